Source: an optimization exercise on an open RTL-to-GDS flow (aim: small area, a short achievable clock period and few clock cycles per item). Production flows keep margins and buffers that such runs may drop. Function was checked by simulation only, so behaviour that the tests miss may differ from the original. The runs stand in the order in which they began. Some may have run side by side, so a run need not build on the results above it, and the first need not be the original design. Not every run is shown, and edits may drop behaviour that the tests do not exercise.

File: flow/config.mk
export PLATFORM = sky130hd
export DESIGN_NAME = alu_muldiv_control
export DESIGN_NICKNAME = alu_muldiv_control
export VERILOG_FILES = /design/flow/design.v
export SDC_FILE = /design/flow/constraint.sdc
export NUM_CORES = 4
export LEC_CHECK = 0
export CAP_MARGIN = 20
export CORE_MARGIN = 2
export CORE_UTILIZATION = 40
export SLEW_MARGIN = 20
File: flow/constraint.sdc
create_clock -name core_clock -period 8.0 [get_ports {clk}]
set_input_delay 1.6000 -clock core_clock [delete_from_list [all_inputs] [get_ports {clk}]]
set_output_delay 1.6000 -clock core_clock [all_outputs]
set_load 0.01 [all_outputs]
File: flow/design.v
package alu_muldiv_control_pkg;
    localparam logic [3:0] ALU_AND  = 4'b0000;
    localparam logic [3:0] ALU_OR   = 4'b0001;
    localparam logic [3:0] ALU_ADD  = 4'b0010;
    localparam logic [3:0] ALU_XOR  = 4'b0011;
    localparam logic [3:0] ALU_SLL  = 4'b0100;
    localparam logic [3:0] ALU_SRL  = 4'b0101;
    localparam logic [3:0] ALU_SUB  = 4'b0110;
    localparam logic [3:0] ALU_SRA  = 4'b0111;
    localparam logic [3:0] ALU_SLT  = 4'b1000;
    localparam logic [3:0] ALU_SLTU = 4'b1001;
    localparam logic [1:0] ALUOP_MEM   = 2'b00;
    localparam logic [1:0] ALUOP_BR    = 2'b01;
    localparam logic [1:0] ALUOP_RTYPE = 2'b10;
    localparam logic [1:0] ALUOP_ITYPE = 2'b11;
    localparam logic [6:0] FUNCT7_BASE   = 7'b0000000;
    localparam logic [6:0] FUNCT7_ALT    = 7'b0100000;
    localparam logic [6:0] FUNCT7_MULDIV = 7'b0000001;
    localparam logic [2:0] F3_MUL    = 3'b000;
    localparam logic [2:0] F3_MULH   = 3'b001;
    localparam logic [2:0] F3_MULHSU = 3'b010;
    localparam logic [2:0] F3_MULHU  = 3'b011;
    localparam logic [2:0] F3_DIV    = 3'b100;
    localparam logic [2:0] F3_DIVU   = 3'b101;
    localparam logic [2:0] F3_REM    = 3'b110;
    localparam logic [2:0] F3_REMU   = 3'b111;
    typedef enum logic [1:0] {
        ST_IDLE = 2'b00,
        ST_BUSY = 2'b01,
        ST_DONE = 2'b10
    } md_state_t;
endpackage
import alu_muldiv_control_pkg::*;
module alu_muldiv_control_muldiv_iter #(
    parameter int XLEN = 64
) (
    input  logic            clk,
    input  logic            rst_n,
    input  logic            i_start,
    input  logic            i_step,
    input  logic            i_finish,
    input  logic [2:0]      i_funct3,
    input  logic [XLEN-1:0] i_op_a,
    input  logic [XLEN-1:0] i_op_b,
    output logic            o_special,
    output logic [XLEN-1:0] o_result
);
    localparam logic [XLEN-1:0] MOST_NEG = {1'b1, {(XLEN-1){1'b0}}};
    logic [2*XLEN-1:0] r_acc;
    logic [XLEN-1:0]   r_mag_b;
    logic              r_is_div;
    logic              r_sel_upper;
    logic              r_neg;
    logic [XLEN-1:0]   r_result;
    logic            w_is_div, w_a_signed, w_b_signed, w_sa, w_sb;
    logic [XLEN-1:0] w_mag_a, w_mag_b, w_special_result;
    assign w_is_div   = i_funct3[2];
    assign w_a_signed = w_is_div ? !i_funct3[0] : (i_funct3 == F3_MULH || i_funct3 == F3_MULHSU);
    assign w_b_signed = w_is_div ? !i_funct3[0] : (i_funct3 == F3_MULH);
    assign w_sa       = w_a_signed && i_op_a[XLEN-1];
    assign w_sb       = w_b_signed && i_op_b[XLEN-1];
    assign w_mag_a    = w_sa ? -i_op_a : i_op_a;
    assign w_mag_b    = w_sb ? -i_op_b : i_op_b;
    assign o_special = w_is_div && ((i_op_b == '0) ||
                       (!i_funct3[0] && i_op_a == MOST_NEG && i_op_b == '1));
    assign w_special_result = (i_op_b == '0) ? (i_funct3[1] ? i_op_a : '1)
                                             : (i_funct3[1] ? '0 : i_op_a);
    logic [XLEN:0]     w_mul_sum;
    logic [2*XLEN-1:0] w_mul_next;
    assign w_mul_sum  = {1'b0, r_acc[2*XLEN-1:XLEN]} +
                        (r_acc[0] ? {1'b0, r_mag_b} : {(XLEN+1){1'b0}});
    assign w_mul_next = {w_mul_sum, r_acc[XLEN-1:1]};
    logic [XLEN:0]     w_rem_sh, w_diff;
    logic              w_qbit;
    logic [2*XLEN-1:0] w_div_next;
    assign w_rem_sh   = r_acc[2*XLEN-1:XLEN-1];
    assign w_diff     = w_rem_sh - {1'b0, r_mag_b};
    assign w_qbit     = !w_diff[XLEN];
    assign w_div_next = {(w_qbit ? w_diff[XLEN-1:0] : w_rem_sh[XLEN-1:0]),
                         r_acc[XLEN-2:0], w_qbit};
    logic [2*XLEN-1:0] w_acc_next, w_prod_fix;
    logic [XLEN-1:0]   w_div_part, w_final;
    assign w_acc_next = r_is_div ? w_div_next : w_mul_next;
    assign w_prod_fix = r_neg ? -w_mul_next : w_mul_next;
    assign w_div_part = r_sel_upper ? w_div_next[2*XLEN-1:XLEN] : w_div_next[XLEN-1:0];
    assign w_final    = r_is_div ? (r_neg ? -w_div_part : w_div_part)
                                 : (r_sel_upper ? w_prod_fix[2*XLEN-1:XLEN] : w_prod_fix[XLEN-1:0]);
    always_ff @(posedge clk) begin
        if (!rst_n) begin
            r_acc       <= '0;
            r_mag_b     <= '0;
            r_is_div    <= 1'b0;
            r_sel_upper <= 1'b0;
            r_neg       <= 1'b0;
            r_result    <= '0;
        end else if (i_start) begin
            r_acc       <= {{XLEN{1'b0}}, w_mag_a};
            r_mag_b     <= w_mag_b;
            r_is_div    <= w_is_div;
            r_sel_upper <= w_is_div ? i_funct3[1] : (i_funct3 != F3_MUL);
            r_neg       <= (w_is_div && i_funct3[1]) ? w_sa : (w_sa ^ w_sb);
            if (o_special) begin
                r_result <= w_special_result;
            end
        end else if (i_step || i_finish) begin
            r_acc <= w_acc_next;
            if (i_finish) begin
                r_result <= w_final;
            end
        end
    end
    assign o_result = r_result;
endmodule
import alu_muldiv_control_pkg::*;
module alu_muldiv_control #(
    parameter int XLEN     = 64,
    parameter bit ENABLE_M = 1'b1
) (
    input  logic            clk,
    input  logic            rst_n,
    input  logic [1:0]      alu_op,
    input  logic [6:0]      funct7,
    input  logic [2:0]      funct3,
    input  logic            in_valid,
    output logic            in_ready,
    input  logic [XLEN-1:0] op_a,
    input  logic [XLEN-1:0] op_b,
    input  logic            flush,
    output logic [3:0]      alu_control_signal,
    output logic            illegal,
    output logic            stall,
    output logic            out_valid,
    input  logic            out_ready,
    output logic [XLEN-1:0] md_result
);
    localparam int CW = $clog2(XLEN + 1);
    function automatic logic [3:0] alu_func_code(input logic [2:0] f3,
                                                 input logic       alt,
                                                 input logic       is_rtype);
        case (f3)
            3'b000:  alu_func_code = (alt && is_rtype) ? ALU_SUB : ALU_ADD;
            3'b001:  alu_func_code = ALU_SLL;
            3'b010:  alu_func_code = ALU_SLT;
            3'b011:  alu_func_code = ALU_SLTU;
            3'b100:  alu_func_code = ALU_XOR;
            3'b101:  alu_func_code = alt ? ALU_SRA : ALU_SRL;
            3'b110:  alu_func_code = ALU_OR;
            default: alu_func_code = ALU_AND;
        endcase
    endfunction
    logic [3:0] w_alu_code;
    logic       w_illegal, w_f7_std, w_m_op;
    assign w_f7_std = (funct7 == FUNCT7_BASE) || (funct7 == FUNCT7_ALT);
    assign w_m_op   = ENABLE_M && (alu_op == ALUOP_RTYPE) && (funct7 == FUNCT7_MULDIV);
    always_comb begin
        w_alu_code = ALU_ADD;
        w_illegal  = 1'b0;
        case (alu_op)
            ALUOP_MEM: w_alu_code = ALU_ADD;
            ALUOP_BR:  w_alu_code = ALU_SUB;
            ALUOP_RTYPE: begin
                if (w_f7_std) begin
                    w_alu_code = alu_func_code(funct3, funct7[5], 1'b1);
                end else if (funct7 == FUNCT7_MULDIV) begin
                    w_illegal = !ENABLE_M;
                end else begin
                    w_illegal = 1'b1;
                end
            end
            default: w_alu_code = alu_func_code(funct3, funct7[5], 1'b0);
        endcase
    end
    assign alu_control_signal = w_alu_code;
    assign illegal            = w_illegal;
    alu_muldiv_control_pkg::md_state_t r_state;
    logic [CW-1:0] r_cnt;
    logic          r_in_ready, r_out_valid;
    logic          w_start, w_step, w_finish, w_special;
    assign w_start  = !flush && (r_state == ST_IDLE) && in_valid && w_m_op;
    assign w_step   = !flush && (r_state == ST_BUSY) && (r_cnt != CW'(1));
    assign w_finish = !flush && (r_state == ST_BUSY) && (r_cnt == CW'(1));
    always_ff @(posedge clk) begin
        if (!rst_n || flush) begin
            r_state     <= ST_IDLE;
            r_cnt       <= '0;
            r_in_ready  <= 1'b1;
            r_out_valid <= 1'b0;
        end else begin
            case (r_state)
                ST_IDLE: begin
                    if (w_start) begin
                        r_in_ready <= 1'b0;
                        if (w_special) begin
                            r_state     <= ST_DONE;
                            r_out_valid <= 1'b1;
                        end else begin
                            r_state <= ST_BUSY;
                            r_cnt   <= CW'(XLEN);
                        end
                    end
                end
                ST_BUSY: begin
                    r_cnt <= r_cnt - CW'(1);
                    if (r_cnt == CW'(1)) begin
                        r_state     <= ST_DONE;
                        r_out_valid <= 1'b1;
                    end
                end
                default: begin
                    if (out_ready) begin
                        r_state     <= ST_IDLE;
                        r_in_ready  <= 1'b1;
                        r_out_valid <= 1'b0;
                    end
                end
            endcase
        end
    end
    assign in_ready  = r_in_ready;
    assign out_valid = r_out_valid;
    assign stall     = ((r_state != ST_IDLE) && !((r_state == ST_DONE) && out_ready)) ||
                       ((r_state == ST_IDLE) && in_valid && w_m_op);
    alu_muldiv_control_muldiv_iter #(.XLEN(XLEN)) u_muldiv (
        .clk       (clk),
        .rst_n     (rst_n),
        .i_start   (w_start),
        .i_step    (w_step),
        .i_finish  (w_finish),
        .i_funct3  (funct3),
        .i_op_a    (op_a),
        .i_op_b    (op_b),
        .o_special (w_special),
        .o_result  (md_result)
    );
endmodule
File: flow/run.sh
#!/bin/bash
# synth_recipe.tcl (not shown) runs the flow's synth.tcl, then flattens the netlist and writes it again
# the make line also repeats each setting of config.mk as NAME=value (left out here)
make -C /OpenROAD-flow-scripts/flow DESIGN_CONFIG=/design/flow/config.mk WORK_HOME=/design/flow/orfs CLKGATE_MAP_FILE= SYNTH_SCRIPT=/design/flow/synth_recipe.tcl finish
==> results of run 1 <==
Yosys cell counts, types with 27 or more instances:
master,number
ha_1,135
a21o_1,67
and2_1,89
a211oi_1,226
o41ai_1,33
clkbuf_1,302
o21a_1,40
a311oi_1,32
xnor2_1,207
nand4_1,92
or3_1,70
buf_1,36
or4_1,35
or2_2,29
a21oi_1,454
nand2_1,465
buf_2,27
nand3_1,117
and3_1,27
nor3_1,152
inv_1,130
mux2i_1,106
nand2b_1,43
xor2_1,124
o21ai_0,331
dfxtp_1,270
o31ai_1,65
nor2_1,536
o211ai_1,88
a31oi_1,53
nor4_1,63
cell type report:
cell class	instances	area (sq um)
Tap cell	1070	1340
Fill cell	8628	44800
Antenna cell	1	2.50
Clock buffer	56	1140
Clock inverter	14	158
Timing Repair Buffer	283	2720
Multi-Input combinational cell	4069	25600
Inverter	132	498
Sequential cell	270	5420
sequential cells by signal, summed over array words and instances, names as in the netlist:
signal	cells
r_cnt	7
r_in_ready	1
r_out_valid	1
r_state	2
u_muldiv.r_acc	128
u_muldiv.r_is_div	1
u_muldiv.r_mag_b	64
u_muldiv.r_neg	1
u_muldiv.r_result	64
u_muldiv.r_sel_upper	1
cells by family after synthesis:
group                      after synthesis  synth area share
and+or+nand+nor                       1822             0.268
adders and majority gates              137            0.0526
muxes                                  122            0.0378
buffers and inverters                  503            0.0593
xor gates and xnor gates               331            0.0882
AOI/OAI and AO/OA                     1657             0.330
DFF                                    270             0.164
worst max-delay path, cell delays in order (launching register included):
cell and delay, ps:
dfxtp_1 410, inv_1 120, ha_1 230, fa_1 410, nand2b_1 210, a21oi_2 390
o2111a_1 360, o211a_1 350, o2111ai_1 250, o211ai_1 260, buf_12 320, o21ai_0 170
a21oi_1 230, ha_1 230, nand2_1 80, nor3b_1 210, a221oi_1 130, or3_1 450
or4_1 620, or4_1 640, nor3_1 280, mux2i_1 120, nor4_1 270, nor3_1 70
layer usage:
metal  GRT usage  up-vias
li1            -    17878
met1       0.459    18301
met2       0.566     1876
met3      0.0418      402
met4       0.203        6
met5           0        -
metrics by stage:
step	setup slack (ps)	instances	hold WS, ps	instance area [sq um]	utilization
after floorplan	1480	4842	440	32900	-
after global placement	1040	5824	455	35600	0.435
after detailed placement	921	5824	455	35600	0.435
after CTS	1140	5894	462	36900	0.451
after global routing	580	5894	487	36900	0.451
final	976	5895	460	36900	0.451
final timing paths:
check	startpoint	to	slack (ps)	cells after the start
setup reg to reg	u_muldiv.r_acc[63]	u_muldiv.r_result[52]	980	23
hold / removal	u_muldiv.r_result[11]	u_muldiv.r_result[11]	460	2
hold reg to reg	u_muldiv.r_result[11]	u_muldiv.r_result[11]	460	2
setup / recovery	u_muldiv.r_acc[63]	u_muldiv.r_result[52]	980	23
==> summary.md, run 1 <==
| Metric | Value |
|---|---|
| Outcome | `complete, no violations` |
| CTS tree | `done` |
| Min-delay worst type | `flip-flop to flip-flop` |
| Critical Path AT | `7480 ps` |
| Synth Instances | `4842` |
| Post-layout min period | `7020 ps` |
| # rows | `105` |
| Largest net degree at the start of global routing | `169` |
| Final #Nets | `5077` |
| Worst-Skew Late Latency | `590 ps` |
| DR iter-0 viols | `4156` |
| Clk_skew | `16.8 ps` |
| Top-area cell type share of the netlist area | `0.164` |
| Vias per cell | `6.52` |
| Initial core utilization | `0.402` |
| Initial antenna violation count | `9` |
| Vias in the first global route | `35174` |
| Part of the cycle the worst path needs | `0.878` |
| DPL Wire Length | `123000 um` |
| Total die area | `0.0845 sq mm` |
| Number of synthesized flops with an enable pin | `0` |
| Commonest non-fill, non-tap cell in the layout | `nor2_1` |
| Sequential area share after synthesis | `0.164` |
| H-tree depth | `2` |
| Die W | `291 um` |
| CP Launch Type | `flip-flop` |
| Die Y | `291 um` |
| Routed via count | `38463` |
| Synth area leader | `dfxtp_1` |
| Hold buffers post-CTS | `0` |
| Critical Path Sink Type | `flip-flop` |
| Synth unique cells | `98` |
| First-pass GRT wire length | `229000 um` |
| Asr flop ratio synth | `0` |
| Setup TNS | `0 ps` |
| Post-Syn Nets | `5124` |
| RD Place Congestion | `1.01` |
| Commonest non-fill, non-tap cells in the layout | `nor2_1, nand2_1, a21oi_1` |
| Yosys warns | `2` |
| Synthesized cell area | `0.0329 sq mm` |
| Final WL | `157000 um` |
| Total clock sinks | `270` |
| Met3 wire length | `12500 um` |
| Cts repair resizes | `0` |
| #FFs+latches synth | `270` |
| GRT Overall Usage | `0.354` |
| WL met1 | `63800 um` |
| Final setup fails | `0` |
| CP Class | `flip-flop to flip-flop` |
| Top layer in use | `met5` |
| Max Transition Viols Final | `0` |
| Synth Flop Type | `dfxtp_1` |
| CTS Buffer Depth | `3` |
| Required time worst endpoint | `8460 ps` |
| Total grt overflow | `0` |
| Post-CTS setup buffer count | `0` |
| Worst-Margin Slew | `1200 ps` |
| Synth area leaders | `dfxtp_1, a21oi_1, nor2_1` |
| Core area | `0.0817 sq mm` |
| Area growth from synthesis to layout | `12.2%` |
| Final hold vios | `0` |
| Slew Limit Headroom | `0.198` |
| Mean Syn Cell Area | `6.79 sq um` |
| # DRC | `0` |
| Antenna violation net count after detailed routing | `0` |
| WL met2 | `70200 um` |
| WL/cell | `26.6 um` |
| Max Cap Viol | `0` |
| CTS Buf Count | `39` |
| Worst-path clk slew | `60 ps` |
| CTS Root Cell | `clkbuf_16` |
| Fraction of layout cells with a size suffix above 1 | `0.0481` |
| RSZ-0062 raised after global routing | `false` |
| CP Max Fanout | `62` |
| FMAX | `142 MHz` |
| First-pass DRT Iterations | `8` |
| Ports | `217` |
| Port Buffers | `216` |
Testbench counts, summed over its fixed seeds: cycles 158,400, ops 2,400.
Power of run 1 is not shown: the default activity estimate is doubtful for this run.
==> run 2, diff against run 1 <==
==> flow/design.v (replaced) <==
package alu_muldiv_control_pkg;
    localparam logic [3:0] ALU_AND  = 4'b0000;
    localparam logic [3:0] ALU_OR   = 4'b0001;
    localparam logic [3:0] ALU_ADD  = 4'b0010;
    localparam logic [3:0] ALU_XOR  = 4'b0011;
    localparam logic [3:0] ALU_SLL  = 4'b0100;
    localparam logic [3:0] ALU_SRL  = 4'b0101;
    localparam logic [3:0] ALU_SUB  = 4'b0110;
    localparam logic [3:0] ALU_SRA  = 4'b0111;
    localparam logic [3:0] ALU_SLT  = 4'b1000;
    localparam logic [3:0] ALU_SLTU = 4'b1001;
    localparam logic [1:0] ALUOP_MEM   = 2'b00;
    localparam logic [1:0] ALUOP_BR    = 2'b01;
    localparam logic [1:0] ALUOP_RTYPE = 2'b10;
    localparam logic [1:0] ALUOP_ITYPE = 2'b11;
    localparam logic [6:0] FUNCT7_BASE   = 7'b0000000;
    localparam logic [6:0] FUNCT7_ALT    = 7'b0100000;
    localparam logic [6:0] FUNCT7_MULDIV = 7'b0000001;
    localparam logic [2:0] F3_MUL    = 3'b000;
    localparam logic [2:0] F3_MULH   = 3'b001;
    localparam logic [2:0] F3_MULHSU = 3'b010;
    localparam logic [2:0] F3_MULHU  = 3'b011;
    localparam logic [2:0] F3_DIV    = 3'b100;
    localparam logic [2:0] F3_DIVU   = 3'b101;
    localparam logic [2:0] F3_REM    = 3'b110;
    localparam logic [2:0] F3_REMU   = 3'b111;
    typedef enum logic [2:0] {
        ST_IDLE = 3'b000,
        ST_PREP = 3'b001,
        ST_BUSY = 3'b010,
        ST_FIX  = 3'b011,
        ST_DONE = 3'b100
    } md_state_t;
endpackage
import alu_muldiv_control_pkg::*;
module alu_muldiv_control_add #(
    parameter int N = 66
) (
    input  logic [N-1:0] a,
    input  logic [N-1:0] b,
    input  logic         ci,
    output logic [N-1:0] s,
    output logic         co
);
    localparam int L = $clog2(N);
    logic [(L+1)*N-1:0] g, p;
    logic [N-1:0] p0, c;
    assign p0 = a ^ b;
    assign g[N-1:0] = a & b;
    assign p[N-1:0] = p0;
    for (genvar l = 0; l < L; l++) begin : g_lvl
        for (genvar i = 0; i < N; i++) begin : g_bit
            if (((i >> l) % 2) == 1) begin : g_node
                localparam int J = ((i >> l) << l) - 1;
                assign g[(l+1)*N+i] = g[l*N+i] | (p[l*N+i] & g[l*N+J]);
                assign p[(l+1)*N+i] = p[l*N+i] & p[l*N+J];
            end else begin : g_pass
                assign g[(l+1)*N+i] = g[l*N+i];
                assign p[(l+1)*N+i] = p[l*N+i];
            end
        end
    end
    assign c  = g[L*N +: N] | (p[L*N +: N] & {N{ci}});
    assign s  = p0 ^ {c[N-2:0], ci};
    assign co = c[N-1];
endmodule
module alu_muldiv_control_blen (
    input  logic [63:0] x,
    output logic        v,
    output logic [5:0]  p
);
    logic [31:0] v1, p1;
    logic [15:0] v2; logic [31:0] p2;
    logic [7:0]  v3; logic [23:0] p3;
    logic [3:0]  v4; logic [15:0] p4;
    logic [1:0]  v5; logic [9:0]  p5;
    logic        v6; logic [5:0]  p6;
    for (genvar i = 0; i < 32; i++) begin : g1
        assign v1[i] = x[2*i+1] | x[2*i];
        assign p1[i] = x[2*i+1];
    end
    for (genvar i = 0; i < 16; i++) begin : g2
        assign v2[i] = v1[2*i+1] | v1[2*i];
        assign p2[2*i +: 2] = v1[2*i+1] ? {1'b1, p1[2*i+1]} : {1'b0, p1[2*i]};
    end
    for (genvar i = 0; i < 8; i++) begin : g3
        assign v3[i] = v2[2*i+1] | v2[2*i];
        assign p3[3*i +: 3] = v2[2*i+1] ? {1'b1, p2[2*(2*i+1) +: 2]} : {1'b0, p2[2*(2*i) +: 2]};
    end
    for (genvar i = 0; i < 4; i++) begin : g4
        assign v4[i] = v3[2*i+1] | v3[2*i];
        assign p4[4*i +: 4] = v3[2*i+1] ? {1'b1, p3[3*(2*i+1) +: 3]} : {1'b0, p3[3*(2*i) +: 3]};
    end
    for (genvar i = 0; i < 2; i++) begin : g5
        assign v5[i] = v4[2*i+1] | v4[2*i];
        assign p5[5*i +: 5] = v4[2*i+1] ? {1'b1, p4[4*(2*i+1) +: 4]} : {1'b0, p4[4*(2*i) +: 4]};
    end
    assign v6 = v5[1] | v5[0];
    assign p6 = v5[1] ? {1'b1, p5[9:5]} : {1'b0, p5[4:0]};
    assign v  = v6;
    assign p  = p6;
endmodule
module alu_muldiv_control_muldiv_iter #(
    parameter int XLEN = 64
) (
    input  logic            clk,
    input  logic            i_capture,
    input  logic            i_prep,
    input  logic            i_step,
    input  logic            i_mul_step,
    input  logic            i_div_step,
    input  logic            i_last,
    input  logic            i_last_nx,
    input  logic            i_fix,
    input  logic            i_out,
    input  logic [2:0]      i_funct3,
    input  logic [XLEN-1:0] i_op_a,
    input  logic [XLEN-1:0] i_op_b,
    output logic [6:0]      o_cnt_init,
    output logic            o_fix,
    output logic            o_div,
    output logic [XLEN-1:0] o_result
);
    localparam int W = 68;            
    logic [67:0] r_zh;
    logic [63:0] r_zl;
    logic [64:0] r_x;
    logic [2:0]  r_f3;
    logic        r_sa, r_sb;          
    logic [6:0]  r_bla, r_blb;        
    logic        r_swap;              
    logic        r_neg;               
    logic        r_hi;                
    logic        r_cm;                
    logic [5:0]  r_bd;                
    logic [14:0] r_pc, r_nc;          
    logic        r_mh;                
    logic w_is_div, w_a_signed, w_b_signed;
    assign w_is_div   = i_funct3[2];
    assign w_a_signed = w_is_div ? !i_funct3[0] : (i_funct3 != F3_MULHU);
    assign w_b_signed = w_is_div ? !i_funct3[0] : (i_funct3 == F3_MULH || i_funct3 == F3_MUL);
    logic        w_sa, w_sb, w_va, w_vb;
    logic [5:0]  w_pa, w_pb;
    assign w_sa = w_a_signed && i_op_a[63];
    assign w_sb = w_b_signed && i_op_b[63];
    alu_muldiv_control_blen u_bla (.x(i_op_a ^ {64{w_sa}}), .v(w_va), .p(w_pa));
    alu_muldiv_control_blen u_blb (.x(i_op_b ^ {64{w_sb}}), .v(w_vb), .p(w_pb));
    logic [6:0]  w_bla, w_blb;
    assign w_bla = w_va ? ({1'b0, w_pa} + 7'd1) : 7'd0;
    assign w_blb = w_vb ? ({1'b0, w_pb} + 7'd1) : 7'd0;
    logic        p_div;
    logic [6:0]  p_la, p_lm, p_k, p_n, p_mul_sh;
    logic        p_swap, p_bz, p_lt, p_cm, p_cx, p_neg;
    logic [63:0] p_mplier;
    logic [67:0] p_sh_in, p_sh_out;
    logic [6:0]  p_sh_amt;
    assign p_div = r_f3[2];
    assign o_div = p_div;
    assign p_bz  = (r_zh[63:0] == 64'd0);
    assign p_la  = r_bla + {6'd0, r_sa};
    assign p_lt  = p_la < r_blb;
    assign p_k   = p_la - r_blb;
    assign p_swap   = r_swap;
    assign p_lm     = p_swap ? r_blb : r_bla;
    assign p_cm     = p_swap ? r_sb : r_sa;
    assign p_cx     = p_swap ? r_sa : r_sb;
    assign p_mplier = (p_swap ? r_zh[63:0] : r_zl) ^ {64{p_cm}};
    assign p_n      = (p_lm == 7'd0 && !p_cm) ? 7'd0 : ((p_lm + 7'd4) >> 2);
    assign p_mul_sh = 7'd68 - {p_n[4:0], 2'b00};
    assign p_sh_in  = p_div ? {{4{r_zh[63]}}, r_zh[63:0]} : {4'd0, p_mplier};
    assign p_sh_amt = p_div ? p_k : p_mul_sh;
    assign p_sh_out = p_sh_in << p_sh_amt;
    assign p_neg = p_div ? (r_f3[1] ? r_sa : ((r_sa ^ r_sb) && !p_bz)) : (r_sa ^ r_sb);
    assign o_fix = i_prep ? (p_neg || (!p_div && r_f3[1:0] != 2'b00)) : (r_neg || r_mh);
    always_comb begin
        if (p_div) o_cnt_init = (p_bz || p_lt) ? 7'd0 : (p_k + 7'd1);
        else       o_cnt_init = p_n;
    end
    logic        s_mul, s_div, s_use_zh, s_inv, s_ci;
    logic [63:0] s_sel;
    logic [W-1:0] s_in1, s_in2, s_in3, s_sum, s_car, s_res;
    logic        s_co, s_q, m_lo0;
    assign m_lo0 = (r_zl == 64'd0);
    assign s_mul    = i_mul_step;
    assign s_div    = i_div_step;
    assign s_use_zh = (i_prep && !p_div && !p_swap) || (r_hi && i_out);
    assign s_sel    = s_use_zh ? r_zh[63:0] : r_zl;
    assign s_inv    = i_fix || (i_prep && (p_div ? r_sa : p_cx));
    function automatic logic [5:0] booth2(input logic [4:0] t);
        booth2 = {(t[4] & !t[3] & !t[2]) | (!t[4] & t[3] & t[2]), t[3] ^ t[2], t[4],
                  (t[2] & !t[1] & !t[0]) | (!t[2] & t[1] & t[0]), t[1] ^ t[0], t[2]};
    endfunction
    logic [5:0]  b_nx;
    logic        b_one0, b_two0, b_neg0, b_one1, b_two1, b_neg1;
    logic [W-1:0] b_v0, b_v1;
    assign b_nx   = i_prep ? booth2({p_sh_out[67:64], i_last_nx ? p_cm : p_sh_out[63]})
                           : booth2({r_zh[63:60], i_last_nx ? r_cm : r_zh[59]});
    assign {b_two1, b_one1, b_neg1, b_two0, b_one0, b_neg0} = r_bd;
    assign b_v0   = ({4'd0, r_x[63:0]} & {W{b_one0}}) | ({3'd0, r_x[63:0], 1'b0} & {W{b_two0}});
    assign b_v1   = ({2'd0, r_x[63:0], 2'd0} & {W{b_one1}}) | ({1'd0, r_x[63:0], 3'd0} & {W{b_two1}});
    always_comb begin
        s_in1 = {s_sel ^ {64{s_inv}}, {4{s_inv}}};
        s_in2 = '0;
        s_in3 = '0;
        s_ci  = s_inv;
        if (s_div) begin
            s_in2 = r_sb ? {r_x[63:0], 4'b0000} : {~r_x[63:0], 4'b1111};
            s_ci  = !r_sb;
        end else if (s_mul) begin
            s_in1 = {r_zl, 3'b000, b_neg0};
            s_in2 = b_v0 ^ {W{b_neg0}};
            s_in3 = b_v1 ^ {W{b_neg1}};
            s_ci  = b_neg1;
        end else if (i_fix && r_mh) begin
            s_in1 = {r_zh[63:0] ^ {64{r_neg}}, {4{r_neg}}};
            s_in2 = {m_pc ^ {64{r_neg}}, {4{r_neg && m_lo0}}};
            s_in3 = {m_nc ^ {64{!r_neg}}, r_neg ? {3'b000, m_lo0} : 4'b1111};
            s_ci  = 1'b1;
        end
    end
    assign s_sum = s_in1 ^ s_in2 ^ s_in3;
    assign s_car = (s_in1 & s_in2) | (s_in1 & s_in3) | (s_in2 & s_in3);
    alu_muldiv_control_add #(.N(W)) u_add (
        .a (s_sum),
        .b ({s_car[W-2:0], 1'b0}),
        .ci(s_ci),
        .s (s_res),
        .co(s_co)
    );
    assign s_q = s_co | s_car[W-1];
    logic        m_inc, m_dec;
    logic [1:0]  m_cs;
    logic [63:0] m_pc, m_nc;
    assign m_cs  = {1'b0, s_co} + {1'b0, s_car[W-1]};
    assign m_inc = (m_cs == 2'd1 && !b_neg0 && !b_neg1) || (m_cs == 2'd2 && (b_neg0 ^ b_neg1));
    assign m_dec = (m_cs == 2'd0 && (b_neg0 ^ b_neg1)) || (m_cs == 2'd1 && b_neg0 && b_neg1);
    for (genvar k = 0; k < 16; k++) begin : g_carry
        if (k < 15) begin : g_in
            assign m_pc[4*k+7:4*k+4] = {3'b000, r_pc[k]};
            assign m_nc[4*k+7:4*k+4] = {3'b000, r_nc[k]};
        end else begin : g_low
            assign m_pc[3:0] = 4'b0000;
            assign m_nc[3:0] = 4'b0000;
        end
    end
    always_ff @(posedge clk) begin
        if (i_capture) begin
            r_zl  <= i_op_a;
            r_zh  <= {4'd0, i_op_b};
            r_f3  <= i_funct3;
            r_sa  <= w_sa;
            r_sb  <= w_sb;
            r_bla <= w_bla;
            r_blb <= w_blb;
            r_swap <= {w_vb, w_pb} < {w_va, w_pa};
        end else if (i_prep) begin
            r_bd  <= b_nx;
            r_pc  <= 15'd0;
            r_nc  <= 15'd0;
            r_mh  <= !p_div && (r_f3[1:0] != 2'b00);
            r_neg <= p_neg;
            r_cm  <= p_cm;
            if (p_div) begin
                r_zh <= {4'd0, {64{p_bz}}};
                r_zl <= s_res[W-1:4];
                r_x  <= p_sh_out[64:0];
                r_hi <= !r_f3[1];
            end else begin
                r_zh <= (p_n == 7'd0) ? 68'd0 : p_sh_out;
                r_zl <= 64'd0;
                r_x  <= {1'b0, s_res[W-1:4]};
                r_hi <= (r_f3[1:0] != 2'b00);
            end
        end else if (i_step) begin
            if (s_div) begin
                r_zh <= {r_zh[66:0], s_q};
                if (s_q) r_zl <= s_res[W-1:4];
                r_x  <= {r_x[64], r_x[64:1]};
            end else begin
                r_bd <= b_nx;
                r_pc <= {r_pc[13:0], m_inc};
                r_nc <= {r_nc[13:0], m_dec};
                r_zh <= {r_zh[63:0], s_res[W-1:64]};
                r_zl <= s_res[63:0];
            end
        end else if (i_fix) begin
            r_zl <= s_res[W-1:4];
            r_hi <= 1'b0;
            r_mh <= 1'b0;
        end
    end
    assign o_result = s_sel;
endmodule
import alu_muldiv_control_pkg::*;
module alu_muldiv_control #(
    parameter int XLEN     = 64,
    parameter bit ENABLE_M = 1'b1
) (
    input  logic            clk,
    input  logic            rst_n,
    input  logic [1:0]      alu_op,
    input  logic [6:0]      funct7,
    input  logic [2:0]      funct3,
    input  logic            in_valid,
    output logic            in_ready,
    input  logic [XLEN-1:0] op_a,
    input  logic [XLEN-1:0] op_b,
    input  logic            flush,
    output logic [3:0]      alu_control_signal,
    output logic            illegal,
    output logic            stall,
    output logic            out_valid,
    input  logic            out_ready,
    output logic [XLEN-1:0] md_result
);
    function automatic logic [3:0] alu_func_code(input logic [2:0] f3,
                                                 input logic       alt,
                                                 input logic       is_rtype);
        case (f3)
            3'b000:  alu_func_code = (alt && is_rtype) ? ALU_SUB : ALU_ADD;
            3'b001:  alu_func_code = ALU_SLL;
            3'b010:  alu_func_code = ALU_SLT;
            3'b011:  alu_func_code = ALU_SLTU;
            3'b100:  alu_func_code = ALU_XOR;
            3'b101:  alu_func_code = alt ? ALU_SRA : ALU_SRL;
            3'b110:  alu_func_code = ALU_OR;
            default: alu_func_code = ALU_AND;
        endcase
    endfunction
    logic [3:0] w_alu_code;
    logic       w_illegal, w_f7_std, w_m_op;
    assign w_f7_std = (funct7 == FUNCT7_BASE) || (funct7 == FUNCT7_ALT);
    assign w_m_op   = ENABLE_M && (alu_op == ALUOP_RTYPE) && (funct7 == FUNCT7_MULDIV);
    always_comb begin
        w_alu_code = ALU_ADD;
        w_illegal  = 1'b0;
        case (alu_op)
            ALUOP_MEM: w_alu_code = ALU_ADD;
            ALUOP_BR:  w_alu_code = ALU_SUB;
            ALUOP_RTYPE: begin
                if (w_f7_std) begin
                    w_alu_code = alu_func_code(funct3, funct7[5], 1'b1);
                end else if (funct7 == FUNCT7_MULDIV) begin
                    w_illegal = !ENABLE_M;
                end else begin
                    w_illegal = 1'b1;
                end
            end
            default: w_alu_code = alu_func_code(funct3, funct7[5], 1'b0);
        endcase
    end
    assign alu_control_signal = w_alu_code;
    assign illegal            = w_illegal;
    alu_muldiv_control_pkg::md_state_t r_state, w_state_nx;
    logic [6:0] r_cnt;
    logic       r_last, r_prep, r_busy, r_fix, r_out, r_mul_step, r_div_step;
    logic [6:0] w_cnt_init;
    logic       w_fix, w_div, w_accept, w_in_ready, w_last_nx;
    assign w_in_ready = (r_state == ST_IDLE) || ((r_state == ST_DONE) && out_ready);
    assign w_accept   = w_in_ready && in_valid && w_m_op && !flush;
    always_comb begin
        w_state_nx = r_state;
        if (!rst_n || flush) begin
            w_state_nx = ST_IDLE;
        end else begin
            case (r_state)
                ST_IDLE: if (w_accept) w_state_nx = ST_PREP;
                ST_PREP: w_state_nx = (w_cnt_init != 7'd0) ? ST_BUSY : (w_fix ? ST_FIX : ST_DONE);
                ST_BUSY: if (r_last) w_state_nx = w_fix ? ST_FIX : ST_DONE;
                ST_FIX:  w_state_nx = ST_DONE;
                default: if (out_ready) w_state_nx = w_accept ? ST_PREP : ST_IDLE;
            endcase
        end
    end
    always_ff @(posedge clk) begin
        r_state <= w_state_nx;
        r_prep  <= (w_state_nx == ST_PREP);
        r_busy  <= (w_state_nx == ST_BUSY);
        r_fix   <= (w_state_nx == ST_FIX);
        r_out   <= (w_state_nx == ST_FIX) || (w_state_nx == ST_DONE);
        r_mul_step <= (w_state_nx == ST_BUSY) && !w_div;
        r_div_step <= (w_state_nx == ST_BUSY) && w_div;
    end
    assign w_last_nx = r_prep ? (w_cnt_init == 7'd1) : (r_cnt == 7'd2);
    always_ff @(posedge clk) begin
        if (r_prep) r_cnt <= w_cnt_init;
        else        r_cnt <= r_cnt - 7'd1;
        r_last <= w_last_nx;
    end
    assign in_ready  = w_in_ready;
    assign out_valid = (r_state == ST_DONE);
    assign stall     = ((r_state != ST_IDLE) && !((r_state == ST_DONE) && out_ready)) ||
                       (w_in_ready && in_valid && w_m_op);
    alu_muldiv_control_muldiv_iter #(.XLEN(XLEN)) u_muldiv (
        .clk       (clk),
        .i_capture (w_in_ready),
        .i_prep    (r_prep),
        .i_step    (r_busy),
        .i_mul_step(r_mul_step),
        .i_div_step(r_div_step),
        .i_last    (r_last),
        .i_last_nx (w_last_nx),
        .i_fix     (r_fix),
        .i_out     (r_out),
        .i_funct3  (funct3),
        .i_op_a    (op_a),
        .i_op_b    (op_b),
        .o_cnt_init(w_cnt_init),
        .o_fix     (w_fix),
        .o_div     (w_div),
        .o_result  (md_result)
    );
endmodule
--- a/flow/config.mk
+++ b/flow/config.mk
@@ -10,2 +10,3 @@
 export CORE_UTILIZATION = 40
+export SETUP_SLACK_MARGIN = 3
 export SLEW_MARGIN = 20
==> summary.md, run 2 <==
| Metric | Value |
|---|---|
| Min-delay worst type | `flip-flop to flip-flop` |
| Largest net degree at the start of global routing | `178` |
| Post-layout min period | `5970 ps` |
| Critical Path AT | `6260 ps` |
| Final hold vios | `0` |
| Worst-path clk slew | `60 ps` |
| Number of synthesized flops with an enable pin | `253` |
| Core area | `0.0917 sq mm` |
| Synth unique cells | `104` |
| Ports | `217` |
| Final WL | `204000 um` |
| Reg2reg end | `u_muldiv.r_zl[51]` |
| Slew Limit Headroom | `0.203` |
| Synthesized cell area | `0.0370 sq mm` |
| Worst-Margin Slew | `1190 ps` |
| CTS Root Cell | `clkbuf_16` |
| Synth area leader | `edfxtp_1` |
| WL/cell | `34.3 um` |
| Setup TNS | `0 ps` |
| Outcome | `complete, no violations` |
| # DRC | `0` |
| Initial antenna violation count | `13` |
| Area growth from synthesis to layout | `27.6%` |
| Max Cap Viol | `0` |
| # rows | `111` |
| Largest family of logic cells by synthesized area | `compound AO/OA/AOI/OAI gates` |
| Complex-gate fraction of the synthesized area | `0.272` |
| CP Class | `flip-flop to flip-flop` |
| Antenna violation net count after detailed routing | `0` |
| Post-synth top cells | `nor2_1, a21oi_1, xnor2_1, nand2_1, clkbuf_1` |
| GRT Overall Usage | `0.414` |
| Vias in the first global route | `38021` |
| Synth area leaders | `edfxtp_1, xnor2_1, mux2i_1` |
| Part of the cycle the worst path needs | `0.746` |
| ANT cells | `0` |
| Hold buffers post-CTS | `0` |
| CTS tree | `done` |
| Slowest CP cell | `edfxtp_1` |
| Yosys warns | `2` |
| Asr flop ratio synth | `0` |
| Mean Syn Cell Area | `8.14 sq um` |
| Count leader, synth | `nor2_1` |
| DPL Wire Length | `146000 um` |
| Crit path cell chain | `or3b_4 -> a21oi_4 -> nor2_4 -> clkbuf_16 -> buf_16 -> xnor2_2 -> a22oi_1 -> o21ai_2 -> fa_1 -> ha_4 -> and3_1 -> and2_4 -> a221o_1 -> a221oi_4 -> nor3_2 -> a41o_1 -> o311ai_2 -> a21boi_2 -> nor2_2 -> ha_2 -> nand3_2 -> o21ai_4 -> buf_12 -> nand2_8` |
| Initial core utilization | `0.404` |
| Final setup fails | `0` |
| FMAX | `167 MHz` |
| DR iter-0 viols | `6135` |
| Largest register FFs | `65` |
| Max Transition Viols Final | `0` |
| XOR/XNOR Fraction of Synth Area | `0.127` |
| Mux cell area share after synthesis | `0.110` |
| Worst-Skew Late Latency | `590 ps` |
| Vias per cell | `6.97` |
| RSZ-0062 raised after global routing | `true` |
| Final #Nets | `5045` |
| Hold Startpoint | `r_cnt[0]` |
| Sequential area share after synthesis | `0.214` |
| Slowest Stage Delay on Critical Path | `430 ps` |
| Critical Path Sink Type | `flip-flop` |
| Total grt overflow | `0` |
| Total clock sinks | `270` |
| Simple-gate area share of the yosys netlist | `0.145` |
| Clk_skew | `22.0 ps` |
| Adder-cell area share of the yosys netlist | `0.0691` |
| Hold Path Sink | `r_cnt[0]` |
| R2R Path Start | `u_muldiv.r_swap` |
| First-pass DRT Iterations | `9` |
| CP Max Fanout | `8` |
| Post-Syn Nets | `4855` |
| H-tree depth | `2` |
| Commonest non-fill, non-tap cells in the layout | `nor2_1, a21oi_1, nand2_1` |
| Port Buffers | `216` |
| RD Place Congestion | `1.09` |
| Top Registers | `u_muldiv.r_x x65, u_muldiv.r_zh x64, u_muldiv.r_zl x64` |
| Synth Instances | `4547` |
| CTS Buf Count | `38` |
| Fraction of layout cells with a size suffix above 1 | `0.222` |
| Routed via count | `41506` |
| First-pass GRT wire length | `285000 um` |
| Die Y | `308 um` |
| Top-area cell type share of the netlist area | `0.205` |
| Commonest non-fill, non-tap cell in the layout | `nor2_1` |
| Synth Flop Type | `edfxtp_1` |
| Cells on Worst Hold Path | `1` |
| Total die area | `0.0950 sq mm` |
| Required time worst endpoint | `8290 ps` |
| #FFs+latches synth | `270` |
| Largest register by flop count | `u_muldiv.r_x` |
| Die W | `308 um` |
| Reg2Reg Setup Slack | `2030 ps` |
| Worst-case reg-to-reg path depth | `24` |
| CTS Buffer Depth | `3` |
| CP Launch Type | `flip-flop` |
[run 2: repair_timing]
action | in CTS | in global routing
setup buffers | 104 | 71
endpoints found under the hold margin | 0 | 0
gates resized for setup | 405 | 278
endpoints found under the setup margin | 311 | 273
pin swaps | 104 | 104
cloned | 23 | 0
[run 2: layout make-up]
type / count / area, sq um
Timing Repair Buffer: 560 / 5500
Fill cell: 8667 / 44400
Clock inverter: 18 / 160
Timing Repair inverter: 2 / 17.5
Sequential cell: 270 / 7950
Tap cell: 1186 / 1480
Multi-Input combinational cell: 3740 / 30600
Clock buffer: 51 / 1030
Inverter: 125 / 510
[run 2: through the flow]
step                      utilization  hold WS [ps]  setup slack (ps)  instances  instance area (sq um)
after detailed placement        0.442           513              1020       5685                  40500
after global placement          0.442           497              1050       5683                  40500
after global routing            0.515           549              1820       5952                  47200
after floorplan                     -           459              2010       4547                  37300
after CTS                       0.492           521              2200       5881                  45100
final                           0.515           528              2030       5952                  47200
[run 2: cell families (layout without fill, tap and decap cells)]
family | count (synthesis) | after routing
AOI/OAI and AO/OA | 1505 | 1507
xor gates and xnor gates | 537 | 537
adders and majority gates | 163 | 163
buffers and inverters | 549 | 756
DFF | 270 | 270
muxes | 376 | 377
and+or+nand+nor | 1147 | 1156
[run 2: metal layers]
metal / vias up / GRT usage / wire (um)
met5: - / 0.00724 / 402
met4: 22 / 0.268 / 17400
met3: 862 / 0.144 / 28200
met2: 3278 / 0.579 / 81600
met1: 20076 / 0.537 / 76800
li1: 17268 / - / -
[run 2: critical path, delay by kind of cell, from the launching register on]
family | cells | cell delay (ps)
AO/OA/AOI/OAI | 9 | 2160
flip-flops | 1 | 430
AND/OR/NAND/NOR | 8 | 1350
buffers and inverters | 3 | 620
XOR/XNOR | 1 | 180
adder cells (fa/ha/maj) | 3 | 930
[run 2: how the worst max path moves through the flow]
stage	to	startpoint
2_1_floorplan	u_muldiv.r_zl[0]	u_muldiv.r_swap
3_3_place_gp	u_muldiv.r_zl[12]	r_prep
3_5_place_dp	u_muldiv.r_zl[12]	r_prep
4_1_cts	u_muldiv.r_zl[57]	u_muldiv.r_swap
5_1_grt	u_muldiv.r_zl[51]	u_muldiv.r_swap
6_report	u_muldiv.r_zl[51]	u_muldiv.r_swap
Testbench counts for the RTL of run 2, summed over its fixed seeds: cycles 28,151, ops 2,400.
Power of run 2 is not shown: the default activity estimate is doubtful for this run.
==> run 3, diff against run 2 <==
--- a/flow/design.v
+++ b/flow/design.v
@@ -31,2 +31,3 @@
         ST_FIX  = 3'b011,
+        ST_WAIT = 3'b101,
         ST_DONE = 3'b100
@@ -120,2 +121,3 @@
     output logic            o_fix,
+    output logic            o_wait,
     output logic            o_div,
@@ -137,2 +139,3 @@
     logic        r_mh;                
+    logic        r_use_zh, r_inv;     
     logic w_is_div, w_a_signed, w_b_signed;
@@ -148,2 +151,4 @@
     logic [6:0]  w_bla, w_blb;
+    logic        w_swap;
+    assign w_swap = {w_vb, w_pb} < {w_va, w_pa};
     assign w_bla = w_va ? ({1'b0, w_pa} + 7'd1) : 7'd0;
@@ -173,3 +178,4 @@
     assign p_neg = p_div ? (r_f3[1] ? r_sa : ((r_sa ^ r_sb) && !p_bz)) : (r_sa ^ r_sb);
-    assign o_fix = i_prep ? (p_neg || (!p_div && r_f3[1:0] != 2'b00)) : (r_neg || r_mh);
+    assign o_fix  = i_prep ? (p_neg || (!p_div && r_f3[1:0] != 2'b00)) : (r_neg || r_mh);
+    assign o_wait = r_neg && r_mh;
     always_comb begin
@@ -181,9 +187,10 @@
     logic [W-1:0] s_in1, s_in2, s_in3, s_sum, s_car, s_res;
-    logic        s_co, s_q, m_lo0;
-    assign m_lo0 = (r_zl == 64'd0);
+    logic        s_co, s_q, m_lo0, r_lo0;
+    always_ff @(posedge clk) r_lo0 <= i_prep || (r_zl == 64'd0);
+    assign m_lo0 = r_lo0;
     assign s_mul    = i_mul_step;
     assign s_div    = i_div_step;
-    assign s_use_zh = (i_prep && !p_div && !p_swap) || (r_hi && i_out);
+    assign s_use_zh = r_use_zh;
     assign s_sel    = s_use_zh ? r_zh[63:0] : r_zl;
-    assign s_inv    = i_fix || (i_prep && (p_div ? r_sa : p_cx));
+    assign s_inv    = r_inv;
     function automatic logic [5:0] booth2(input logic [4:0] t);
@@ -209,3 +216,3 @@
         end else if (s_mul) begin
-            s_in1 = {r_zl, 3'b000, b_neg0};
+            s_in1 = {s_sel, 3'b000, b_neg0};
             s_in2 = b_v0 ^ {W{b_neg0}};
@@ -214,3 +221,2 @@
         end else if (i_fix && r_mh) begin
-            s_in1 = {r_zh[63:0] ^ {64{r_neg}}, {4{r_neg}}};
             s_in2 = {m_pc ^ {64{r_neg}}, {4{r_neg && m_lo0}}};
@@ -254,4 +260,8 @@
             r_blb <= w_blb;
-            r_swap <= {w_vb, w_pb} < {w_va, w_pa};
+            r_swap <= w_swap;
+            r_use_zh <= !w_is_div && !w_swap;
+            r_inv    <= w_is_div ? w_sa : (w_swap ? w_sa : w_sb);
         end else if (i_prep) begin
+            r_use_zh <= (o_cnt_init == 7'd0) && (p_div ? !r_f3[1] : (r_f3[1:0] != 2'b00));
+            r_inv    <= (o_cnt_init == 7'd0) && ((!p_div && r_f3[1:0] != 2'b00) ? p_neg : 1'b1);
             r_bd  <= b_nx;
@@ -274,2 +284,4 @@
         end else if (i_step) begin
+            r_use_zh <= i_last && r_hi;
+            r_inv    <= i_last && (r_mh ? r_neg : 1'b1);
             if (s_div) begin
@@ -286,2 +298,3 @@
         end else if (i_fix) begin
+            r_use_zh <= 1'b0;
             r_zl <= s_res[W-1:4];
@@ -357,3 +370,3 @@
     logic [6:0] w_cnt_init;
-    logic       w_fix, w_div, w_accept, w_in_ready, w_last_nx;
+    logic       w_fix, w_wait, w_div, w_accept, w_in_ready, w_last_nx;
     assign w_in_ready = (r_state == ST_IDLE) || ((r_state == ST_DONE) && out_ready);
@@ -368,3 +381,4 @@
                 ST_PREP: w_state_nx = (w_cnt_init != 7'd0) ? ST_BUSY : (w_fix ? ST_FIX : ST_DONE);
-                ST_BUSY: if (r_last) w_state_nx = w_fix ? ST_FIX : ST_DONE;
+                ST_BUSY: if (r_last) w_state_nx = w_wait ? ST_WAIT : (w_fix ? ST_FIX : ST_DONE);
+                ST_WAIT: w_state_nx = ST_FIX;
                 ST_FIX:  w_state_nx = ST_DONE;
@@ -409,2 +423,3 @@
         .o_fix     (w_fix),
+        .o_wait    (w_wait),
         .o_div     (w_div),
==> summary.md, run 3 <==
| Metric | Value |
|---|---|
| Die Y | `302 um` |
| Final #Nets | `4751` |
| GRT Overall Usage | `0.383` |
| Largest register FFs | `65` |
| DPL Wire Length | `128000 um` |
| Top Registers | `u_muldiv.r_x x65, u_muldiv.r_zh x64, u_muldiv.r_zl x64` |
| Outcome | `complete, no violations` |
| Commonest non-fill, non-tap cell in the layout | `nor2_1` |
| Worst-path clk slew | `60 ps` |
| Post-layout util | `0.509` |
| First-pass GRT wire length | `255000 um` |
| WL/cell | `32.5 um` |
| Final WL | `183000 um` |
| Total die area | `0.0913 sq mm` |
| Total grt overflow | `0` |
| Synth Instances | `4229` |
| H-tree depth | `2` |
| Vias per cell | `6.88` |
| # rows | `109` |
| CTS tree | `done` |
| Critical Path AT | `5580 ps` |
| Vias in the first global route | `35205` |
| Asr flop ratio synth | `0` |
| Max Cap Viol | `0` |
| Routed via count | `38780` |
| Initial core utilization | `0.403` |
| Part of the cycle the worst path needs | `0.655` |
| Critical Path Sink Type | `flip-flop` |
| First-pass DRT Iterations | `6` |
| Count leader, synth | `nor2_1` |
| Final hold vios | `0` |
| Total clock sinks | `272` |
| Commonest non-fill, non-tap cells in the layout | `nor2_1, mux2i_1, a21oi_1` |
| Number of synthesized flops with an enable pin | `255` |
| Placed cells | `5381` |
| CTS Root Cell | `clkbuf_16` |
| CP Class | `flip-flop to flip-flop` |
| Mean Syn Cell Area | `8.41 sq um` |
| Synth unique cells | `103` |
| Post-layout min period | `5240 ps` |
| Clk_skew | `40.2 ps` |
| CP Max Fanout | `9` |
| Port Buffers | `216` |
| DR iter-0 viols | `5812` |
| Worst-Margin Slew | `1250 ps` |
| RSZ-0062 raised after global routing | `true` |
| Post-Syn Nets | `4537` |
| Ports | `217` |
| Slew Limit Headroom | `0.158` |
| Top-area cell type share of the netlist area | `0.215` |
| Antenna violation net count after detailed routing | `0` |
| CTS Buffer Depth | `3` |
| Min-delay worst type | `flip-flop to flip-flop` |
| Final setup fails | `0` |
| Synth area leaders | `edfxtp_1, mux2i_1, xnor2_1` |
| # DRC | `0` |
| Synth area leader | `edfxtp_1` |
| Largest net degree at the start of global routing | `113` |
| #FFs+latches synth | `272` |
| Die W | `302 um` |
| Largest register by flop count | `u_muldiv.r_x` |
| Setup TNS | `0 ps` |
| Required time worst endpoint | `8340 ps` |
| Cell Count, Final, Fillers Out | `5640` |
| Initial antenna violation count | `8` |
| Synth Flop Type | `edfxtp_1` |
| CP Launch Type | `flip-flop` |
| FMAX | `191 MHz` |
| Max Transition Viols Final | `0` |
| RD Place Congestion | `1.06` |
| Fraction of layout cells with a size suffix above 1 | `0.201` |
| CTS Buf Count | `37` |
| Post-synth top cells | `nor2_1, a21oi_1, mux2i_1, xnor2_1, nand2_1` |
| Worst-Skew Late Latency | `600 ps` |
| Synthesized cell area | `0.0356 sq mm` |
| Sequential area share after synthesis | `0.225` |
| Hold buffers post-CTS | `0` |
| Yosys warns | `2` |
| Area growth from synthesis to layout | `26.4%` |
| Core area | `0.0882 sq mm` |
## run 3: changes by cell type in the layout (fill, tap and decap cells not counted), moves of 36 or more
cell     previous run  this run
xnor2_1           257       294
mux2i_1           239       304
xor2_1            193       117
buf_4             262       198
xnor2_2            46        10
a22oi_1           238       133
## run 3: layout make-up
class                      count  area [sq um]
inverter                     102           449
clock inverter                18           216
timing repair inverter         2          17.5
sequential                   272          8010
fill                        8197         43300
clock buffer                  47          1020
tap                         1165          1460
multi-input combinational   3526         28400
timing repair buffer         502          5390
antenna                        6          15.0
## run 3: timing repair
action / CTS / global route
setup endpoints to repair: 252 / 213
resized for setup: 311 / 229
pin swaps: 70 / 82
cloned: 26 / 5
setup buffers: 103 / 54
## run 3: critical path: stages (launching register included)
cell and delay [ps]:
edfxtp_1 410, buf_12 180, bufbuf_16 300, a22oi_1 220, xnor2_1 170, a21oi_2 80
a21o_1 200, fa_2 470, ha_4 190, nor3_1 360, o21ai_2 150, a221oi_4 290
o221ai_4 200, o21ai_2 200, and4b_2 330, o31ai_4 90, a21oi_2 230, ha_4 200
nand3_4 80, o21ai_4 110, nand2_4 130, buf_12 200, clkbuf_16 170
## run 3: logic make-up (layout without fill, tap and decap cells)
kind of cell,after synthesis,count (layout),share of synthesized area
buf+inv,440,671,0.0507
compound gates,1301,1302,0.245
other cells,0,6,0
mux,465,465,0.145
fa+ha+maj,163,163,0.0719
simple gates,1158,1166,0.157
xor+xnor,430,430,0.106
flops,272,272,0.225
## run 3: path summary, 6_finish.rpt
check	slack, ps	cells past startpoint	from	endpoint
setup reg to reg	2760	22	u_muldiv.r_bd[2]	u_muldiv.r_zl[57]
setup / recovery	2760	22	u_muldiv.r_bd[2]	u_muldiv.r_zl[57]
hold / removal	500	1	r_cnt[0]	r_cnt[0]
hold reg to reg	500	1	r_cnt[0]	r_cnt[0]
## run 3: routing by layer
metal | global-route usage | routed length [um] | vias to the layer above
met5 | 0 | 30 | -
met4 | 0.245 | 14800 | 4
met3 | 0.119 | 23800 | 625
met2 | 0.552 | 75300 | 2843
met1 | 0.495 | 69200 | 18963
li1 | - | - | 16345
## run 3: metrics by stage
stage	worst slack (ps)	hold slack [ps]	cell area, sq um
4_1_cts	2960	502	43200
3_5_place_dp	1470	489	38900
5_1_grt	2640	513	44900
2_1_floorplan	2970	449	35700
6_report	2760	499	44900
3_3_place_gp	1580	475	38900
Testbench counts for the RTL of run 3, summed over its fixed seeds: cycles 28,316, ops 2,400.
Power of run 3 is not shown: the default activity estimate is doubtful for this run.
==> run 4, diff against run 3 <==
--- a/flow/design.v
+++ b/flow/design.v
@@ -163,3 +163,3 @@
     assign o_div = p_div;
-    assign p_bz  = (r_zh[63:0] == 64'd0);
+    assign p_bz  = (r_blb == 7'd0) && !r_sb;
     assign p_la  = r_bla + {6'd0, r_sa};
@@ -171,6 +171,6 @@
     assign p_cx     = p_swap ? r_sa : r_sb;
-    assign p_mplier = (p_swap ? r_zh[63:0] : r_zl) ^ {64{p_cm}};
+    assign p_mplier = p_swap ? r_zh[63:0] : r_zl;
     assign p_n      = (p_lm == 7'd0 && !p_cm) ? 7'd0 : ((p_lm + 7'd4) >> 2);
     assign p_mul_sh = 7'd68 - {p_n[4:0], 2'b00};
-    assign p_sh_in  = p_div ? {{4{r_zh[63]}}, r_zh[63:0]} : {4'd0, p_mplier};
+    assign p_sh_in  = p_div ? {{4{r_sb}}, r_zh[63:0]} : {4'd0, p_mplier};
     assign p_sh_amt = p_div ? p_k : p_mul_sh;
@@ -195,5 +195,5 @@
     assign s_inv    = r_inv;
-    function automatic logic [5:0] booth2(input logic [4:0] t);
-        booth2 = {(t[4] & !t[3] & !t[2]) | (!t[4] & t[3] & t[2]), t[3] ^ t[2], t[4],
-                  (t[2] & !t[1] & !t[0]) | (!t[2] & t[1] & t[0]), t[1] ^ t[0], t[2]};
+    function automatic logic [5:0] booth2(input logic [4:0] t, input logic ng);
+        booth2 = {(t[4] & !t[3] & !t[2]) | (!t[4] & t[3] & t[2]), t[3] ^ t[2], t[4] ^ ng,
+                  (t[2] & !t[1] & !t[0]) | (!t[2] & t[1] & t[0]), t[1] ^ t[0], t[2] ^ ng};
     endfunction
@@ -202,25 +202,23 @@
     logic [W-1:0] b_v0, b_v1;
-    assign b_nx   = i_prep ? booth2({p_sh_out[67:64], i_last_nx ? p_cm : p_sh_out[63]})
-                           : booth2({r_zh[63:60], i_last_nx ? r_cm : r_zh[59]});
+    assign b_nx   = i_prep ? booth2({p_sh_out[67:64], !i_last_nx && p_sh_out[63]}, p_cm)
+                           : booth2({r_zh[63:60], !i_last_nx && r_zh[59]}, r_cm);
     assign {b_two1, b_one1, b_neg1, b_two0, b_one0, b_neg0} = r_bd;
-    assign b_v0   = ({4'd0, r_x[63:0]} & {W{b_one0}}) | ({3'd0, r_x[63:0], 1'b0} & {W{b_two0}});
+    assign b_v0   = ({{3{r_x[64]}}, r_x} & {W{b_one0}}) | ({3'd0, r_x[63:0], 1'b0} & {W{b_two0}});
     assign b_v1   = ({2'd0, r_x[63:0], 2'd0} & {W{b_one1}}) | ({1'd0, r_x[63:0], 3'd0} & {W{b_two1}});
+    logic s_fix_mh, r_fix_mh;
+    assign s_fix_mh = r_fix_mh;
     always_comb begin
-        s_in1 = {s_sel ^ {64{s_inv}}, {4{s_inv}}};
-        s_in2 = '0;
-        s_in3 = '0;
-        s_ci  = s_inv;
-        if (s_div) begin
-            s_in2 = r_sb ? {r_x[63:0], 4'b0000} : {~r_x[63:0], 4'b1111};
-            s_ci  = !r_sb;
-        end else if (s_mul) begin
-            s_in1 = {s_sel, 3'b000, b_neg0};
+        if (s_mul) s_in1 = {s_sel, 3'b000, b_neg0};
+        else       s_in1 = {4'd0, s_sel ^ {64{s_inv}}};
+        if (s_fix_mh) begin
+            s_in2 = {4'd0, m_pc ^ {64{r_neg}}};
+            s_in3 = r_neg ? {4'd0, m_nc | {63'd0, m_lo0}} : {4'b1111, ~m_nc};
+        end else begin
             s_in2 = b_v0 ^ {W{b_neg0}};
             s_in3 = b_v1 ^ {W{b_neg1}};
-            s_ci  = b_neg1;
-        end else if (i_fix && r_mh) begin
-            s_in2 = {m_pc ^ {64{r_neg}}, {4{r_neg && m_lo0}}};
-            s_in3 = {m_nc ^ {64{!r_neg}}, r_neg ? {3'b000, m_lo0} : 4'b1111};
-            s_ci  = 1'b1;
         end
+        if (s_mul)                 s_ci = b_neg1;
+        else if (s_div)            s_ci = b_neg0;
+        else if (s_fix_mh)         s_ci = 1'b1;
+        else                       s_ci = s_inv;
     end
@@ -235,3 +233,3 @@
     );
-    assign s_q = s_co | s_car[W-1];
+    assign s_q = s_co;
     logic        m_inc, m_dec;
@@ -253,2 +251,4 @@
         if (i_capture) begin
+            r_bd  <= 6'd0;
+            r_fix_mh <= 1'b0;
             r_zl  <= i_op_a;
@@ -264,5 +264,6 @@
         end else if (i_prep) begin
+            r_bd <= (o_cnt_init == 7'd0) ? 6'd0 : (p_div ? {3'b000, 1'b0, 1'b1, !r_sb} : b_nx);
+            r_fix_mh <= (o_cnt_init == 7'd0) && !p_div && (r_f3[1:0] != 2'b00);
             r_use_zh <= (o_cnt_init == 7'd0) && (p_div ? !r_f3[1] : (r_f3[1:0] != 2'b00));
             r_inv    <= (o_cnt_init == 7'd0) && ((!p_div && r_f3[1:0] != 2'b00) ? p_neg : 1'b1);
-            r_bd  <= b_nx;
             r_pc  <= 15'd0;
@@ -274,3 +275,3 @@
                 r_zh <= {4'd0, {64{p_bz}}};
-                r_zl <= s_res[W-1:4];
+                r_zl <= s_res[63:0];
                 r_x  <= p_sh_out[64:0];
@@ -280,3 +281,3 @@
                 r_zl <= 64'd0;
-                r_x  <= {1'b0, s_res[W-1:4]};
+                r_x  <= {1'b0, s_res[63:0]};
                 r_hi <= (r_f3[1:0] != 2'b00);
@@ -285,2 +286,3 @@
             r_use_zh <= i_last && r_hi;
+            r_fix_mh <= i_last && r_mh;
             r_inv    <= i_last && (r_mh ? r_neg : 1'b1);
@@ -288,6 +290,7 @@
                 r_zh <= {r_zh[66:0], s_q};
-                if (s_q) r_zl <= s_res[W-1:4];
+                if (s_q) r_zl <= s_res[63:0];
+                if (i_last) r_bd <= 6'd0;
                 r_x  <= {r_x[64], r_x[64:1]};
             end else begin
-                r_bd <= b_nx;
+                r_bd <= i_last ? 6'd0 : b_nx;
                 r_pc <= {r_pc[13:0], m_inc};
@@ -299,3 +302,4 @@
             r_use_zh <= 1'b0;
-            r_zl <= s_res[W-1:4];
+            r_fix_mh <= 1'b0;
+            r_zl <= s_res[63:0];
             r_hi <= 1'b0;
==> summary.md, run 4 <==
| Metric | Value |
|---|---|
| Outcome | `complete, no violations` |
| Top Family by Delay on Critical Path | `compound AO/OA/AOI/OAI gates` |
| First-pass GRT wire length | `240000 um` |
| Routed via count | `37353` |
| Worst-path clk slew | `60 ps` |
| Reg area | `0.00800 sq mm` |
| RD Place Congestion | `1.03` |
| Top layer in use | `met5` |
| CP Max Fanout | `8` |
| DPL Wire Length | `124000 um` |
| Top Registers | `u_muldiv.r_x x65, u_muldiv.r_zh x64, u_muldiv.r_zl x64` |
| Max Transition Viols Final | `0` |
| CTS Buf Count | `38` |
| Post-Syn Nets | `4735` |
| Adder-cell area share of the yosys netlist | `0.0748` |
| Met3 wire length | `21100 um` |
| RSZ-0062 raised after global routing | `true` |
| CTS tree | `done` |
| #FFs+latches synth | `273` |
| Final setup fails | `0` |
| Commonest non-fill, non-tap cells in the layout | `nor2_1, nand2_1, a21oi_1` |
| Worst-Margin Slew | `1190 ps` |
| Die W | `296 um` |
| Number of synthesized flops with an enable pin | `249` |
| Simple-gate area share of the yosys netlist | `0.198` |
| Slew Limit Headroom | `0.198` |
| Total die area | `0.0874 sq mm` |
| CP Launch Type | `flip-flop` |
| Largest family of logic cells by synthesized area | `compound AO/OA/AOI/OAI gates` |
| Sequential area share after synthesis | `0.234` |
| Final #Nets | `4900` |
| Slowest Stage Delay on Critical Path | `470 ps` |
| # rows | `106` |
| Hold buffers post-CTS | `0` |
| Critical Path AT | `5630 ps` |
| Final hold vios | `0` |
| # fillers | `8202` |
| Count leader, synth | `nor2_1` |
| CTS Buffer Depth | `3` |
| Top-area cell type share of the netlist area | `0.220` |
| Slowest CP cell | `o41a_4` |
| Synth Instances | `4428` |
| Asr flop ratio synth | `0` |
| Max Cap Viol | `0` |
| WL met1 | `64900 um` |
| Initial antenna violation count | `8` |
| Synth area leader | `edfxtp_1` |
| Area growth from synthesis to layout | `22.8%` |
| Required time worst endpoint | `8310 ps` |
| Vias per cell | `6.49` |
| CTS Root Cell | `clkbuf_16` |
| Fraction of layout cells with a size suffix above 1 | `0.147` |
| Largest net degree at the start of global routing | `118` |
| FMAX | `188 MHz` |
| Mean Syn Cell Area | `7.68 sq um` |
| Antenna violation net count after detailed routing | `0` |
| Port Buffers | `216` |
| Yosys warns | `2` |
| CP bufs+invs | `7` |
| First-pass DRT Iterations | `7` |
| Total grt overflow | `0` |
| Commonest non-fill, non-tap cell in the layout | `nor2_1` |
| H-tree depth | `2` |
| GRT Overall Usage | `0.376` |
| Initial core utilization | `0.405` |
| Total clock sinks | `273` |
| Ports | `217` |
| WL met2 | `71400 um` |
| Area of the multi-input gates | `0.0256 sq mm` |
| CP Class | `flip-flop to flip-flop` |
| Synthesized cell area | `0.0340 sq mm` |
| Largest register by flop count | `u_muldiv.r_x` |
| Post-layout min period | `5320 ps` |
| Synth Flop Type | `edfxtp_1` |
| Synth unique cells | `94` |
| Post-synth top cells | `nor2_1, nand2_1, a21oi_1, o21ai_0, inv_1` |
| Worst-Skew Late Latency | `600 ps` |
| Die Y | `296 um` |
| DR iter-0 viols | `5183` |
| Clk_skew | `28.9 ps` |
| Crit path cell chain | `buf_12 -> clkbuf_16 -> buf_16 -> mux2i_4 -> nand2_1 -> o21ai_2 -> fa_1 -> inv_1 -> ha_4 -> a21o_1 -> a221o_1 -> a211o_4 -> o21ai_4 -> a211o_1 -> a31o_2 -> nand2b_1 -> a21oi_2 -> inv_2 -> buf_4 -> buf_6 -> o41a_4` |
| Core area | `0.0840 sq mm` |
| Min-delay worst type | `flip-flop to flip-flop` |
| Vias in the first global route | `33710` |
| # DRC | `0` |
| Part of the cycle the worst path needs | `0.665` |
| Final WL | `171000 um` |
| XOR/XNOR Fraction of Synth Area | `0.0819` |
| Largest register FFs | `65` |
| Critical Path Sink Type | `flip-flop` |
| Synth area leaders | `edfxtp_1, mux2i_1, xnor2_1` |
| WL/cell | `29.7 um` |
| Setup TNS | `0 ps` |
| Mux cell area share after synthesis | `0.0925` |
| Complex-gate fraction of the synthesized area | `0.250` |
-- run 4: cells by family after synthesis --
| logic type | after synthesis |
|---|---|
| adders and majority gates | 162 |
| DFF | 273 |
| buffers and inverters | 604 |
| and+or+nand+nor | 1443 |
| muxes | 303 |
| AOI/OAI and AO/OA | 1325 |
| xor gates and xnor gates | 318 |
-- run 4: layout make-up --
class,count,share of cell area
Tap cell,1134,0.0340
Timing Repair Buffer,442,0.106
Timing Repair inverter,4,0.000569
Sequential cell,273,0.191
Inverter,275,0.0259
Antenna cell,2,0.000120
Clock inverter,22,0.00530
Multi-Input combinational cell,3559,0.612
Clock buffer,46,0.0245
-- run 4: worst paths after layout --
path	startpoint	endpoint	slack (ps)	cells past startpoint
max reg2reg	u_muldiv.r_use_zh	u_muldiv.r_zl[63]	2680	21
min	r_cnt[0]	r_cnt[0]	500	1
min reg2reg	r_cnt[0]	r_cnt[0]	500	1
max	u_muldiv.r_use_zh	u_muldiv.r_zl[63]	2680	21
-- run 4: routing by layer --
metal / global-route usage / vias to the layer above
met5: 0 / -
met4: 0.248 / 6
met3: 0.102 / 547
met2: 0.552 / 2510
met1: 0.484 / 17893
li1: - / 16397
-- run 4: what timing repair did --
item,CTS,global route
pin swaps,30,41
setup buffers,69,49
gates cloned,15,6
setup endpoints to repair,247,159
hold endpoints to repair,0,0
resized for setup,274,173
-- run 4: through the flow --
step           hold WS [ps]  instances  area, sq um  worst slack [ps]   util
6_report                498       5757        41800              2680  0.498
5_1_grt                 536       5755        41800              2520  0.498
4_1_cts                 502       5700        40600              2800  0.484
3_5_place_dp            477       5548        37300              1450  0.444
3_3_place_gp            473       5548        37300              1530  0.444
2_1_floorplan           450       4428        34100              3000      -
Testbench counts for the RTL of run 4, summed over its fixed seeds: cycles 28,316, ops 2,400.
Power of run 4 is not shown: the default activity estimate is doubtful for this run.
==> run 5, diff against run 4 <==
--- a/flow/config.mk
+++ b/flow/config.mk
@@ -7,2 +7,3 @@
 export LEC_CHECK = 0
+export ABC_AREA = 1
 export CAP_MARGIN = 20
==> summary.md, run 5 <==
| Metric | Value |
|---|---|
| Initial antenna violation count | `5` |
| Largest register FFs | `65` |
| Vias per cell | `5.98` |
| Part of the cycle the worst path needs | `0.615` |
| Complex-gate fraction of the synthesized area | `0.220` |
| Dpl cell area | `0.0371 sq mm` |
| CTS tree | `done` |
| Synth Instances | `5498` |
| Dpl ws | `1650 ps` |
| Largest family of logic cells by synthesized area | `simple AND/OR/NAND/NOR gates` |
| Total grt overflow | `0` |
| RD Place Congestion | `1.07` |
| Post-layout min period | `4920 ps` |
| #FFs+latches synth | `273` |
| Commonest non-fill, non-tap cells in the layout | `nand2_1, inv_1, nand3_1` |
| DPL Wire Length | `127000 um` |
| Ports | `217` |
| First-pass GRT wire length | `242000 um` |
| Asr flop ratio synth | `0` |
| CTS Buf Count | `39` |
| Adder-cell area share of the yosys netlist | `0.0746` |
| First-pass DRT Iterations | `7` |
| CP Class | `input pin to primary output` |
| Mux cell area share after synthesis | `0.00235` |
| Commonest non-fill, non-tap cell in the layout | `nand2_1` |
| Total die area | `0.0877 sq mm` |
| Port Buffers | `216` |
| Post-Syn Nets | `5805` |
| Worst-path clk slew | `60 ps` |
| Hold Startpoint | `r_cnt[0]` |
| Final hold vios | `0` |
| Reg2reg end | `u_muldiv.r_zh[54]` |
| Synthesized cell area | `0.0341 sq mm` |
| Routed via count | `40511` |
| Post-layout util | `0.473` |
| Outcome | `complete, no violations` |
| CTS Root Cell | `clkbuf_16` |
| Initial core utilization | `0.402` |
| R2R Path Start | `u_muldiv.r_sa` |
| Critical Path Sink Type | `primary output` |
| Fin area | `0.0401 sq mm` |
| WL/cell | `25.2 um` |
| Final setup fails | `0` |
| CP dominant cell by count | `clkdlybuf4s50_1` |
| XOR/XNOR Fraction of Synth Area | `0.0264` |
| Max Cap Viol | `0` |
| Vias in the first global route | `36489` |
| Reg2Reg Setup Slack | `3090 ps` |
| RSZ-0062 raised after global routing | `true` |
| FMAX | `203 MHz` |
| Largest register by flop count | `u_muldiv.r_x` |
| Top-area cell type share of the netlist area | `0.219` |
| Fraction of layout cells with a size suffix above 1 | `0.0831` |
| Mean Syn Cell Area | `6.21 sq um` |
| Yosys warns | `2` |
| Slowest CP cell | `clkdlybuf4s50_1` |
| Top Registers | `u_muldiv.r_x x65, u_muldiv.r_zh x64, u_muldiv.r_zl x64` |
| CP Max Fanout | `3` |
| # DRC | `0` |
| Min-delay worst type | `flip-flop to flip-flop` |
| Worst-Skew Late Latency | `600 ps` |
| Synth area leaders | `edfxtp_1, nand2_1, o21ai_0` |
| Critical Path AT | `3320 ps` |
| PnR worst setup slack | `3080 ps` |
| Worst-Margin Slew | `1050 ps` |
| # rows | `107` |
| Die Y | `296 um` |
| Sequential area share after synthesis | `0.233` |
| Max Transition Viols Final | `0` |
| Crit path cell chain | `clkdlybuf4s50_1 -> nor4_2 -> inv_1 -> nor3_2 -> or2_2 -> nor3_1 -> clkdlybuf4s50_1` |
| Slew Limit Headroom | `0.298` |
| DR iter-0 viols | `5193` |
| Final #Nets | `5907` |
| Total clock sinks | `273` |
| CP Launch Type | `input pin` |
| Cells on Worst Hold Path | `1` |
| Setup TNS | `0 ps` |
| Final WL | `171000 um` |
| Core area | `0.0849 sq mm` |
| CTS Buffer Depth | `3` |
| Required time worst endpoint | `6400 ps` |
| Synth area leader | `edfxtp_1` |
| Clk_skew | `29.2 ps` |
| GRT Overall Usage | `0.375` |
| Synth unique cells | `66` |
| Die W | `296 um` |
| Number of synthesized flops with an enable pin | `249` |
| Count leader, synth | `nand2_1` |
| Largest net degree at the start of global routing | `95` |
| Simple-gate area share of the yosys netlist | `0.317` |
| Area growth from synthesis to layout | `17.6%` |
| Synth Flop Type | `edfxtp_1` |
| Worst-case reg-to-reg path depth | `20` |
| Antenna violation net count after detailed routing | `0` |
| Slowest Stage Delay on Critical Path | `570 ps` |
| Post-synth top cells | `nand2_1, inv_1, o21ai_0, nand3_1, nor2_1` |
| Hold Path Sink | `r_cnt[0]` |
| H-tree depth | `2` |
## run 5: cell count changes in the layout (fill, tap and decap cells not counted), moves of 76 or more
cell and change:
a211oi_1 -95, a21oi_1 -89, a22oi_1 -111, inv_1 +488, mux2i_1 -171, nand2_1 +1169, nand3_1 +424, nor2_1 -206
nor2b_1 -120, nor3_1 -76, o21ai_0 +249, o22ai_1 +155, xnor2_1 -193
## run 5: critical path: cells and delay by family
family / cells / cell delay (ps)
AND/OR/NAND/NOR: 4 / 570
buffers and inverters: 3 / 1140
## run 5: worst max-delay path by stage
stage | startpoint | cells past startpoint | slack (ps) | to
2_1_floorplan | u_muldiv.r_use_zh | 24 | 3010 | u_muldiv.r_zl[0]
3_3_place_gp | funct3[1] | 22 | 1750 | u_muldiv.r_inv
3_5_place_dp | funct3[1] | 23 | 1650 | u_muldiv.r_inv
4_1_cts | funct7[3] | 7 | 2980 | stall
5_1_grt | u_muldiv.r_use_zh | 29 | 2940 | u_muldiv.r_zh[2]
6_report | funct7[2] | 7 | 3080 | illegal
## run 5: stage by stage
stage / instances / hold WS [ps]
2_1_floorplan: 5498 / 411
3_3_place_gp: 6624 / 429
3_5_place_dp: 6625 / 432
4_1_cts: 6727 / 440
5_1_grt: 6774 / 479
6_report: 6774 / 444
## run 5: cells by family after synthesis
| group | after synthesis |
|---|---|
| buf+inv | 1101 |
| flops | 273 |
| mux | 8 |
| simple gates | 2551 |
| xor+xnor | 103 |
| fa+ha+maj | 162 |
| compound gates | 1300 |
## run 5: metal layers
metal / part of all wire / routed length [um] / GRT usage
met5: 0.00013 / 22 / 0
met4: 0.088 / 15100 / 0.276
met3: 0.10 / 17800 / 0.0663
met2: 0.42 / 72300 / 0.571
met1: 0.38 / 65400 / 0.475
## run 5: layout make-up
class / instances / area (sq um)
Timing Repair Buffer: 375 / 3780
Timing Repair inverter: 1 / 7.51
Clock buffer: 50 / 1100
Sequential cell: 273 / 7970
Tap cell: 1144 / 1430
Multi-Input combinational cell: 4128 / 22600
Fill cell: 8855 / 44800
Clock inverter: 20 / 193
Antenna cell: 1 / 2.50
Inverter: 782 / 3030
## run 5: repair_timing
action / in CTS / in global routing
hold buffers: 0 / 0
gates cloned: 5 / 6
resized for setup: 153 / 125
setup buffers: 27 / 40
pin swaps: 9 / 18
setup endpoints to repair: 229 / 198
Power of run 5 is not shown: the default activity estimate is doubtful for this run.
==> run 6, diff against run 5 <==
--- a/flow/design.v
+++ b/flow/design.v
@@ -31,3 +31,2 @@
         ST_FIX  = 3'b011,
-        ST_WAIT = 3'b101,
         ST_DONE = 3'b100
@@ -121,3 +120,2 @@
     output logic            o_fix,
-    output logic            o_wait,
     output logic            o_div,
@@ -130,8 +128,6 @@
     logic [2:0]  r_f3;
-    logic        r_sa, r_sb;          
-    logic [6:0]  r_bla, r_blb;        
-    logic        r_swap;              
+    logic        r_sl, r_sh;          
+    logic [6:0]  r_bll, r_blh;        
     logic        r_neg;               
     logic        r_hi;                
-    logic        r_cm;                
     logic [5:0]  r_bd;                
@@ -151,4 +147,5 @@
     logic [6:0]  w_bla, w_blb;
-    logic        w_swap;
+    logic        w_swap, w_lo_a;
     assign w_swap = {w_vb, w_pb} < {w_va, w_pa};
+    assign w_lo_a = w_is_div || w_swap;
     assign w_bla = w_va ? ({1'b0, w_pa} + 7'd1) : 7'd0;
@@ -157,3 +154,3 @@
     logic [6:0]  p_la, p_lm, p_k, p_n, p_mul_sh;
-    logic        p_swap, p_bz, p_lt, p_cm, p_cx, p_neg;
+    logic        p_bz, p_lt, p_cm, p_cx, p_neg;
     logic [63:0] p_mplier;
@@ -163,19 +160,17 @@
     assign o_div = p_div;
-    assign p_bz  = (r_blb == 7'd0) && !r_sb;
-    assign p_la  = r_bla + {6'd0, r_sa};
-    assign p_lt  = p_la < r_blb;
-    assign p_k   = p_la - r_blb;
-    assign p_swap   = r_swap;
-    assign p_lm     = p_swap ? r_blb : r_bla;
-    assign p_cm     = p_swap ? r_sb : r_sa;
-    assign p_cx     = p_swap ? r_sa : r_sb;
-    assign p_mplier = p_swap ? r_zh[63:0] : r_zl;
+    assign p_bz  = (r_blh == 7'd0) && !r_sh;
+    assign p_la  = r_bll + {6'd0, r_sl};
+    assign p_lt  = p_la < r_blh;
+    assign p_k   = p_la - r_blh;
+    assign p_lm     = r_blh;
+    assign p_cm     = r_sh;
+    assign p_cx     = r_sl;
+    assign p_mplier = r_zh[63:0];
     assign p_n      = (p_lm == 7'd0 && !p_cm) ? 7'd0 : ((p_lm + 7'd4) >> 2);
     assign p_mul_sh = 7'd68 - {p_n[4:0], 2'b00};
-    assign p_sh_in  = p_div ? {{4{r_sb}}, r_zh[63:0]} : {4'd0, p_mplier};
+    assign p_sh_in  = {{4{p_div && r_sh}}, p_mplier};
     assign p_sh_amt = p_div ? p_k : p_mul_sh;
     assign p_sh_out = p_sh_in << p_sh_amt;
-    assign p_neg = p_div ? (r_f3[1] ? r_sa : ((r_sa ^ r_sb) && !p_bz)) : (r_sa ^ r_sb);
+    assign p_neg = p_div && (r_f3[1] ? r_sl : ((r_sl ^ r_sh) && !p_bz));
     assign o_fix  = i_prep ? (p_neg || (!p_div && r_f3[1:0] != 2'b00)) : (r_neg || r_mh);
-    assign o_wait = r_neg && r_mh;
     always_comb begin
@@ -187,5 +182,3 @@
     logic [W-1:0] s_in1, s_in2, s_in3, s_sum, s_car, s_res;
-    logic        s_co, s_q, m_lo0, r_lo0;
-    always_ff @(posedge clk) r_lo0 <= i_prep || (r_zl == 64'd0);
-    assign m_lo0 = r_lo0;
+    logic        s_co, s_q;
     assign s_mul    = i_mul_step;
@@ -195,5 +188,5 @@
     assign s_inv    = r_inv;
-    function automatic logic [5:0] booth2(input logic [4:0] t, input logic ng);
-        booth2 = {(t[4] & !t[3] & !t[2]) | (!t[4] & t[3] & t[2]), t[3] ^ t[2], t[4] ^ ng,
-                  (t[2] & !t[1] & !t[0]) | (!t[2] & t[1] & t[0]), t[1] ^ t[0], t[2] ^ ng};
+    function automatic logic [5:0] booth2(input logic [4:0] t);
+        booth2 = {(t[4] & !t[3] & !t[2]) | (!t[4] & t[3] & t[2]), t[3] ^ t[2], t[4],
+                  (t[2] & !t[1] & !t[0]) | (!t[2] & t[1] & t[0]), t[1] ^ t[0], t[2]};
     endfunction
@@ -202,7 +195,7 @@
     logic [W-1:0] b_v0, b_v1;
-    assign b_nx   = i_prep ? booth2({p_sh_out[67:64], !i_last_nx && p_sh_out[63]}, p_cm)
-                           : booth2({r_zh[63:60], !i_last_nx && r_zh[59]}, r_cm);
+    assign b_nx   = i_prep ? booth2({p_sh_out[67:64], !i_last_nx && p_sh_out[63]})
+                           : booth2({r_zh[63:60], !i_last_nx && r_zh[59]});
     assign {b_two1, b_one1, b_neg1, b_two0, b_one0, b_neg0} = r_bd;
-    assign b_v0   = ({{3{r_x[64]}}, r_x} & {W{b_one0}}) | ({3'd0, r_x[63:0], 1'b0} & {W{b_two0}});
-    assign b_v1   = ({2'd0, r_x[63:0], 2'd0} & {W{b_one1}}) | ({1'd0, r_x[63:0], 3'd0} & {W{b_two1}});
+    assign b_v0   = ({{3{r_x[64]}}, r_x} & {W{b_one0}}) | ({{2{r_x[64]}}, r_x, 1'b0} & {W{b_two0}});
+    assign b_v1   = ({r_x[64], r_x, 2'd0} & {W{b_one1}}) | ({r_x, 3'd0} & {W{b_two1}});
     logic s_fix_mh, r_fix_mh;
@@ -213,4 +206,4 @@
         if (s_fix_mh) begin
-            s_in2 = {4'd0, m_pc ^ {64{r_neg}}};
-            s_in3 = r_neg ? {4'd0, m_nc | {63'd0, m_lo0}} : {4'b1111, ~m_nc};
+            s_in2 = {4'd0, m_pc};
+            s_in3 = {4'b1111, ~m_nc};
         end else begin
@@ -238,4 +231,7 @@
     assign m_cs  = {1'b0, s_co} + {1'b0, s_car[W-1]};
-    assign m_inc = (m_cs == 2'd1 && !b_neg0 && !b_neg1) || (m_cs == 2'd2 && (b_neg0 ^ b_neg1));
-    assign m_dec = (m_cs == 2'd0 && (b_neg0 ^ b_neg1)) || (m_cs == 2'd1 && b_neg0 && b_neg1);
+    logic        m_k0, m_k1;
+    assign m_k0  = b_neg0 ^ (r_x[64] && (b_one0 || b_two0));
+    assign m_k1  = b_neg1 ^ (r_x[64] && (b_one1 || b_two1));
+    assign m_inc = (m_cs == 2'd1 && !m_k0 && !m_k1) || (m_cs == 2'd2 && (m_k0 ^ m_k1));
+    assign m_dec = (m_cs == 2'd0 && (m_k0 ^ m_k1)) || (m_cs == 2'd1 && m_k0 && m_k1);
     for (genvar k = 0; k < 16; k++) begin : g_carry
@@ -253,17 +249,16 @@
             r_fix_mh <= 1'b0;
-            r_zl  <= i_op_a;
-            r_zh  <= {4'd0, i_op_b};
+            r_zl  <= w_lo_a ? i_op_a : i_op_b;
+            r_zh  <= {4'd0, w_lo_a ? i_op_b : i_op_a};
             r_f3  <= i_funct3;
-            r_sa  <= w_sa;
-            r_sb  <= w_sb;
-            r_bla <= w_bla;
-            r_blb <= w_blb;
-            r_swap <= w_swap;
-            r_use_zh <= !w_is_div && !w_swap;
-            r_inv    <= w_is_div ? w_sa : (w_swap ? w_sa : w_sb);
+            r_sl  <= w_lo_a ? w_sa : w_sb;
+            r_sh  <= w_lo_a ? w_sb : w_sa;
+            r_bll <= w_lo_a ? w_bla : w_blb;
+            r_blh <= w_lo_a ? w_blb : w_bla;
+            r_use_zh <= 1'b0;
+            r_inv    <= w_is_div && w_sa;
         end else if (i_prep) begin
-            r_bd <= (o_cnt_init == 7'd0) ? 6'd0 : (p_div ? {3'b000, 1'b0, 1'b1, !r_sb} : b_nx);
+            r_bd <= (o_cnt_init == 7'd0) ? 6'd0 : (p_div ? {3'b000, 1'b0, 1'b1, !r_sh} : b_nx);
             r_fix_mh <= (o_cnt_init == 7'd0) && !p_div && (r_f3[1:0] != 2'b00);
             r_use_zh <= (o_cnt_init == 7'd0) && (p_div ? !r_f3[1] : (r_f3[1:0] != 2'b00));
-            r_inv    <= (o_cnt_init == 7'd0) && ((!p_div && r_f3[1:0] != 2'b00) ? p_neg : 1'b1);
+            r_inv    <= (o_cnt_init == 7'd0) && p_div;
             r_pc  <= 15'd0;
@@ -272,3 +267,2 @@
             r_neg <= p_neg;
-            r_cm  <= p_cm;
             if (p_div) begin
@@ -281,3 +275,3 @@
                 r_zl <= 64'd0;
-                r_x  <= {1'b0, s_res[63:0]};
+                r_x  <= {r_sl, s_res[63:0]};
                 r_hi <= (r_f3[1:0] != 2'b00);
@@ -287,3 +281,3 @@
             r_fix_mh <= i_last && r_mh;
-            r_inv    <= i_last && (r_mh ? r_neg : 1'b1);
+            r_inv    <= i_last && !r_mh;
             if (s_div) begin
@@ -374,3 +368,3 @@
     logic [6:0] w_cnt_init;
-    logic       w_fix, w_wait, w_div, w_accept, w_in_ready, w_last_nx;
+    logic       w_fix, w_div, w_accept, w_in_ready, w_last_nx;
     assign w_in_ready = (r_state == ST_IDLE) || ((r_state == ST_DONE) && out_ready);
@@ -385,4 +379,3 @@
                 ST_PREP: w_state_nx = (w_cnt_init != 7'd0) ? ST_BUSY : (w_fix ? ST_FIX : ST_DONE);
-                ST_BUSY: if (r_last) w_state_nx = w_wait ? ST_WAIT : (w_fix ? ST_FIX : ST_DONE);
-                ST_WAIT: w_state_nx = ST_FIX;
+                ST_BUSY: if (r_last) w_state_nx = w_fix ? ST_FIX : ST_DONE;
                 ST_FIX:  w_state_nx = ST_DONE;
@@ -427,3 +420,2 @@
         .o_fix     (w_fix),
-        .o_wait    (w_wait),
         .o_div     (w_div),
==> summary.md, run 6 <==
| Metric | Value |
|---|---|
| Outcome | `complete, no violations` |
| Slowest Stage Delay on Critical Path | `300 ps` |
| Dpl cell area | `0.0371 sq mm` |
| Largest register by flop count | `u_muldiv.r_x` |
| Max Cap Viol | `0` |
| Final hold vios | `0` |
| Cells on Worst Hold Path | `1` |
| Ports | `217` |
| Number of synthesized flops with an enable pin | `246` |
| Worst-path clk slew | `60 ps` |
| Worst-Skew Late Latency | `580 ps` |
| DR iter-0 viols | `5900` |
| # rows | `107` |
| Top-area cell type share of the netlist area | `0.217` |
| Slowest CP cell | `a2111oi_4` |
| Vias per cell | `5.99` |
| Sequential area share after synthesis | `0.231` |
| Critical Path AT | `5270 ps` |
| # fillers | `8757` |
| H-tree depth | `2` |
| R2R Path Start | `u_muldiv.r_use_zh` |
| RSZ-0062 raised after global routing | `true` |
| Antenna violation net count after detailed routing | `0` |
| First-pass DRT Iterations | `6` |
| Total clock sinks | `270` |
| Critical Path Sink Type | `flip-flop` |
| # DRC | `0` |
| GRT Overall Usage | `0.378` |
| Commonest non-fill, non-tap cells in the layout | `nand2_1, nand3_1, inv_1` |
| RD Place Congestion | `1.03` |
| CP Class | `input pin to flip-flop` |
| Commonest non-fill, non-tap cell in the layout | `nand2_1` |
| Required time worst endpoint | `8330 ps` |
| Reg2reg end | `u_muldiv.r_zl[39]` |
| DPL Wire Length | `130000 um` |
| Fraction of layout cells with a size suffix above 1 | `0.110` |
| CTS tree | `done` |
| Total grt overflow | `0` |
| Synthesized cell area | `0.0341 sq mm` |
| Synth Flop Type | `edfxtp_1` |
| Initial antenna violation count | `12` |
| Final setup fails | `0` |
| CTS Buffer Depth | `3` |
| Vias in the first global route | `36110` |
| Count leader, synth | `nand2_1` |
| Slew Limit Headroom | `0.244` |
| Min-delay worst type | `flip-flop to flip-flop` |
| First-pass GRT wire length | `243000 um` |
| Yosys warns | `2` |
| Post-Syn Nets | `5907` |
| #FFs+latches synth | `270` |
| Setup TNS | `0 ps` |
| Top Registers | `u_muldiv.r_x x65, u_muldiv.r_zh x64, u_muldiv.r_zl x64` |
| Die W | `296 um` |
| FMAX | `203 MHz` |
| Part of the cycle the worst path needs | `0.617` |
| Largest register FFs | `65` |
| Worst-case reg-to-reg path depth | `24` |
| Mean Syn Cell Area | `6.08 sq um` |
| Hold buffers post-CTS | `0` |
| Cell Count, Final, Fillers Out | `6908` |
| Post-layout util | `0.492` |
| Reg2Reg Setup Slack | `3080 ps` |
| Asr flop ratio synth | `0` |
| Post-synth top cells | `nand2_1, nand3_1, inv_1, o21ai_0, clkbuf_1` |
| Initial core utilization | `0.402` |
| Worst-Margin Slew | `1130 ps` |
| Fin area | `0.0417 sq mm` |
| CTS Root Cell | `clkbuf_16` |
| WL/cell | `25.7 um` |
| Total die area | `0.0875 sq mm` |
| Area growth from synthesis to layout | `22.4%` |
| Final WL | `177000 um` |
| Synth Instances | `5600` |
| Max Transition Viols Final | `0` |
| Largest net degree at the start of global routing | `99` |
| Placed cells | `6716` |
| CP Launch Type | `input pin` |
| Synth unique cells | `56` |
| Core area | `0.0847 sq mm` |
| Die Y | `296 um` |
| Synth area leaders | `edfxtp_1, nand2_1, nand3_1` |
| Final #Nets | `6042` |
| CP Max Fanout | `8` |
| Port Buffers | `216` |
| Clk_skew | `30.9 ps` |
| CTS Buf Count | `35` |
| Routed via count | `41352` |
| Hold Startpoint | `r_cnt[0]` |
| Post-layout min period | `4940 ps` |
| Synth area leader | `edfxtp_1` |
| Hold Path Sink | `r_cnt[0]` |
==> run 6: cells by family after synthesis <==
family,synth area share
AO/OA/AOI/OAI,0.198
buffers and inverters,0.116
adder cells (fa/ha/maj),0.0747
AND/OR/NAND/NOR,0.361
flip-flops,0.231
XOR/XNOR,0.0159
multiplexers,0.00382
==> run 6: final cells by class <==
class,count,area [sq um],share of cell area
multi-input combinational,4343,23700,0.569
sequential,270,7890,0.189
timing repair buffer,435,4790,0.115
inverter,647,2550,0.0611
tap,1144,1430,0.0343
clock buffer,42,997,0.0239
clock inverter,22,287,0.00687
timing repair inverter,3,25.0,0.000600
antenna,2,5.00,0.000120
==> run 6: worst max-delay path by stage <==
stage	start	endpoint	slack, ps	cells past startpoint
3_3_place_gp	funct3[2]	u_muldiv.r_zh[9]	1140	26
6_report	funct3[1]	u_muldiv.r_zh[48]	3060	26
5_1_grt	u_muldiv.r_sl	u_muldiv.r_zh[33]	2930	22
2_1_floorplan	u_muldiv.r_use_zh	u_muldiv.r_zl[0]	3040	27
3_5_place_dp	funct3[2]	u_muldiv.r_zl[7]	1070	26
4_1_cts	funct3[1]	u_muldiv.r_zl[19]	2750	28
==> run 6: through the flow <==
step	hold WS, ps	setup WS [ps]
finish	438	3060
CTS	441	2750
floorplan	411	3040
global route	499	2930
global placement	428	1140
detailed placement	433	1070
==> run 6: routing by layer <==
metal	vias up	wire [um]	global-route usage	part of all wire
li1	19082	-	-	-
met1	19281	71000	0.521	0.40
met2	2592	73800	0.556	0.42
met3	381	24000	0.115	0.14
met4	16	8410	0.134	0.047
met5	-	104	0	0.00059
==> run 6: worst max-delay path: cells and delay by family <==
kind                       cells  cell delay (ps)
AOI/OAI and AO/OA              2              400
adders and majority gates      1              160
buffers and inverters          8             1270
and+or+nand+nor               15             1770
==> run 6: repair_timing <==
item / CTS / global route
hold endpoints to repair: 0 / 0
gates resized for setup: 228 / 315
gates cloned: 15 / 24
setup endpoints to repair: 263 / 253
pin swaps: 14 / 74
setup buffers: 43 / 44
Testbench counts for the RTL of run 6, summed over its fixed seeds: cycles 27,724, ops 2,400.
Power of run 6 is not shown: the default activity estimate is doubtful for this run.
==> run 7, diff against run 6 <==
--- a/flow/config.mk
+++ b/flow/config.mk
@@ -11,3 +11,3 @@
 export CORE_UTILIZATION = 40
-export SETUP_SLACK_MARGIN = 3
+export SETUP_SLACK_MARGIN = 3.25
 export SLEW_MARGIN = 20
==> summary.md, run 7 <==
| Metric | Value |
|---|---|
| Part of the cycle the worst path needs | `0.606` |
| Die Y | `296 um` |
| Antenna violation net count after detailed routing | `0` |
| Top Registers | `u_muldiv.r_x x65, u_muldiv.r_zh x64, u_muldiv.r_zl x64` |
| WL/cell | `25.4 um` |
| Core area | `0.0847 sq mm` |
| CP Launch Type | `input pin` |
| Largest net degree at the start of global routing | `98` |
| Port Buffers | `216` |
| Ports | `217` |
| Initial core utilization | `0.402` |
| Worst-path clk slew | `60 ps` |
| # DRC | `0` |
| Synth area leader | `edfxtp_1` |
| Final #Nets | `6118` |
| Clk_skew | `20.5 ps` |
| Mean Syn Cell Area | `6.08 sq um` |
| Post-layout min period | `4850 ps` |
| Final hold vios | `0` |
| Synth Flop Type | `edfxtp_1` |
| Total die area | `0.0875 sq mm` |
| First-pass GRT wire length | `247000 um` |
| Cells on Worst Hold Path | `1` |
| Largest register by flop count | `u_muldiv.r_x` |
| CP Class | `input pin to flip-flop` |
| Yosys warns | `2` |
| GRT Overall Usage | `0.381` |
| Final setup fails | `0` |
| Total clock sinks | `270` |
| Post-Syn Nets | `5907` |
| Largest register FFs | `65` |
| First-pass DRT Iterations | `7` |
| CTS Buffer Depth | `3` |
| Setup TNS | `0 ps` |
| Vias per cell | `6.09` |
| Sequential area share after synthesis | `0.231` |
| Post-synth top cells | `nand2_1, nand3_1, inv_1, o21ai_0, clkbuf_1` |
| CTS Buf Count | `37` |
| CTS tree | `done` |
| Initial antenna violation count | `10` |
| Reg2Reg Setup Slack | `3230 ps` |
| Outcome | `complete, no violations` |
| H-tree depth | `2` |
| #FFs+latches synth | `270` |
| Commonest non-fill, non-tap cells in the layout | `nand2_1, nand3_1, inv_1` |
| Routed via count | `42577` |
| Required time worst endpoint | `8320 ps` |
| Asr flop ratio synth | `0` |
| Reg2reg end | `u_muldiv.r_zh[45]` |
| FMAX | `206 MHz` |
| RSZ-0062 raised after global routing | `true` |
| Synth Instances | `5600` |
| Final WL | `177000 um` |
| Worst-case reg-to-reg path depth | `18` |
| Post-layout util | `0.518` |
| DPL Wire Length | `126000 um` |
| Hold Path Sink | `r_cnt[0]` |
| R2R Path Start | `u_muldiv.r_sl` |
| Die W | `296 um` |
| CP Max Fanout | `16` |
| Top-area cell type share of the netlist area | `0.217` |
| Slew Limit Headroom | `0.190` |
| Worst-Skew Late Latency | `580 ps` |
| Synthesized cell area | `0.0341 sq mm` |
| Count leader, synth | `nand2_1` |
| Synth unique cells | `56` |
| Fraction of layout cells with a size suffix above 1 | `0.158` |
| Synth area leaders | `edfxtp_1, nand2_1, nand3_1` |
| # rows | `107` |
| RD Place Congestion | `1.06` |
| Number of synthesized flops with an enable pin | `246` |
| Min-delay worst type | `flip-flop to flip-flop` |
| Vias in the first global route | `37073` |
| Commonest non-fill, non-tap cell in the layout | `nand2_1` |
| DR iter-0 viols | `6471` |
| Max Cap Viol | `0` |
| Critical Path AT | `5170 ps` |
| Area growth from synthesis to layout | `29.0%` |
| Critical Path Sink Type | `flip-flop` |
| Hold Startpoint | `r_cnt[0]` |
| CTS Root Cell | `clkbuf_16` |
| Worst-Margin Slew | `1220 ps` |
| Max Transition Viols Final | `0` |
| Total grt overflow | `0` |
## run 7: cell counts after synthesis
Identical to the previous run, type by type.
## run 7: timing repair
item,in CTS,in global routing
endpoints found under the setup margin,273,261
pin swaps,43,145
hold buffers,0,0
endpoints found under the hold margin,0,0
setup buffers,76,79
gates resized for setup,434,515
gates cloned,27,22
## run 7: cells by family (layout without fill, tap and decap cells)
family	Yosys count	in the layout	synth area share
AO/OA/AOI/OAI	1187	1187	0.198
XOR/XNOR	62	62	0.0159
adder cells (fa/ha/maj)	162	162	0.0747
buffers and inverters	995	1227	0.116
flip-flops	270	270	0.231
multiplexers	13	13	0.00382
other	0	6	0
AND/OR/NAND/NOR	2911	2917	0.361
## run 7: per-layer routing
metal | track usage | vias to the layer above | share of wire
li1 | - | 19279 | -
met1 | 0.519 | 19783 | 0.39
met2 | 0.550 | 2999 | 0.41
met3 | 0.114 | 510 | 0.14
met4 | 0.177 | 6 | 0.061
met5 | 0.0105 | - | 0.00084
## run 7: cell type report
| class | count | area, sq um |
|---|---|---|
| multi-input cells | 4341 | 24900 |
| flip-flops and latches | 270 | 7890 |
| inverters | 647 | 2570 |
| clock inverters | 21 | 154 |
| repair inverters | 1 | 8.76 |
| well taps | 1144 | 1430 |
| fillers | 8413 | 40800 |
| diodes | 6 | 15.0 |
| repair buffers | 513 | 5960 |
| clock buffers | 45 | 976 |
## run 7: worst max-delay path, cell delays in order
cell and delay [ps]:
buf_12 120, nand2_8 130, buf_12 120, buf_12 120, nand3_4 210, buf_6 200
nand3_1 70, o21ai_2 80, nand2_2 130, nor2_4 70, o31ai_1 780, a21oi_2 80
inv_2 100, ha_2 170, a21oi_2 70, nor2_4 110, a211oi_4 50, nand2_4 100
buf_4 130, buf_12 160, buf_16 170, nand3_1 90, nand3_1 200, nand2_1 80
## run 7: how the worst max path moves through the flow
stage / startpoint / slack (ps) / end
2_1_floorplan: u_muldiv.r_use_zh / 3260 / u_muldiv.r_zl[0]
3_3_place_gp: funct3[2] / 1020 / u_muldiv.r_zh[52]
3_5_place_dp: funct3[2] / 980 / u_muldiv.r_zh[61]
4_1_cts: u_muldiv.r_sl / 3170 / u_muldiv.r_zh[52]
5_1_grt: funct3[2] / 3090 / u_muldiv.r_zh[32]
6_report: funct3[0] / 3150 / u_muldiv.r_zl[1]
## run 7: through the flow
stage                     cells  hold WS, ps  worst slack [ps]  cell area [sq um]
final                      6988          450              3150              43900
after global placement     6712          425              1020              37100
after global routing       6987          464              3090              43900
after floorplan            5600          411              3260              34200
after CTS                  6881          452              3170              40800
after detailed placement   6712          445               980              37100
Power of run 7 is not shown: the default activity estimate is doubtful for this run.
==> run 8, diff against run 7 <==
==> flow/design.v: back to that of run 4 <==
==> summary.md, run 8 <==
| Metric | Value |
|---|---|
| Outcome | `complete, no violations` |
| Port Buffers | `216` |
| CP Class | `flip-flop to flip-flop` |
| First-pass DRT Iterations | `6` |
| Area growth from synthesis to layout | `24.7%` |
| Min-delay worst type | `flip-flop to flip-flop` |
| Final WL | `178000 um` |
| Largest register FFs | `65` |
| Synth area leader | `edfxtp_1` |
| Top Registers | `u_muldiv.r_x x65, u_muldiv.r_zh x64, u_muldiv.r_zl x64` |
| Count leader, synth | `nand2_1` |
| WL met1 | `67300 um` |
| Asr flop ratio synth | `0` |
| CP Launch Type | `flip-flop` |
| CTS Buf Count | `40` |
| Cell Count, Final, Fillers Out | `6858` |
| # fillers | `8717` |
| CP Max Fanout | `7` |
| PnR worst setup slack | `3280 ps` |
| WL met2 | `74300 um` |
| Adder-cell area share of the yosys netlist | `0.0746` |
| Sequential area share after synthesis | `0.233` |
| Worst-path clk slew | `60 ps` |
| Min Hold Slack | `436 ps` |
| CTS tree | `done` |
| Worst-Margin Slew | `1030 ps` |
| Part of the cycle the worst path needs | `0.590` |
| Number of synthesized flops with an enable pin | `249` |
| Yosys warns | `2` |
| Simple-gate area share of the yosys netlist | `0.317` |
| Mux cell area share after synthesis | `0.00235` |
| Area of the multi-input gates | `0.0236 sq mm` |
| Reg area | `0.00797 sq mm` |
| Initial core utilization | `0.402` |
| Largest net degree at the start of global routing | `84` |
| Ports | `217` |
| Routed via count | `41286` |
| Synth Instances | `5498` |
| Required time worst endpoint | `8300 ps` |
| Total clock sinks | `273` |
| Max Transition Viols Final | `0` |
| Die Y | `296 um` |
| Setup TNS | `0 ps` |
| CTS Root Cell | `clkbuf_16` |
| Reg2Reg Setup Slack | `3280 ps` |
| Dpl ws | `1590 ps` |
| Post-layout min period | `4720 ps` |
| Largest family of logic cells by synthesized area | `simple AND/OR/NAND/NOR gates` |
| Top layer in use | `met4` |
| Final setup fails | `0` |
| Largest register by flop count | `u_muldiv.r_x` |
| Total die area | `0.0877 sq mm` |
| Slew Limit Headroom | `0.315` |
| XOR/XNOR Fraction of Synth Area | `0.0264` |
| Placed cells | `6619` |
| Hold Startpoint | `r_cnt[0]` |
| Post-synth top cells | `nand2_1, inv_1, o21ai_0, nand3_1, nor2_1` |
| Mean Syn Cell Area | `6.21 sq um` |
| H-tree depth | `2` |
| Critical Path AT | `5020 ps` |
| Antenna violation net count after detailed routing | `0` |
| DR iter-0 viols | `5321` |
| #FFs+latches synth | `273` |
| WL/cell | `25.9 um` |
| Cells on Worst Hold Path | `1` |
| Core area | `0.0849 sq mm` |
| # DRC | `0` |
| Commonest non-fill, non-tap cell in the layout | `nand2_1` |
| Worst-case reg-to-reg path depth | `25` |
| Hold Path Sink | `r_cnt[0]` |
| R2R Path Start | `u_muldiv.r_use_zh` |
| Final hold vios | `0` |
| DPL Wire Length | `128000 um` |
| Vias in the first global route | `37266` |
| Commonest non-fill, non-tap cells in the layout | `nand2_1, inv_1, nand3_1` |
| Top-area cell type share of the netlist area | `0.219` |
| FMAX | `212 MHz` |
| Post-Syn Nets | `5805` |
| CTS Buffer Depth | `3` |
| Vias per cell | `6.02` |
| GRT Overall Usage | `0.385` |
| Met3 wire length | `18800 um` |
| Synth Flop Type | `edfxtp_1` |
| Clk_skew | `46.2 ps` |
| RSZ-0062 raised after global routing | `true` |
| Initial antenna violation count | `2` |
| Die W | `296 um` |
| RD Place Congestion | `1.06` |
| Final #Nets | `5988` |
| Max Cap Viol | `0` |
| Complex-gate fraction of the synthesized area | `0.220` |
| First-pass GRT wire length | `248000 um` |
| Fraction of layout cells with a size suffix above 1 | `0.123` |
| Reg2reg end | `u_muldiv.r_zl[36]` |
| Synth unique cells | `66` |
| # rows | `107` |
| Worst-Skew Late Latency | `600 ps` |
| Total grt overflow | `0` |
| Synth area leaders | `edfxtp_1, nand2_1, o21ai_0` |
| Synthesized cell area | `0.0341 sq mm` |
| Critical Path Sink Type | `flip-flop` |
-- run 8: cell types whose count changed after synthesis, moves of 40 or more --
cell,delta
nand3_1,-179
nand2_1,-249
clkbuf_1,-46
nor2_1,+52
o22ai_1,+40
inv_1,+135
-- run 8: kinds of logic (layout without fill, tap and decap cells) --
group                      Yosys count  after routing
buffers and inverters             1101           1314
other                                0              1
muxes                                8              8
xor gates and xnor gates           103            103
AOI/OAI and AO/OA                 1300           1300
and+or+nand+nor                   2551           2553
adders and majority gates          162            162
DFF                                273            273
-- run 8: worst max-delay path by stage --
stage	cells after the start	start	slack, ps	to
3_5_place_dp	23	funct3[1]	1590	u_muldiv.r_use_zh
6_report	25	u_muldiv.r_use_zh	3280	u_muldiv.r_zl[36]
2_1_floorplan	24	u_muldiv.r_use_zh	3260	u_muldiv.r_zl[0]
5_1_grt	27	u_muldiv.r_use_zh	3100	u_muldiv.r_zl[63]
4_1_cts	28	u_muldiv.r_fix_mh	3250	u_muldiv.r_zl[13]
3_3_place_gp	25	funct3[1]	1610	u_muldiv.r_inv
-- run 8: final cells by class --
class,instances,area share
repair inverters,3,0.000500
well taps,1144,0.0336
clock inverters,26,0.00894
multi-input cells,4126,0.555
diodes,1,0.0000588
repair buffers,455,0.117
clock buffers,48,0.0259
inverters,782,0.0717
flip-flops and latches,273,0.187
-- run 8: routing by layer --
layer,vias up,track usage
met5,-,0
met3,629,0.0772
met1,19237,0.484
li1,18780,-
met2,2640,0.571
met4,0,0.314
-- run 8: critical path, stage by stage, from the launching register on --
cell and delay (ps):
edfxtp_1 370, buf_6 170, clkbuf_16 200, buf_12 140
buf_16 150, o21ai_4 270, or2_4 170, nand3_2 50
o21ai_1 80, inv_1 70, fa_1 520, inv_2 50
ha_4 300, nand2_4 70, nor3_4 230, inv_2 90
nor3_4 270, nand2_4 140, buf_4 170, nor2_4 130
nand3_2 120, nand3_4 130, o21ai_4 80, clkinvlp_4 120
buf_12 150, buf_6 160
-- run 8: repair_timing --
action	in CTS	in global routing
cloned	12	17
hold buffers	0	0
resized for setup	222	352
endpoints found under the setup margin	264	208
setup buffers	61	74
pin swaps	26	86
-- run 8: metrics by stage --
step	util	area, sq um
final	0.501	42600
after global placement	0.438	37200
after global routing	0.501	42600
after detailed placement	0.438	37200
after CTS	0.473	40200
after floorplan	-	34200
Testbench counts for the RTL of run 8, summed over its fixed seeds: cycles 28,316, ops 2,400.
Power of run 8 is not shown: the default activity estimate is doubtful for this run.

-- port drivers added, routing unchanged --
Ports are ideal in the flow. The routed layouts listed here were re-timed in OpenROAD. Step 1, drivers: a clkbuf_16 drives clk and a buf_2 each remaining input, both assumed. Step 2 also shifts input and output timing later by t, the mid clock arrival at the registers, as if the neighbouring blocks saw the same clock. a / b / c = ideal / step 1 / step 2; a / b = the first two.
run | t (ns) | setup WS [ns] | clock arrival spread, ns | slew at the worst register clock pin (ns) | pins driven straight from the clock port
run 1 | 0.649 | 0.976 / 0.976 / 0.656 | 0.017 / 0.017 | 0.07 / 0.07 | 1
run 2 | 0.651 | 2.029 / 2.029 / 2.029 | 0.022 / 0.022 | 0.07 / 0.07 | 1
run 3 | 0.649 | 2.761 / 2.761 / 2.434 | 0.040 / 0.040 | 0.07 / 0.07 | 1
run 4 | 0.663 | 2.678 / 2.678 / 2.540 | 0.030 / 0.030 | 0.07 / 0.07 | 1
run 5 | 0.653 | 3.084 / 3.060 / 2.617 | 0.029 / 0.029 | 0.07 / 0.07 | 1
run 6 | 0.631 | 3.062 / 3.084 / 2.474 | 0.031 / 0.031 | 0.08 / 0.08 | 1
run 7 | 0.639 | 3.148 / 3.152 / 2.513 | 0.021 / 0.020 | 0.06 / 0.06 | 1
run 8 | 0.659 | 3.277 / 3.277 / 2.776 | 0.046 / 0.047 | 0.08 / 0.08 | 1
After both steps every run listed still meets setup and hold. The setup slack of run 7, which loses most, moves by +0.004 ns with the drivers and by -0.635 ns with both steps.
